Context: an optimization exercise on an open-source flow, tuned for a short achievable clock period and few clock cycles. The choices shown serve that exercise and are no tape-out recipe.
Only simulation tests tie the RTL to the original design; equivalence was not proved.
Runs are listed by start time; runs that overlapped did not see each other's results, and the first one shown may already differ from the original design.
The series may have gaps, and a smaller design here may also do less where the tests do not look.

==> flow/design.v <==
`timescale 1ns/1ps
module yfcpu2 #(
    parameter int IM_SIZE = 8,
    parameter int RF_SIZE = 4,
    parameter int DW      = 8
) (
    input  logic                   clk,
    input  logic                   rst,
    input  logic                   imem_we,
    input  logic [IM_SIZE-1:0]     imem_waddr,
    input  logic [4+3*RF_SIZE-1:0] imem_wdata,
    input  logic [RF_SIZE-1:0]     dbg_raddr,
    output logic [IM_SIZE-1:0]     pc_out,
    output logic                   halted,
    output logic                   zero,
    output logic [DW-1:0]          dbg_rdata
);
    localparam int IW = 4 + 3*RF_SIZE;
    localparam logic [3:0] OP_HALT = 4'd0;
    localparam logic [3:0] OP_LRI  = 4'd1;
    localparam logic [3:0] OP_ADD  = 4'd4;
    localparam logic [3:0] OP_SUB  = 4'd5;
    localparam logic [3:0] OP_OR   = 4'd6;
    localparam logic [3:0] OP_XOR  = 4'd7;
    localparam logic [3:0] OP_AND  = 4'd8;
    localparam logic [3:0] OP_BZ   = 4'd9;
    localparam logic [3:0] OP_JMP  = 4'd10;
    logic [IW-1:0]      imem [2**IM_SIZE];
    logic [DW-1:0]      rf_q [2**RF_SIZE];
    logic [IM_SIZE-1:0] pc_q, pc_d;
    logic [IW-1:0]      ex_q;
    logic               zero_q;
    logic               halted_q;
    assign pc_out = pc_q;
    assign halted = halted_q;
    assign zero   = zero_q;
    logic [DW-1:0]      dbg_q;
    assign dbg_rdata = dbg_q;
    always_ff @(posedge clk) begin
        dbg_q <= rf_q[dbg_raddr];
    end
    always_ff @(posedge clk) begin
        if (imem_we) begin
            imem[imem_waddr] <= imem_wdata;
        end
    end
    logic [3:0]         x_op;
    logic [RF_SIZE-1:0] x_ra, x_rb, x_rd;
    logic [DW-1:0]      a, b, w;
    logic               x_wr;       
    logic               x_z;        
    assign x_op = ex_q[IW-1 -: 4];
    assign x_ra = ex_q[3*RF_SIZE-1 -: RF_SIZE];
    assign x_rb = ex_q[2*RF_SIZE-1 -: RF_SIZE];
    assign x_rd = ex_q[RF_SIZE-1:0];
    assign a    = rf_q[x_ra];
    assign b    = rf_q[x_rb];
    always_comb begin
        x_wr = 1'b1;
        case (x_op)
            OP_LRI:  w = {x_ra, x_rb};
            OP_ADD:  w = a + b;
            OP_SUB:  w = a - b;
            OP_OR:   w = a | b;
            OP_XOR:  w = a ^ b;
            OP_AND:  w = a & b;
            default: begin
                w    = a & b;
                x_wr = 1'b0;
            end
        endcase
    end
    logic [DW-1:0] add_chk;
    assign add_chk = (a ^ b) ^ {a[DW-2:0] | b[DW-2:0], 1'b0};
    always_comb begin
        case (x_op)
            OP_LRI:  x_z = ({x_ra, x_rb} == '0);
            OP_ADD:  x_z = (add_chk == '0);
            OP_SUB:  x_z = (a == b);
            OP_OR:   x_z = ((a | b) == '0);
            OP_XOR:  x_z = (a == b);
            default: x_z = ((a & b) == '0);
        endcase
    end
    logic [IW-1:0]      f_ins;
    logic [3:0]         f_op;
    logic               z_fwd;
    logic               f_take;
    assign f_ins  = imem[pc_q];
    assign f_op   = f_ins[IW-1 -: 4];
    assign z_fwd  = x_wr ? x_z : zero_q;
    assign f_take = (f_op == OP_JMP) || ((f_op == OP_BZ) && z_fwd);
    always_comb begin
        if (halted_q)    pc_d = pc_q;
        else if (f_take) pc_d = IM_SIZE'(f_ins[3*RF_SIZE-1 -: 2*RF_SIZE]);
        else             pc_d = pc_q + IM_SIZE'(1);
    end
    always_ff @(posedge clk or negedge rst) begin
        if (!rst) begin
            pc_q     <= '0;
            ex_q     <= '0;
            zero_q   <= 1'b0;
            halted_q <= 1'b0;
            for (int i = 0; i < 2**RF_SIZE; i++) begin
                rf_q[i] <= '0;
            end
        end else begin
            pc_q <= pc_d;
            if (!halted_q) begin
                ex_q     <= f_ins;
                halted_q <= (f_op == OP_HALT);
            end
            if (x_wr) begin
                zero_q      <= x_z;
                rf_q[x_rd]  <= w;
            end
        end
    end
endmodule
==> flow/run.sh <==
#!/bin/bash
# synth_recipe.tcl (not shown) runs the flow's synth.tcl, then flattens the netlist and writes it again
# the make line also repeats each setting of config.mk as NAME=value (left out here)
make -C /OpenROAD-flow-scripts/flow DESIGN_CONFIG=/design/flow/config.mk WORK_HOME=/design/flow/orfs CLKGATE_MAP_FILE= SYNTH_SCRIPT=/design/flow/synth_recipe.tcl finish
==> flow/config.mk <==
export PLATFORM = sky130hd
export DESIGN_NAME = yfcpu2
export DESIGN_NICKNAME = yfcpu2
export VERILOG_FILES = /design/flow/design.v
export SDC_FILE = /design/flow/constraint.sdc
export NUM_CORES = 4
export LEC_CHECK = 0
export CAP_MARGIN = 20
export CORE_MARGIN = 2
export CORE_UTILIZATION = 40
export SLEW_MARGIN = 20
export SYNTH_MEMORY_MAX_BITS = 8192
==> flow/constraint.sdc <==
create_clock -name core_clock -period 10.0 [get_ports {clk}]
set_input_delay 2.0000 -clock core_clock [delete_from_list [all_inputs] [get_ports {clk}]]
set_output_delay 2.0000 -clock core_clock [all_outputs]
set_load 0.01 [all_outputs]
==> key figures, run 1 <==
Detailed routing
  – Post-detailed-route wirelength per cell: 34.3 um
  – DR vias: 83400
  – Antenna Nets Post-Route: 0
  – Via-to-Cell Ratio: 6.07
  – DR DRC count: 0
  – Drt first pass iters: 6
  – DRT iter0 DRCs: 12000
  – Total wire length: 471000 um

STA
  – Final setup fails: 0
  – Period minus WS final: ~6300 ps
  – Final Slew Violations: 0
  – Setup Skew: 82.3 ps
  – Crit share post-route: 62.7%
  – Worst rel slew slack: 22.2%
  – Fmax: 159 MHz
  – Setup Total Neg Slack: 0 ps
  – Fin. Hold Viols: 0
  – RSZ-0062 raised after global routing: no
  – Worst slew pin tran: 1170 ps

Global route
  – First-pass GRT wire length: 659000 um
  – GR Overflow Total: 0
  – Initial antenna violation count: 34
  – Vias in the first global route: 81700
  – GRT Total Usage: 21.8%
  – Pin count of the biggest net entering global routing: 167

Yosys
  – Most used DFF post-synth: edfxtp_1
  – Avg Inst Size Synth: 22.1 um^2
  – Post-Syn Area: roughly 170000 um^2
  – Register area share after synthesis: 75.5%
  – Async set-reset flop share out of synthesis: about 3.6%
  – Synth area leaders: edfxtp_1 (73%), mux4_2 (17%), dfrtp_1 (2.3%), nor2_1 (0.85%), mux2_2 (0.80%)
  – Netlist cell types: 74
  – Cells after synthesis: 7613
  – Post-synth EDFFs: 4096
  – Largest area contributor in the netlist: edfxtp_1
  – Syn Nets: 7670
  – Flops & latches, synth: about 4300
  – Yosys warns: 2
  – Top-area cell type share of the netlist area: 73.2%

Floorplanning
  – Die Area: around 430000 um^2
  – Core box area: 419000 um^2
  – # IOs: between 40 and 50
  – Core Rows: 238
  – Die width: approximately 650 um
  – Die H: 652 um
  – Initial Util: 40.1%

Placement
  – # port buffers: between 40 and 50
  – Gpl congestion: between 0.9 and 1
  – Post-DP HPWL: 285000 um

CTS
  – Reg clk slew, reported paths: 60 ps
  – CTS root buf: clkbuf_16
  – Clk latency of the worst-skew pair: 1010 ps
  – Post-cts sizing count: 0
  – Post-CTS Setup Bufs: 0
  – Clk sinks: 4258
  – CTS Hold Bufs: 0
  – TritonCTS clock tree: done
  – H-tree levels: 5
  – CTS max path bufs: 4
  – CTS buffer count: 429

Worst setup path
  – Critical R2R Launch: pc_q[0]
  – Family with the most delay on the worst path: buffers and inverters
  – CP startpoint: pc_q[0]
  – Worst R2R Path Depth: 9
  – CP endpoint kind: output pin
  – FF-to-FF End: pc_q[7]
  – Max incr delay on CP: 850 ps
  – Critical path class: register to output pin
  – Cells along the critical path: buf_12, buf_4, buf_4, clkdlybuf4s50_1
  – R2R Setup Slk: a little under 4000 ps
  – Slowest CP cell: dfrtp_4
  – Most common cell type on the critical path: buf_4
  – Crit path launch type: register
  – CP bufs+invs: 4
  – CP Data Required Time: about 8000 ps
  – Critical Path AT: 4270 ps
  – CP Max Fanout: 50

Run
  – Max cap viols: 0

Status
  – Status: complete, no violations

Final layout
  – Fraction of layout cells with a size suffix above 1: 30.3%
  – Nets@finish: 7901
  – Area Overhead vs Synth: 12.9%
  – Final Util: a little under half

Worst hold path
  – Worst hold start: ex_q[8]
  – Worst min path class: register to register
  – Hold endpoint: ex_q[8]
  – Hold depth: 1
==> per-stage QoR <==
stage | std cells | worst slack, ps | hold slack, ps | area (um^2)
after global placement | 12900 | 2570 | 466 | 176000
final | 13700 | 3730 | 489 | 190000
after detailed placement | 12900 | 3880 | 470 | 176000
after global routing | 13700 | 3450 | 506 | 190000
after CTS | 13700 | 3580 | 488 | 190000
after floorplan | 7613 | 5580 | 473 | 168000
==> metal layers <==
metal	GRT usage (%)	vias up	wire, um
met5	0	-	11
met4	7.40	2	17300
met3	3.88	771	43100
met2	33.7	4516	220000
met1	31.4	45300	191000
li1	-	32800	-
==> registers in the layout, indices dropped and copies added, names as in the netlist <==
| register | count |
|---|---|
| imem | 4096 |
| rf_q | 128 |
| ex_q | 16 |
| dbg_q | 8 |
| pc_q | 8 |
| halted_q | 1 |
| zero_q | 1 |
==> final cells by class <==
class,count,area (um^2)
repair buffers,248,2370
diodes,20,50.0
clock inverters,256,2570
well taps,5520,6910
clock buffers,526,11200
fillers,34400,229000
inverters,54,205
flip-flops and latches,4258,127000
multi-input cells,2853,39500
==> cell families (layout without fill, tap and decap cells) <==
family	count (synthesis)	count (layout)	synth area share (%)
buf+inv	502	1084	1.55
simple gates	793	793	2.06
flops	4258	4258	75.5
compound gates	522	522	2.10
other cells	0	20	0
fa+ha+maj	26	26	0.202
xor+xnor	13	13	0.0677
mux	1499	1499	18.5
==> cell usage after synthesis, types with 70 or more instances <==
| cell | number |
|---|---|
| nand3_1 | 70 |
| buf_2 | 116 |
| dfrtp_1 | 154 |
| a21oi_1 | 96 |
| mux2_2 | 120 |
| mux4_2 | 1271 |
| nor2_1 | 379 |
| edfxtp_1 | 4096 |
| o21ai_0 | 122 |
| clkbuf_1 | 186 |
| nand2_1 | 186 |
| mux2i_1 | 108 |
==> worst max-delay path by stage <==
stage                   to  slack (ps)  cells past startpoint
2_1_floorplan  rf_q[11][2]        5580                     16
3_3_place_gp       pc_q[4]        2570                     10
3_5_place_dp       pc_q[5]        3880                     10
4_1_cts          pc_out[0]        3580                      4
5_1_grt          pc_out[0]        3450                      4
6_report         pc_out[0]        3730                      4
==> cell usage in the layout, fill, tap and decap left out, types with 120 or more instances in the layout <==
cell	count
dfrtp_1	146
mux4_2	1271
mux2_2	120
nor2_2	191
edfxtp_1	4096
nand2_1	183
buf_4	169
o21ai_0	122
nor2_1	150
clkbuf_16	432
Testbench counts, summed over its fixed seeds: cycles 28,033.
Power of run 1 is not shown: the default activity estimate is doubtful for this run.
==> run 2, diff against run 1 <==
==> flow/design.v (replaced) <==
`timescale 1ns/1ps
module yfcpu2 #(
    parameter int IM_SIZE = 8,
    parameter int RF_SIZE = 4,
    parameter int DW      = 8
) (
    input  logic                   clk,
    input  logic                   rst,
    input  logic                   imem_we,
    input  logic [IM_SIZE-1:0]     imem_waddr,
    input  logic [4+3*RF_SIZE-1:0] imem_wdata,
    input  logic [RF_SIZE-1:0]     dbg_raddr,
    output logic [IM_SIZE-1:0]     pc_out,
    output logic                   halted,
    output logic                   zero,
    output logic [DW-1:0]          dbg_rdata
);
    localparam int IW = 4 + 3*RF_SIZE;
    localparam logic [3:0] OP_HALT = 4'd0;
    localparam logic [3:0] OP_LRI  = 4'd1;
    localparam logic [3:0] OP_ADD  = 4'd4;
    localparam logic [3:0] OP_SUB  = 4'd5;
    localparam logic [3:0] OP_OR   = 4'd6;
    localparam logic [3:0] OP_XOR  = 4'd7;
    localparam logic [3:0] OP_AND  = 4'd8;
    localparam logic [3:0] OP_BZ   = 4'd9;
    localparam logic [3:0] OP_JMP  = 4'd10;
    logic [IW-1:0]      imem [2**IM_SIZE];
    logic [DW-1:0]      rf_q [2**RF_SIZE];
    logic [IM_SIZE-1:0] pc_q, pc_d;      
    logic [IM_SIZE-1:0] pc1_q, pc1_d;    
    logic [IW-1:0]      e0_q, e1_q;      
    logic               zero_q;
    logic               halted_q;
    assign pc_out = pc_q;
    assign halted = halted_q;
    assign zero   = zero_q;
    logic [DW-1:0]      dbg_q;
    assign dbg_rdata = dbg_q;
    always_ff @(posedge clk) begin
        dbg_q <= rf_q[dbg_raddr];
    end
    always_ff @(posedge clk) begin
        if (imem_we) begin
            imem[imem_waddr] <= imem_wdata;
        end
    end
    function automatic logic is_alu(input logic [3:0] op);
        is_alu = (op >= OP_ADD) && (op <= OP_AND);
    endfunction
    function automatic logic [DW+1:0] alu(input logic [IW-1:0] ins,
                                           input logic [DW-1:0] a, input logic [DW-1:0] b);
        logic [3:0]    op;
        logic [DW-1:0] w, add_chk;
        logic          wr, z;
        op = ins[IW-1 -: 4];
        wr = 1'b1;
        add_chk = (a ^ b) ^ {a[DW-2:0] | b[DW-2:0], 1'b0};
        case (op)
            OP_LRI: begin w = ins[3*RF_SIZE-1 -: 2*RF_SIZE]; z = (w == '0); end
            OP_ADD: begin w = a + b; z = (add_chk == '0); end
            OP_SUB: begin w = a - b; z = (a == b); end
            OP_OR:  begin w = a | b; z = ((a | b) == '0); end
            OP_XOR: begin w = a ^ b; z = (a == b); end
            OP_AND: begin w = a & b; z = ((a & b) == '0); end
            default: begin w = a & b; z = 1'b0; wr = 1'b0; end
        endcase
        alu = {wr, z, w};
    endfunction
    logic [DW-1:0] w0, w1;
    logic          wr0, wr1, xz0, xz1;
    assign {wr0, xz0, w0} = alu(e0_q, rf_q[e0_q[3*RF_SIZE-1 -: RF_SIZE]], rf_q[e0_q[2*RF_SIZE-1 -: RF_SIZE]]);
    assign {wr1, xz1, w1} = alu(e1_q, rf_q[e1_q[3*RF_SIZE-1 -: RF_SIZE]], rf_q[e1_q[2*RF_SIZE-1 -: RF_SIZE]]);
    logic [IW-1:0]      f0, f1;
    logic [3:0]         op0, op1;
    logic [2*RF_SIZE-1:0] imm0, imm1;
    logic               z0, z1;           
    logic               take0, take1, pair;
    assign f0   = imem[pc_q];
    assign f1   = imem[pc1_q];
    assign op0  = f0[IW-1 -: 4];
    assign op1  = f1[IW-1 -: 4];
    assign imm0 = f0[3*RF_SIZE-1 -: 2*RF_SIZE];
    assign imm1 = f1[3*RF_SIZE-1 -: 2*RF_SIZE];
    assign z0 = wr1 ? xz1 : (wr0 ? xz0 : zero_q);
    assign z1 = (op0 == OP_LRI) ? (imm0 == '0) : z0;
    assign take0 = (op0 == OP_JMP) || ((op0 == OP_BZ) && z0);
    assign take1 = (op1 == OP_JMP) || ((op1 == OP_BZ) && z1);
    logic dep;
    assign dep = ((op0 == OP_LRI) || is_alu(op0)) && is_alu(op1) &&
                 ((f1[3*RF_SIZE-1 -: RF_SIZE] == f0[RF_SIZE-1:0]) ||
                  (f1[2*RF_SIZE-1 -: RF_SIZE] == f0[RF_SIZE-1:0]));
    assign pair = !take0 && (op0 != OP_HALT) && (op1 != OP_HALT) && !dep &&
                  !(is_alu(op0) && (op1 == OP_BZ));
    always_comb begin
        if (halted_q) begin
            pc_d  = pc_q;
            pc1_d = pc1_q;
        end else if (take0) begin
            pc_d  = IM_SIZE'(imm0);
            pc1_d = IM_SIZE'(imm0) + IM_SIZE'(1);
        end else if (!pair) begin
            pc_d  = pc1_q;
            pc1_d = pc1_q + IM_SIZE'(1);
        end else if (take1) begin
            pc_d  = IM_SIZE'(imm1);
            pc1_d = IM_SIZE'(imm1) + IM_SIZE'(1);
        end else begin
            pc_d  = pc1_q + IM_SIZE'(1);
            pc1_d = pc1_q + IM_SIZE'(2);
        end
    end
    always_ff @(posedge clk or negedge rst) begin
        if (!rst) begin
            pc_q     <= '0;
            pc1_q    <= IM_SIZE'(1);
            e0_q     <= '0;
            e1_q     <= '0;
            zero_q   <= 1'b0;
            halted_q <= 1'b0;
            for (int i = 0; i < 2**RF_SIZE; i++) begin
                rf_q[i] <= '0;
            end
        end else begin
            pc_q  <= pc_d;
            pc1_q <= pc1_d;
            if (!halted_q) begin
                e0_q     <= f0;
                e1_q     <= pair ? f1 : '0;
                halted_q <= (op0 == OP_HALT);
            end
            if (wr0 || wr1) begin
                zero_q <= wr1 ? xz1 : xz0;
            end
            if (wr0) begin
                rf_q[e0_q[RF_SIZE-1:0]] <= w0;
            end
            if (wr1) begin
                rf_q[e1_q[RF_SIZE-1:0]] <= w1;
            end
        end
    end
endmodule
--- a/flow/config.mk
+++ b/flow/config.mk
@@ -5,8 +5,10 @@
 export SDC_FILE = /design/flow/constraint.sdc
 export NUM_CORES = 4
 export LEC_CHECK = 0
+export ABC_CLOCK_PERIOD_IN_PS = 3000
 export CAP_MARGIN = 20
 export CORE_MARGIN = 2
 export CORE_UTILIZATION = 40
+export SETUP_SLACK_MARGIN = 5
 export SLEW_MARGIN = 20
 export SYNTH_MEMORY_MAX_BITS = 8192
==> key figures, run 2 <==
Worst setup path
  – CP bufs+invs: 4 (unchanged)
  – CP Data Required Time: 10950 ps (was 8000 ps)
  – Slowest CP cell: o211ai_1 (was dfrtp_4)
  – CP startpoint: pc1_q[4] (was pc_q[0])
  – CP endpoint kind: register (was output pin)
  – CP Max Fanout: 40 (was 50)
  – Family with the most delay on the worst path: compound AO/OA/AOI/OAI gates (was buffers and inverters)
  – Cells along the critical path: inv_12, buf_12, mux4_2, o211ai_1, a41o_2, xor2_1, nor4_4, o221ai_4, buf_12, buf_4, nand3_4, nor3_1, and4b_1 (was buf_12, buf_4, buf_4, clkdlybuf4s50_1)
  – Crit path launch type: register (unchanged)
  – Critical R2R Launch: pc1_q[4] (was pc_q[0])
  – Worst R2R Path Depth: 13 (was 9)
  – Critical Path AT: 6580 ps (was 4270 ps)
  – Max incr delay on CP: 1090 ps (was 850 ps)
  – Most common cell type on the critical path: buf_12 (was buf_4)
  – Critical Path End: pc_q[0] (was pc_out[0])
  – FF-to-FF End: pc_q[0] (was pc_q[7])
  – Critical Path Stages: 13 (was 4)
  – Critical path class: register to register (was register to output pin)
  – R2R Setup Slk: 4370 ps (was 3970 ps)

Placement
  – # port buffers: 48 (unchanged)
  – Post-Place Cell Area: 219000 um^2 (was 176000 um^2)
  – Post-DP HPWL: 559000 um (was 285000 um)
  – Gpl congestion: 0.987 (was 0.990)

Detailed routing
  – DRT iter0 DRCs: 28300 (was 12000)
  – Post-detailed-route wirelength per cell: 47.4 um (was 34.3 um)
  – Antenna Nets Post-Route: 0 (unchanged)
  – Via-to-Cell Ratio: 7.29 (was 6.07)
  – DR DRC count: 0 (unchanged)
  – Total wire length: 943000 um (was 471000 um)
  – DR vias: 145000 (was 83400)
  – Drt first pass iters: 8 (was 6)

Yosys
  – Adder-Cell Fraction of Synth Area: 0.344% (was 0.202%)
  – Top-area cell type share of the netlist area: 58.9% (was 73.2%)
  – Largest family of logic cells by synthesized area: multiplexers (unchanged)
  – Most used DFF post-synth: edfxtp_1 (unchanged)
  – Register area share after synthesis: 61.1% (was 75.5%)
  – Post-synthesis compound-gate area fraction: 6.46% (was 2.10%)
  – Area share of and/or/nand/nor cells after synthesis: 3.76% (was 2.06%)
  – Flops & latches, synth: 4282 (was 4258)
  – Yosys warns: 2 (unchanged)
  – Synth area leaders: edfxtp_1 (59%), mux4_2 (21%), mux2i_1 (3.8%), dfrtp_1 (2.1%), nand2_1 (1.1%) (was edfxtp_1 (73%), mux4_2 (17%), dfrtp_1 (2.3%), nor2_1 (0.85%), mux2_2 (0.80%))
  – Post-synth EDFFs: 4096 (unchanged)
  – Count leader, synth: edfxtp_1 (unchanged)
  – Most frequent cells after synthesis: edfxtp_1 (4096), mux4_2 (1917), mux2i_1 (792) (was edfxtp_1 (4096), mux4_2 (1271), nor2_1 (379))
  – Largest area contributor in the netlist: edfxtp_1 (unchanged)
  – Mux contribution to synthesized area: 25.2% (was 18.5%)
  – Xor/xnor share of the synthesized area: 0.239% (was 0.0677%)
  – Netlist cell types: 108 (was 74)
  – Cells after synthesis: 12000 (was 7613)
  – Async set-reset flop share out of synthesis: 4.16% (was 3.62%)
  – Post-Syn Area: 209000 um^2 (was 168000 um^2)
  – Syn Nets: 12100 (was 7670)
  – Avg Inst Size Synth: 17.4 um^2 (was 22.1 um^2)

STA
  – Fmax: 178 MHz (was 159 MHz)
  – Crit share post-route: 56.3% (was 62.7%)
  – Fin. Hold Viols: 0 (unchanged)
  – Final setup fails: 0 (unchanged)
  – Final Slew Violations: 0 (unchanged)
  – Setup Skew: 102 ps (was 82.3 ps)
  – Worst rel slew slack: 10.0% (was 22.2%)
  – RSZ-0062 raised after global routing: yes (was no)
  – Period minus WS final: 5630 ps (was 6270 ps)
  – Worst slew pin tran: 1340 ps (was 1170 ps)
  – Setup Total Neg Slack: 0 ps (unchanged)

CTS
  – Clk sinks: 4282 (was 4258)
  – CTS buffer count: 451 (was 429)
  – Reg clk slew, reported paths: 60 ps (about the same)
  – CTS root buf: clkbuf_16 (unchanged)
  – CTS max path bufs: 4 (unchanged)
  – TritonCTS clock tree: done (unchanged)
  – Clk latency of the worst-skew pair: 1110 ps (was 1010 ps)
  – H-tree levels: 5 (unchanged)

Final layout
  – Most common cell after layout, fill and taps aside: edfxtp_1 (unchanged)
  – Fraction of layout cells with a size suffix above 1: 33.5% (was 30.3%)
  – Fill cell count: 43500 (was 34400)
  – Final Cell Area: 243000 um^2 (was 190000 um^2)
  – Register Area: 128000 um^2 (was 127000 um^2)
  – Max reg flops: 4096 (unchanged)
  – Biggest regs: imem: 4096 flops, rf_q: 128 flops (was imem: 4096 flops, rf_q: 128 flops, ex_q: 16 flops)
  – Nets@finish: 12500 (was 7901)
  – Most frequent cells in the layout: edfxtp_1 (4096), mux4_2 (1917), mux2i_1 (782) (was edfxtp_1 (4096), mux4_2 (1271), clkbuf_16 (432))
  – Area occupied by multi-input gates: 79000 um^2 (was 39500 um^2)
  – Largest Register: imem (unchanged)
  – Area Overhead vs Synth: 16.4% (was 12.9%)

Global route
  – Initial antenna violation count: 107 (was 34)
  – GR Overflow Total: 0 (unchanged)
  – Vias in the first global route: 137000 (was 81700)
  – Pin count of the biggest net entering global routing: 154 (was 167)
  – GRT met2 Usage: 49.8% (was 33.7%)
  – Grt met1 use: 43.0% (was 31.4%)
  – First-pass GRT wire length: 1240000 um (was 659000 um)
  – Met3 GRT Util: 13.6% (was 3.88%)
  – GRT Total Usage: 34.8% (was 21.8%)
  – Gr busiest metal: met2 (unchanged)

Status
  – Status: complete, no violations (unchanged)

Floorplanning
  – Core box area: 521000 um^2 (was 419000 um^2)
  – Core Rows: 265 (was 238)
  – Die width: 727 um (was 652 um)
  – Initial Util: 40.1% (about the same)
  – # IOs: 49 (unchanged)
  – Die Area: 528000 um^2 (was 426000 um^2)
  – Die H: 727 um (was 652 um)

Worst hold path
  – Worst hold start: e0_q[8] (was ex_q[8])
  – Worst min path class: register to register (unchanged)

Run
  – Max cap viols: 0 (unchanged)
-- run 2: logic make-up after synthesis --
family,count (synthesis)
flip-flops,4282
AO/OA/AOI/OAI,1956
buffers and inverters,1087
AND/OR/NAND/NOR,1750
XOR/XNOR,57
multiplexers,2853
adder cells (fa/ha/maj),55
-- run 2: final cells by class --
class,count,area share (%)
Tap cell,6942,3.57
Inverter,96,0.198
Timing Repair inverter,1,0.00360
Clock inverter,282,1.20
Timing Repair Buffer,951,5.15
Sequential cell,4282,52.5
Antenna cell,97,0.0998
Multi-Input combinational cell,6677,32.5
Clock buffer,558,4.82
-- run 2: worst min-delay path: cells and delay by family (launching register included) --
kind / cells / cell delay, ps
compound gates: 1 / 60
flops: 1 / 370
simple gates: 1 / 60
-- run 2: stage by stage --
| step | util (%) | instances | setup WS [ps] | hold slack [ps] |
|---|---|---|---|---|
| 3_5_place_dp | 42.1 | 18600 | 2680 | 495 |
| 5_1_grt | 46.7 | 19800 | 4670 | 550 |
| 6_report | 46.7 | 19900 | 4370 | 532 |
| 3_3_place_gp | 42.0 | 18600 | 2140 | 483 |
| 4_1_cts | 46.4 | 19700 | 4920 | 529 |
| 2_1_floorplan | - | 12000 | 5010 | 493 |
-- run 2: worst min-delay path by stage --
stage               end  slack, ps  cells past startpoint
2_1_floorplan   e1_q[0]        490                      2
3_5_place_dp    e0_q[8]        490                      2
5_1_grt         e0_q[8]        550                      2
4_1_cts         e0_q[8]        530                      2
6_report        e0_q[8]        530                      2
3_3_place_gp   e0_q[10]        480                      2
-- run 2: timing repair --
action | CTS | global route
resized for setup | 638 | 110
endpoints found under the setup margin | 176 | 457
pin swaps | 61 | 58
hold buffers | 0 | 0
cloned | 90 | 4
setup buffers | 211 | 66
-- run 2: layer usage --
layer,vias up,share of wire [%]
li1,51800,-
met1,75300,33
met2,14400,42
met3,3573,15
met4,42,9.0
met5,-,0.096
Testbench counts for the RTL of run 2, summed over its fixed seeds: cycles 16,391.
Power of run 2 is not shown: the default activity estimate is doubtful for this run.
==> run 3, diff against run 2 <==
==> flow/design.v (replaced) <==
`timescale 1ns/1ps
module yfcpu2 #(
    parameter int IM_SIZE = 8,
    parameter int RF_SIZE = 4,
    parameter int DW      = 8
) (
    input  logic                   clk,
    input  logic                   rst,
    input  logic                   imem_we,
    input  logic [IM_SIZE-1:0]     imem_waddr,
    input  logic [4+3*RF_SIZE-1:0] imem_wdata,
    input  logic [RF_SIZE-1:0]     dbg_raddr,
    output logic [IM_SIZE-1:0]     pc_out,
    output logic                   halted,
    output logic                   zero,
    output logic [DW-1:0]          dbg_rdata
);
    localparam int IW = 4 + 3*RF_SIZE;
    localparam int NI = 2**IM_SIZE;
    localparam int NR = 2**RF_SIZE;
    localparam int NW = 4;               
    localparam logic [3:0] OP_HALT = 4'd0;
    localparam logic [3:0] OP_LRI  = 4'd1;
    localparam logic [3:0] OP_ADD  = 4'd4;
    localparam logic [3:0] OP_SUB  = 4'd5;
    localparam logic [3:0] OP_OR   = 4'd6;
    localparam logic [3:0] OP_XOR  = 4'd7;
    localparam logic [3:0] OP_AND  = 4'd8;
    localparam logic [3:0] OP_BZ   = 4'd9;
    localparam logic [3:0] OP_JMP  = 4'd10;
    localparam int K_LRI = 0, K_ADD = 1, K_SUB = 2, K_OR = 3, K_XOR = 4, K_AND = 5, NK = 6;
    logic [IW-1:0]      imem [NI];
    logic [DW-1:0]      rf_q [NR];
    logic [NI-1:0]      pc_oh_q;             
    logic [IM_SIZE-1:0] pc_q;                
    logic               zero_q;
    logic               halted_q;
    logic [NK-1:0]      xk_q  [NW];          
    logic [NR-1:0]      xa_q  [NW];          
    logic [NR-1:0]      xb_q  [NW];          
    logic [NR-1:0]      xd_q  [NW];          
    logic [DW-1:0]      xi_q  [NW];          
    assign pc_out = pc_q;
    assign halted = halted_q;
    assign zero   = zero_q;
    logic [DW-1:0]      dbg_q;
    assign dbg_rdata = dbg_q;
    always_ff @(posedge clk) begin
        dbg_q <= rf_q[dbg_raddr];
    end
    always_ff @(posedge clk) begin
        if (imem_we) begin
            imem[imem_waddr] <= imem_wdata;
        end
    end
    function automatic logic is_alu(input logic [3:0] op);
        is_alu = (op >= OP_ADD) && (op <= OP_AND);
    endfunction
    logic [DW-1:0] xw  [NW];         
    logic          xwr [NW];         
    logic          xz  [NW];         
    logic          zf;               
    always_comb begin
        logic [DW-1:0] a, b, add_chk;
        zf = zero_q;
        for (int k = 0; k < NW; k++) begin
            a = '0;
            b = '0;
            for (int i = 0; i < NR; i++) begin
                a = a | ({DW{xa_q[k][i]}} & rf_q[i]);
                b = b | ({DW{xb_q[k][i]}} & rf_q[i]);
            end
            add_chk = (a ^ b) ^ {a[DW-2:0] | b[DW-2:0], 1'b0};
            xw[k] = ({DW{xk_q[k][K_LRI]}} & xi_q[k])
                  | ({DW{xk_q[k][K_ADD]}} & (a + b))
                  | ({DW{xk_q[k][K_SUB]}} & (a - b))
                  | ({DW{xk_q[k][K_OR]}}  & (a | b))
                  | ({DW{xk_q[k][K_XOR]}} & (a ^ b))
                  | ({DW{xk_q[k][K_AND]}} & (a & b));
            xz[k] = (xk_q[k][K_LRI] & (xi_q[k] == '0))
                  | (xk_q[k][K_ADD] & (add_chk == '0))
                  | (xk_q[k][K_SUB] & (a == b))
                  | (xk_q[k][K_OR]  & ((a | b) == '0))
                  | (xk_q[k][K_XOR] & (a == b))
                  | (xk_q[k][K_AND] & ((a & b) == '0));
            xwr[k] = |xk_q[k];
            if (xwr[k]) zf = xz[k];
        end
    end
    logic [IW-1:0]          f [NW];
    logic [3:0]             fop [NW];
    logic [2*RF_SIZE-1:0]   fimm [NW];
    always_comb begin
        for (int k = 0; k < NW; k++) begin
            f[k] = '0;
            for (int i = 0; i < NI; i++) begin
                f[k] = f[k] | ({IW{pc_oh_q[i]}} & imem[(i + k) % NI]);
            end
            fop[k]  = f[k][IW-1 -: 4];
            fimm[k] = f[k][3*RF_SIZE-1 -: 2*RF_SIZE];
        end
    end
    logic [NK-1:0]      dk [NW];
    logic [NR-1:0]      da [NW];
    logic [NR-1:0]      db [NW];
    logic [NR-1:0]      dd [NW];
    always_comb begin
        for (int k = 0; k < NW; k++) begin
            dk[k] = '0;
            case (fop[k])
                OP_LRI: dk[k][K_LRI] = 1'b1;
                OP_ADD: dk[k][K_ADD] = 1'b1;
                OP_SUB: dk[k][K_SUB] = 1'b1;
                OP_OR:  dk[k][K_OR]  = 1'b1;
                OP_XOR: dk[k][K_XOR] = 1'b1;
                OP_AND: dk[k][K_AND] = 1'b1;
                default: ;
            endcase
            da[k] = NR'(1) << f[k][3*RF_SIZE-1 -: RF_SIZE];
            db[k] = NR'(1) << f[k][2*RF_SIZE-1 -: RF_SIZE];
            dd[k] = NR'(1) << f[k][RF_SIZE-1:0];
        end
    end
    logic [NW-1:0]      iss  [2];
    logic [NI-1:0]      noh  [2];
    logic [IM_SIZE-1:0] npc  [2];
    always_comb begin
        for (int zin = 0; zin < 2; zin++) begin
            logic          z, zk, ok, stop, take, last;
            logic [NR-1:0] wm;                   
            logic [NW-1:0] sel_seq, sel_tgt;     
            z    = zin[0];
            zk   = 1'b1;
            wm   = '0;
            stop = 1'b0;
            for (int k = 0; k < NW; k++) begin
                take = (fop[k] == OP_JMP) || ((fop[k] == OP_BZ) && z);
                if (k == 0) begin
                    iss[zin][k] = 1'b1;
                end else begin
                    ok = (fop[k] != OP_HALT) &&
                         !(is_alu(fop[k]) && |(wm & (da[k] | db[k]))) &&
                         !((fop[k] == OP_BZ) && !zk);
                    iss[zin][k] = iss[zin][k-1] && !stop && ok;
                end
                stop = take || (fop[k] == OP_HALT);
                sel_tgt[k] = take;
                if ((fop[k] == OP_LRI) || is_alu(fop[k])) wm = wm | dd[k];
                if (fop[k] == OP_LRI) begin
                    z  = (fimm[k] == '0);
                    zk = 1'b1;
                end else if (is_alu(fop[k])) begin
                    zk = 1'b0;
                end
            end
            for (int k = 0; k < NW; k++) begin
                last = iss[zin][k] && ((k == NW-1) || !iss[zin][(k + 1) % NW]);
                sel_seq[k] = last && !sel_tgt[k];
                sel_tgt[k] = last && sel_tgt[k];
            end
            noh[zin] = '0;
            npc[zin] = '0;
            for (int k = 0; k < NW; k++) begin
                for (int j = 0; j < NI; j++) begin
                    noh[zin][j] = noh[zin][j] | (sel_seq[k] & pc_oh_q[(j + NI - k - 1) % NI])
                                              | (sel_tgt[k] & (fimm[k] == IM_SIZE'(j)));
                end
                npc[zin] = npc[zin] | ({IM_SIZE{sel_seq[k]}} & (pc_q + IM_SIZE'(k + 1)))
                                    | ({IM_SIZE{sel_tgt[k]}} & IM_SIZE'(fimm[k]));
            end
        end
    end
    logic [NW-1:0] isz;
    assign isz = zf ? iss[1] : iss[0];
    always_ff @(posedge clk or negedge rst) begin
        if (!rst) begin
            pc_oh_q  <= NI'(1);
            pc_q     <= '0;
            for (int k = 0; k < NW; k++) begin
                xk_q[k] <= '0;
                xa_q[k] <= '0;
                xb_q[k] <= '0;
                xd_q[k] <= '0;
                xi_q[k] <= '0;
            end
            zero_q   <= 1'b0;
            halted_q <= 1'b0;
            for (int i = 0; i < NR; i++) begin
                rf_q[i] <= '0;
            end
        end else begin
            if (!halted_q) begin
                pc_oh_q  <= zf ? noh[1] : noh[0];
                pc_q     <= zf ? npc[1] : npc[0];
                for (int k = 0; k < NW; k++) begin
                    xk_q[k] <= isz[k] ? dk[k] : '0;
                    xa_q[k] <= da[k];
                    xb_q[k] <= db[k];
                    xd_q[k] <= dd[k];
                    xi_q[k] <= fimm[k];
                end
                halted_q <= (fop[0] == OP_HALT);
            end else begin
                for (int k = 0; k < NW; k++) xk_q[k] <= '0;
            end
            zero_q <= zf;
            for (int k = 0; k < NW; k++) begin
                for (int i = 0; i < NR; i++) begin
                    if (xwr[k] && xd_q[k][i]) rf_q[i] <= xw[k];
                end
            end
        end
    end
endmodule
==> flow/flow/run.sh (new file) <==
#!/bin/bash
# The standard layout (standard.sh), with timing repair aiming at a setup slack of
# MARGIN ns against the design's clock, so that the layout closes at a shorter period than
# the constraint. Every tool's output goes to flow_make.log (ORFS also keeps its per-step
# logs under orfs/logs).
set -euo pipefail
MARGIN=$(cat flow/margin.txt)
bash standard.sh SETUP_SLACK_MARGIN="$MARGIN" finish > flow_make.log 2>&1
==> flow/flow/margin.txt (new file) <==
6.5
==> flow/standard.sh (new file) <==
#!/bin/bash
# synth_recipe.tcl (not shown) runs the flow's synth.tcl, then flattens the netlist and writes it again
# the make line also repeats each setting of config.mk as NAME=value (left out here)
make -C /OpenROAD-flow-scripts/flow DESIGN_CONFIG=/design/flow/config.mk WORK_HOME=/design/flow/orfs CLKGATE_MAP_FILE= SYNTH_SCRIPT=/design/flow/synth_recipe.tcl "${@:-finish}"
==> flow/config.mk (replaced) <==
export PLATFORM = sky130hd
export DESIGN_NAME = yfcpu2
export DESIGN_NICKNAME = yfcpu2
export VERILOG_FILES = /design/flow/design.v
export SDC_FILE = /design/flow/constraint.sdc
export NUM_CORES = 4
export LEC_CHECK = 0
export ABC_CLOCK_PERIOD_IN_PS = 2500
export CAP_MARGIN = 20
export CORE_MARGIN = 2
export CORE_UTILIZATION = 40
export SLEW_MARGIN = 20
export SYNTH_MEMORY_MAX_BITS = 8192
removed: flow/run.sh
==> key figures, run 3 <==
CTS
  – Clk sinks: 4746 (was 4282)
  – CTS Hold Bufs: 0 (unchanged)
  – CTS root buf: clkbuf_16 (unchanged)
  – CTS buffer count: 569 (was 451)
  – CTS max path bufs: 4 (unchanged)
  – H-tree levels: 6 (was 5)

Global route
  – Pin count of the biggest net entering global routing: 208
  – First-pass GRT wire length: 5460000 um
  – GRT Total Usage: 114%
  – Vias in the first global route: 447000
  – GR Overflow Total: 90800

Yosys
  – Post-synth EDFFs: 4096 (unchanged)
  – Post-synthesis compound-gate area fraction: 36.1% (was 6.46%)
  – Largest area contributor in the netlist: edfxtp_1 (unchanged)
  – Most used DFF post-synth: edfxtp_1 (unchanged)
  – Syn Nets: 25600 (was 12100)
  – Top-area cell type share of the netlist area: 43.5% (was 58.9%)
  – Async set-reset flop share out of synthesis: 13.5% (was 4.16%)
  – Largest family of logic cells by synthesized area: compound AO/OA/AOI/OAI gates (was multiplexers)
  – Avg Inst Size Synth: 11.1 um^2 (was 17.4 um^2)
  – Netlist cell types: 104 (was 108)
  – Adder-Cell Fraction of Synth Area: 0.486% (was 0.344%)
  – Most frequent cells after synthesis: a221oi_1 (4339), edfxtp_1 (4096), a22o_1 (4003) (was edfxtp_1 (4096), mux4_2 (1917), mux2i_1 (792))
  – Yosys warns: 20 (was 2)
  – Post-Syn Area: 283000 um^2 (was 209000 um^2)
  – Area share of and/or/nand/nor cells after synthesis: 8.28% (was 3.76%)
  – Register area share after synthesis: 49.2% (was 61.1%)
  – Xor/xnor share of the synthesized area: 0.254% (was 0.239%)
  – Synth area leaders: edfxtp_1 (43%), a221oi_1 (13%), a22o_1 (12%), dfrtp_1 (5.7%), nand4_1 (2.6%) (was edfxtp_1 (59%), mux4_2 (21%), mux2i_1 (3.8%), dfrtp_1 (2.1%), nand2_1 (1.1%))
  – Mux contribution to synthesized area: 0.427% (was 25.2%)
  – Flops & latches, synth: 4746 (was 4282)
  – Count leader, synth: a221oi_1 (was edfxtp_1)
  – Cells after synthesis: 25500 (was 12000)

Floorplanning
  – # IOs: 49 (unchanged)
  – Die H: 845 um (was 727 um)
  – Initial Util: 40.2% (was 40.1%)
  – Die width: 845 um (was 727 um)
  – Core Rows: 308 (was 265)

Placement
  – Pre-CTS WS: 924 ps (was 2680 ps)
  – # port buffers: 48 (unchanged)
  – Post-placement cell count: 34100 (was 18600)
  – Gpl congestion: 1.52 (was 0.987)
  – Post-DP HPWL: 2590000 um (was 559000 um)

Status
  – Halt Stage: 5_1_grt
  – Status: aborted with a tool error (was complete, no violations)
  – Error: [ERROR GRT-0116] Global routing finished with congestion. Check the congestion regions in the DRC Viewer.
[run 3: cell count changes after synthesis, moves of 307 or more]
cell      delta
a221o_1    +591
o21ai_0    +447
nor2_1     +307
clkbuf_1  +1252
mux4_2    -1917
buf_1      +534
mux2i_1    -777
a22o_1    +3933
buf_2      +741
nand2_1    +562
a22oi_1    +657
a221oi_1  +4238
dfrtp_1    +464
nand4_1   +1132
[run 3: routing by layer]
layer	GRT usage (%)	GRT overflow
met1	109	19100
met2	127	42100
met3	108	14100
met4	114	13800
met5	103	1662
[run 3: worst max-delay path by stage]
stage,start,slack [ps],to,depth (start not counted)
after CTS,pc_oh_q[80],3350,pc_oh_q[140],23
after global placement,pc_oh_q[84],-980,pc_oh_q[140],19
after floorplan,pc_oh_q[173],4810,pc_oh_q[75],23
after detailed placement,pc_oh_q[87],920,pc_oh_q[140],23
[run 3: cell families after synthesis]
| logic type | after synthesis |
|---|---|
| fa+ha+maj | 105 |
| simple gates | 4553 |
| flops | 4746 |
| mux | 109 |
| xor+xnor | 82 |
| buf+inv | 3512 |
| compound gates | 12400 |
[run 3: timing repair]
action                     in CTS
gates cloned                  175
setup endpoints to repair    4734
pin swaps                    1153
setup buffers                2357
resized for setup            4984
[run 3: stage by stage]
| step | instance area (um^2) | TNS (ps) |
|---|---|---|
| after global placement | 310000 | -3340 |
| after detailed placement | 310000 | 0 |
| after CTS | 382000 | 0 |
| after floorplan | 291000 | 0 |
Testbench counts for the RTL of run 3, summed over its fixed seeds: cycles 11,058.
==> run 4, diff against run 3 <==
==> flow/design.v (replaced) <==
`timescale 1ns/1ps
module yfcpu2_grp #(
    parameter int NW = 4
) (
    input  logic [NW*16-1:0]        win,     
    output logic [2*(NW+9)-1:0]     grp
);
    logic [3:0] op [NW];
    logic [3:0] ra [NW];
    logic [3:0] rb [NW];
    logic [3:0] rd [NW];
    logic [7:0] imm [NW];
    logic       halt [NW], lri [NW], alu [NW], bz [NW], jmp [NW], wr [NW];
    logic [NW-1:0] dep;              
    always_comb begin
        for (int k = 0; k < NW; k++) begin
            op[k]   = win[16*k+12 +: 4];
            ra[k]   = win[16*k+8 +: 4];
            rb[k]   = win[16*k+4 +: 4];
            rd[k]   = win[16*k +: 4];
            imm[k]  = win[16*k+4 +: 8];
            halt[k] = (op[k] == 4'd0);
            lri[k]  = (op[k] == 4'd1);
            alu[k]  = (op[k] >= 4'd4) && (op[k] <= 4'd8);
            bz[k]   = (op[k] == 4'd9);
            jmp[k]  = (op[k] == 4'd10);
            wr[k]   = lri[k] || alu[k];
        end
        for (int k = 0; k < NW; k++) begin
            dep[k] = 1'b0;
            for (int j = 0; j < k; j++) begin
                dep[k] = dep[k] | (alu[k] && wr[j] && ((ra[k] == rd[j]) || (rb[k] == rd[j])));
            end
        end
    end
    for (genvar zin = 0; zin < 2; zin++) begin : g_z
        logic [NW-1:0] iss, tk, last;
        logic [7:0]    tgt;
        always_comb begin
            logic z, zk, stop;
            z    = zin[0];
            zk   = 1'b1;
            stop = 1'b0;
            for (int k = 0; k < NW; k++) begin
                tk[k] = jmp[k] || (bz[k] && z);
                if (k == 0) iss[k] = 1'b1;
                else        iss[k] = iss[k-1] && !stop && !halt[k] && !dep[k] && !(bz[k] && !zk);
                stop = tk[k] || halt[k];
                if (lri[k]) begin
                    z  = (imm[k] == 8'd0);
                    zk = 1'b1;
                end else if (alu[k]) begin
                    zk = 1'b0;
                end
            end
            tgt = '0;
            for (int k = 0; k < NW; k++) begin
                last[k] = iss[k] && ((k == NW-1) || !iss[(k + 1) % NW]);
                if (last[k]) tgt = imm[k];
            end
        end
        assign grp[zin*(NW+9) +: NW+9] = {last, |(last & tk), tgt};
    end
endmodule
module yfcpu2 #(
    parameter int IM_SIZE = 8,
    parameter int RF_SIZE = 4,
    parameter int DW      = 8
) (
    input  logic                   clk,
    input  logic                   rst,
    input  logic                   imem_we,
    input  logic [IM_SIZE-1:0]     imem_waddr,
    input  logic [4+3*RF_SIZE-1:0] imem_wdata,
    input  logic [RF_SIZE-1:0]     dbg_raddr,
    output logic [IM_SIZE-1:0]     pc_out,
    output logic                   halted,
    output logic                   zero,
    output logic [DW-1:0]          dbg_rdata
);
    localparam int IW = 4 + 3*RF_SIZE;
    localparam int NI = 2**IM_SIZE;
    localparam int NR = 2**RF_SIZE;
    localparam int NW = 3;                   
    localparam int NB = 4;                   
    localparam int NROW = NI / NB;
    localparam int PW = NW + 1 + IM_SIZE;    
    localparam logic [3:0] OP_HALT = 4'd0;
    localparam logic [3:0] OP_LRI  = 4'd1;
    localparam logic [3:0] OP_ADD  = 4'd4;
    localparam logic [3:0] OP_SUB  = 4'd5;
    localparam logic [3:0] OP_OR   = 4'd6;
    localparam logic [3:0] OP_XOR  = 4'd7;
    localparam logic [3:0] OP_AND  = 4'd8;
    localparam logic [3:0] OP_BZ   = 4'd9;
    localparam logic [3:0] OP_JMP  = 4'd10;
    localparam int K_LRI = 0, K_ADD = 1, K_SUB = 2, K_OR = 3, K_XOR = 4, K_AND = 5, NK = 6;
    logic [IW-1:0]      imem [NI];
    logic [DW-1:0]      rf_q [NR];
    logic [2*PW-1:0]    pre_q [NI];          
    logic [NI-1:0]      pc_oh_q;             
    logic [NI/4-1:0]    row_oh_q;            
    logic [3:0]         lane_oh_q;           
    logic [IM_SIZE-1:0] pc_q;                
    logic               first_q;             
    logic               zero_q;
    logic               halted_q;
    logic [NK-1:0]      xk_q  [NW];          
    logic [NR-1:0]      xa_q  [NW];          
    logic [NR-1:0]      xb_q  [NW];          
    logic [NR-1:0]      xd_q  [NW];          
    logic [DW-1:0]      xi_q  [NW];          
    assign pc_out = pc_q;
    logic               halted_o_q;
    assign halted = halted_o_q;
    assign zero   = zero_q;
    logic [DW-1:0]      dbg_q;
    assign dbg_rdata = dbg_q;
    always_ff @(posedge clk) begin
        dbg_q <= rf_q[dbg_raddr];
    end
    always_ff @(posedge clk) begin
        if (imem_we) begin
            imem[imem_waddr] <= imem_wdata;
        end
    end
    for (genvar a = 0; a < NI; a++) begin : g_pre
        logic [NW*16-1:0] win;
        logic [2*PW-1:0]  grp;
        for (genvar k = 0; k < NW; k++) begin : g_w
            assign win[16*k +: 16] = imem[(a + k) % NI];
        end
        yfcpu2_grp #(.NW(NW)) u_grp (.win(win), .grp(grp));
        always_ff @(posedge clk) begin
            pre_q[a] <= grp;
        end
    end
    logic [DW-1:0] xw  [NW];         
    logic          xwr [NW];         
    logic          xz  [NW];         
    logic          zf;               
    always_comb begin
        logic [DW-1:0] a, b, add_chk;
        for (int k = 0; k < NW; k++) begin
            a = '0;
            b = '0;
            for (int i = 0; i < NR; i++) begin
                a = a | ({DW{xa_q[k][i]}} & rf_q[i]);
                b = b | ({DW{xb_q[k][i]}} & rf_q[i]);
            end
            add_chk = (a ^ b) ^ {a[DW-2:0] | b[DW-2:0], 1'b0};
            xw[k] = ({DW{xk_q[k][K_LRI]}} & xi_q[k])
                  | ({DW{xk_q[k][K_ADD]}} & (a + b))
                  | ({DW{xk_q[k][K_SUB]}} & (a - b))
                  | ({DW{xk_q[k][K_OR]}}  & (a | b))
                  | ({DW{xk_q[k][K_XOR]}} & (a ^ b))
                  | ({DW{xk_q[k][K_AND]}} & (a & b));
            xz[k] = (xk_q[k][K_LRI] & (xi_q[k] == '0))
                  | (xk_q[k][K_ADD] & (add_chk == '0))
                  | (xk_q[k][K_SUB] & (a == b))
                  | (xk_q[k][K_OR]  & ((a | b) == '0))
                  | (xk_q[k][K_XOR] & (a == b))
                  | (xk_q[k][K_AND] & ((a & b) == '0));
            xwr[k] = |xk_q[k];
        end
        zf = zero_q;
        for (int k = 0; k < NW; k++) if (xwr[k]) zf = xz[k];
    end
    logic [2*PW-1:0]    fp;
    always_comb begin
        fp = '0;
        for (int i = 0; i < NI; i++) begin
            fp = fp | ({2*PW{pc_oh_q[i]}} & pre_q[i]);
        end
    end
    logic [NROW-1:0]    row_oh;              
    logic [NB-1:0]      lane_oh;             
    logic [IW-1:0]      bank [NB];
    logic [IW-1:0]      f [NW];
    always_comb begin
        row_oh  = row_oh_q;
        lane_oh = lane_oh_q;
        for (int b = 0; b < NB; b++) begin
            logic here;                      
            here = 1'b0;
            for (int l = 0; l <= b; l++) here = here | lane_oh[l];
            bank[b] = '0;
            for (int r = 0; r < NROW; r++) begin
                bank[b] = bank[b] | ({IW{here ? row_oh[r] : row_oh[(r + NROW - 1) % NROW]}}
                                     & imem[NB*r + b]);
            end
        end
        for (int k = 0; k < NW; k++) begin
            f[k] = '0;
            for (int l = 0; l < NB; l++) begin
                f[k] = f[k] | ({IW{lane_oh[l]}} & bank[(l + k) % NB]);
            end
        end
    end
    logic [NW-1:0]      h_last [2];
    logic               h_take [2];
    logic [IM_SIZE-1:0] h_tgt  [2];
    always_comb begin
        for (int zin = 0; zin < 2; zin++) begin
            if (first_q) begin
                h_last[zin] = NW'(1);
                h_take[zin] = (imem[0][IW-1 -: 4] == OP_JMP);
                h_tgt[zin]  = imem[0][3*RF_SIZE-1 -: 2*RF_SIZE];
            end else begin
                {h_last[zin], h_take[zin], h_tgt[zin]} = fp[zin*PW +: PW];
            end
        end
    end
    logic [NW-1:0]      g_last;
    assign g_last = zf ? h_last[1] : h_last[0];
    logic [NK-1:0]      dk [NW];
    logic [NR-1:0]      da [NW];
    logic [NR-1:0]      db [NW];
    logic [NR-1:0]      dd [NW];
    logic [NW-1:0]      g_iss;
    always_comb begin
        for (int k = 0; k < NW; k++) begin
            dk[k] = '0;
            case (f[k][IW-1 -: 4])
                OP_LRI: dk[k][K_LRI] = 1'b1;
                OP_ADD: dk[k][K_ADD] = 1'b1;
                OP_SUB: dk[k][K_SUB] = 1'b1;
                OP_OR:  dk[k][K_OR]  = 1'b1;
                OP_XOR: dk[k][K_XOR] = 1'b1;
                OP_AND: dk[k][K_AND] = 1'b1;
                default: ;
            endcase
            da[k] = NR'(1) << f[k][3*RF_SIZE-1 -: RF_SIZE];
            db[k] = NR'(1) << f[k][2*RF_SIZE-1 -: RF_SIZE];
            dd[k] = NR'(1) << f[k][RF_SIZE-1:0];
            g_iss[k] = |(g_last >> k);
        end
    end
    logic [NI-1:0]      h_oh [2];
    logic [IM_SIZE-1:0] h_pc [2];
    always_comb begin
        for (int zin = 0; zin < 2; zin++) begin
            h_oh[zin] = '0;
            h_pc[zin] = '0;
            for (int k = 0; k < NW; k++) begin
                for (int j = 0; j < NI; j++) begin
                    h_oh[zin][j] = h_oh[zin][j] | (h_last[zin][k] & !h_take[zin]
                                                   & pc_oh_q[(j + NI - k - 1) % NI]);
                end
                h_pc[zin] = h_pc[zin] | ({IM_SIZE{h_last[zin][k] & !h_take[zin]}}
                                         & (pc_q + IM_SIZE'(k + 1)));
            end
            for (int j = 0; j < NI; j++) begin
                h_oh[zin][j] = h_oh[zin][j] | (h_take[zin] & (h_tgt[zin] == IM_SIZE'(j)));
            end
            h_pc[zin] = h_pc[zin] | ({IM_SIZE{h_take[zin]}} & h_tgt[zin]);
        end
    end
    logic [NROW-1:0]    h_row [2];
    logic [NB-1:0]      h_lane [2];
    always_comb begin
        for (int zin = 0; zin < 2; zin++) begin
            h_row[zin]  = '0;
            h_lane[zin] = '0;
            for (int k = 0; k < NW; k++) begin
                logic carry;             
                carry = 1'b0;
                for (int l = 0; l < NB; l++) if (l + k + 1 >= NB) carry = carry | lane_oh_q[l];
                for (int r = 0; r < NROW; r++) begin
                    h_row[zin][r] = h_row[zin][r] | (h_last[zin][k] & !h_take[zin] &
                        (carry ? row_oh_q[(r + NROW - 1) % NROW] : row_oh_q[r]));
                end
                for (int l = 0; l < NB; l++) begin
                    h_lane[zin][l] = h_lane[zin][l] | (h_last[zin][k] & !h_take[zin] &
                        lane_oh_q[(l + 2*NB - k - 1) % NB]);
                end
            end
            for (int r = 0; r < NROW; r++) begin
                h_row[zin][r] = h_row[zin][r] | (h_take[zin] & (h_tgt[zin][IM_SIZE-1:2] == (IM_SIZE-2)'(r)));
            end
            for (int l = 0; l < NB; l++) begin
                h_lane[zin][l] = h_lane[zin][l] | (h_take[zin] & (h_tgt[zin][1:0] == 2'(l)));
            end
        end
    end
    logic [NI-1:0]      pc_oh_d;
    logic [IM_SIZE-1:0] pc_d;
    assign pc_oh_d = zf ? h_oh[1] : h_oh[0];
    assign pc_d    = zf ? h_pc[1] : h_pc[0];
    always_ff @(posedge clk or negedge rst) begin
        if (!rst) begin
            pc_oh_q  <= NI'(1);
            row_oh_q <= (NI/4)'(1);
            lane_oh_q <= 4'b0001;
            halted_o_q <= 1'b0;
            pc_q     <= '0;
            first_q  <= 1'b1;
            for (int k = 0; k < NW; k++) begin
                xk_q[k] <= '0;
                xa_q[k] <= '0;
                xb_q[k] <= '0;
                xd_q[k] <= '0;
                xi_q[k] <= '0;
            end
            zero_q   <= 1'b0;
            halted_q <= 1'b0;
            for (int i = 0; i < NR; i++) begin
                rf_q[i] <= '0;
            end
        end else begin
            first_q <= 1'b0;
            if (!halted_q) begin
                pc_oh_q  <= pc_oh_d;
                row_oh_q <= zf ? h_row[1] : h_row[0];
                lane_oh_q <= zf ? h_lane[1] : h_lane[0];
                pc_q     <= pc_d;
                for (int k = 0; k < NW; k++) begin
                    xk_q[k] <= g_iss[k] ? dk[k] : '0;
                    xa_q[k] <= da[k];
                    xb_q[k] <= db[k];
                    xd_q[k] <= dd[k];
                    xi_q[k] <= f[k][3*RF_SIZE-1 -: 2*RF_SIZE];
                end
                halted_q <= (f[0][IW-1 -: 4] == OP_HALT);
            end else begin
                for (int k = 0; k < NW; k++) xk_q[k] <= '0;
            end
            halted_o_q <= halted_o_q | (f[0][IW-1 -: 4] == OP_HALT);
            zero_q <= zf;
            for (int k = 0; k < NW; k++) begin
                for (int i = 0; i < NR; i++) begin
                    if (xwr[k] && xd_q[k][i]) rf_q[i] <= xw[k];
                end
            end
        end
    end
endmodule
--- a/flow/config.mk
+++ b/flow/config.mk
@@ -8,6 +8,7 @@
 export ABC_CLOCK_PERIOD_IN_PS = 2500
 export CAP_MARGIN = 20
 export CORE_MARGIN = 2
-export CORE_UTILIZATION = 40
+export CORE_UTILIZATION = 30
+export PLACE_DENSITY = 0.38
 export SLEW_MARGIN = 20
 export SYNTH_MEMORY_MAX_BITS = 8192
==> key figures, run 4 <==
Global route
  – GR Overflow Total: 365000
  – Pin count of the biggest net entering global routing: 133
  – First-pass GRT wire length: 14100000 um
  – GRT Total Usage: 120%
  – Vias in the first global route: 827000

Yosys
  – Count leader, synth: dfxtp_1 (was a221oi_1)
  – Top-area cell type share of the netlist area: 22.1% (was 43.5%)
  – Register area share after synthesis: 47.1% (was 49.2%)
  – Avg Inst Size Synth: 9.57 um^2 (was 11.1 um^2)
  – Yosys warns: 36 (was 20)
  – Largest area contributor in the netlist: dfxtp_1 (was edfxtp_1)
  – Post-synth EDFFs: 4096 (unchanged)
  – Netlist cell types: 107 (was 104)
  – Most used DFF post-synth: dfxtp_1 (was edfxtp_1)
  – Post-Syn Area: 557000 um^2 (was 283000 um^2)
  – Synth area leaders: dfxtp_1 (22%), edfxtp_1 (22%), mux2i_1 (7.8%), nor2_1 (3.9%), xor2_1 (3.8%) (was edfxtp_1 (43%), a221oi_1 (13%), a22o_1 (12%), dfrtp_1 (5.7%), nand4_1 (2.6%))
  – Cells after synthesis: 58300 (was 25500)
  – Syn Nets: 58400 (was 25600)
  – Async set-reset flop share out of synthesis: 5.96% (was 13.5%)
  – Most frequent cells after synthesis: dfxtp_1 (6152), nor2_1 (5845), clkbuf_1 (5560) (was a221oi_1 (4339), edfxtp_1 (4096), a22o_1 (4003))
  – Flops & latches, synth: 10900 (was 4746)

Floorplanning
  – Die width: 1370 um (was 845 um)
  – Initial Util: 30.1% (was 40.2%)
  – Die H: 1370 um (was 845 um)
  – Core Rows: 500 (was 308)
  – # IOs: 49 (unchanged)

CTS
  – CTS max path bufs: 6 (was 4)
  – CTS buffer count: 1431 (was 569)
  – CTS Hold Bufs: 0 (unchanged)
  – H-tree levels: 7 (was 6)
  – Clk sinks: 10900 (was 4746)
  – CTS root buf: clkbuf_16 (unchanged)

Status
  – Halt Stage: 5_1_grt (unchanged)
  – Error: [ERROR GRT-0116] Global routing finished with congestion. Check the congestion regions in the DRC Viewer. (unchanged)
  – Status: aborted with a tool error (unchanged)

Placement
  – Post-DP HPWL: 8750000 um (was 2590000 um)
  – # port buffers: 48 (unchanged)
  – Gpl congestion: 2.21 (was 1.52)
  – Post-placement cell count: 84500 (was 34100)
## run 4: changes by cell type after synthesis, moves of 1313 or more
cell / previous run / this run
a21oi_1: 617 / 4094
o21ai_0: 777 / 2405
nor2_1: 874 / 5845
a22o_1: 4003 / 1681
dfxtp_1: 8 / 6152
a221oi_1: 4339 / 2210
nand2_1: 1192 / 3126
a22oi_1: 946 / 2259
mux2i_1: 15 / 4326
xor2_1: 41 / 2421
xnor2_1: 41 / 1734
clkbuf_1: 1673 / 5560
## run 4: worst max path at each step
stage / to / startpoint / slack, ps / depth (start not counted)
after floorplan: imem[147][0] / imem_waddr[4] / 6080 / 5
after global placement: pc_oh_q[194] / pc_oh_q[73] / 690 / 12
after detailed placement: xa_q[1][6] / lane_oh_q[0] / 1990 / 13
after CTS: xk_q[1][0] / pc_oh_q[47] / 4310 / 14
## run 4: repair_timing
item / CTS
cloned: 178
setup endpoints to repair: 9081
pin swaps: 903
resized for setup: 5177
setup buffers: 2870
## run 4: routing by layer
metal | overflow | global-route usage, %
met1 | 81300 | 113
met2 | 205000 | 150
met3 | 43800 | 104
met4 | 31800 | 106
met5 | 2809 | 88.6
## run 4: kinds of logic after synthesis
family / share of synthesized area [%]
mux: 8.15
buf+inv: 5.03
other cells: 0.000673
fa+ha+maj: 0.234
xor+xnor: 6.53
flops: 47.1
compound gates: 19.3
simple gates: 13.7
## run 4: per-stage QoR
stage | worst slack, ps | cell area, um^2 | util [%]
2_1_floorplan | 6080 | 563000 | -
3_3_place_gp | 687 | 638000 | 34.4
3_5_place_dp | 1990 | 648000 | 35.0
4_1_cts | 4310 | 751000 | 40.5
Testbench counts for the RTL of run 4, summed over its fixed seeds: cycles 12,909.
==> run 5, diff against run 4 <==
--- a/flow/design.v
+++ b/flow/design.v
@@ -1,67 +1,4 @@
 `timescale 1ns/1ps
-module yfcpu2_grp #(
-    parameter int NW = 4
-) (
-    input  logic [NW*16-1:0]        win,     
-    output logic [2*(NW+9)-1:0]     grp
-);
-    logic [3:0] op [NW];
-    logic [3:0] ra [NW];
-    logic [3:0] rb [NW];
-    logic [3:0] rd [NW];
-    logic [7:0] imm [NW];
-    logic       halt [NW], lri [NW], alu [NW], bz [NW], jmp [NW], wr [NW];
-    logic [NW-1:0] dep;              
-    always_comb begin
-        for (int k = 0; k < NW; k++) begin
-            op[k]   = win[16*k+12 +: 4];
-            ra[k]   = win[16*k+8 +: 4];
-            rb[k]   = win[16*k+4 +: 4];
-            rd[k]   = win[16*k +: 4];
-            imm[k]  = win[16*k+4 +: 8];
-            halt[k] = (op[k] == 4'd0);
-            lri[k]  = (op[k] == 4'd1);
-            alu[k]  = (op[k] >= 4'd4) && (op[k] <= 4'd8);
-            bz[k]   = (op[k] == 4'd9);
-            jmp[k]  = (op[k] == 4'd10);
-            wr[k]   = lri[k] || alu[k];
-        end
-        for (int k = 0; k < NW; k++) begin
-            dep[k] = 1'b0;
-            for (int j = 0; j < k; j++) begin
-                dep[k] = dep[k] | (alu[k] && wr[j] && ((ra[k] == rd[j]) || (rb[k] == rd[j])));
-            end
-        end
-    end
-    for (genvar zin = 0; zin < 2; zin++) begin : g_z
-        logic [NW-1:0] iss, tk, last;
-        logic [7:0]    tgt;
-        always_comb begin
-            logic z, zk, stop;
-            z    = zin[0];
-            zk   = 1'b1;
-            stop = 1'b0;
-            for (int k = 0; k < NW; k++) begin
-                tk[k] = jmp[k] || (bz[k] && z);
-                if (k == 0) iss[k] = 1'b1;
-                else        iss[k] = iss[k-1] && !stop && !halt[k] && !dep[k] && !(bz[k] && !zk);
-                stop = tk[k] || halt[k];
-                if (lri[k]) begin
-                    z  = (imm[k] == 8'd0);
-                    zk = 1'b1;
-                end else if (alu[k]) begin
-                    zk = 1'b0;
-                end
-            end
-            tgt = '0;
-            for (int k = 0; k < NW; k++) begin
-                last[k] = iss[k] && ((k == NW-1) || !iss[(k + 1) % NW]);
-                if (last[k]) tgt = imm[k];
-            end
-        end
-        assign grp[zin*(NW+9) +: NW+9] = {last, |(last & tk), tgt};
-    end
-endmodule
 module yfcpu2 #(
     parameter int IM_SIZE = 8,
     parameter int RF_SIZE = 4,
@@ -81,10 +18,9 @@
     localparam int IW = 4 + 3*RF_SIZE;
     localparam int NI = 2**IM_SIZE;
     localparam int NR = 2**RF_SIZE;
-    localparam int NW = 3;                   
+    localparam int NW = 4;                   
     localparam int NB = 4;                   
     localparam int NROW = NI / NB;
-    localparam int PW = NW + 1 + IM_SIZE;    
     localparam logic [3:0] OP_HALT = 4'd0;
     localparam logic [3:0] OP_LRI  = 4'd1;
     localparam logic [3:0] OP_ADD  = 4'd4;
@@ -97,12 +33,10 @@
     localparam int K_LRI = 0, K_ADD = 1, K_SUB = 2, K_OR = 3, K_XOR = 4, K_AND = 5, NK = 6;
     logic [IW-1:0]      imem [NI];
     logic [DW-1:0]      rf_q [NR];
-    logic [2*PW-1:0]    pre_q [NI];          
     logic [NI-1:0]      pc_oh_q;             
     logic [NI/4-1:0]    row_oh_q;            
     logic [3:0]         lane_oh_q;           
     logic [IM_SIZE-1:0] pc_q;                
-    logic               first_q;             
     logic               zero_q;
     logic               halted_q;
     logic [NK-1:0]      xk_q  [NW];          
@@ -124,17 +58,9 @@
             imem[imem_waddr] <= imem_wdata;
         end
     end
-    for (genvar a = 0; a < NI; a++) begin : g_pre
-        logic [NW*16-1:0] win;
-        logic [2*PW-1:0]  grp;
-        for (genvar k = 0; k < NW; k++) begin : g_w
-            assign win[16*k +: 16] = imem[(a + k) % NI];
-        end
-        yfcpu2_grp #(.NW(NW)) u_grp (.win(win), .grp(grp));
-        always_ff @(posedge clk) begin
-            pre_q[a] <= grp;
-        end
-    end
+    function automatic logic is_alu(input logic [3:0] op);
+        is_alu = (op >= OP_ADD) && (op <= OP_AND);
+    endfunction
     logic [DW-1:0] xw  [NW];         
     logic          xwr [NW];         
     logic          xz  [NW];         
@@ -166,13 +92,6 @@
         zf = zero_q;
         for (int k = 0; k < NW; k++) if (xwr[k]) zf = xz[k];
     end
-    logic [2*PW-1:0]    fp;
-    always_comb begin
-        fp = '0;
-        for (int i = 0; i < NI; i++) begin
-            fp = fp | ({2*PW{pc_oh_q[i]}} & pre_q[i]);
-        end
-    end
     logic [NROW-1:0]    row_oh;              
     logic [NB-1:0]      lane_oh;             
     logic [IW-1:0]      bank [NB];
@@ -201,14 +120,41 @@
     logic               h_take [2];
     logic [IM_SIZE-1:0] h_tgt  [2];
     always_comb begin
+        logic [3:0]    op [NW];
+        logic [NR-1:0] wm;                   
+        logic          z, zk, stop, ok;
+        logic [NW-1:0] iss, tk;
+        for (int k = 0; k < NW; k++) op[k] = f[k][IW-1 -: 4];
         for (int zin = 0; zin < 2; zin++) begin
-            if (first_q) begin
-                h_last[zin] = NW'(1);
-                h_take[zin] = (imem[0][IW-1 -: 4] == OP_JMP);
-                h_tgt[zin]  = imem[0][3*RF_SIZE-1 -: 2*RF_SIZE];
-            end else begin
-                {h_last[zin], h_take[zin], h_tgt[zin]} = fp[zin*PW +: PW];
+            z    = zin[0];
+            zk   = 1'b1;
+            stop = 1'b0;
+            wm   = '0;
+            for (int k = 0; k < NW; k++) begin
+                tk[k] = (op[k] == OP_JMP) || ((op[k] == OP_BZ) && z);
+                if (k == 0) begin
+                    iss[k] = 1'b1;
+                end else begin
+                    ok = (op[k] != OP_HALT) &&
+                         !(is_alu(op[k]) && |(wm & (da[k] | db[k]))) &&
+                         !((op[k] == OP_BZ) && !zk);
+                    iss[k] = iss[k-1] && !stop && ok;
+                end
+                stop = tk[k] || (op[k] == OP_HALT);
+                if ((op[k] == OP_LRI) || is_alu(op[k])) wm = wm | dd[k];
+                if (op[k] == OP_LRI) begin
+                    z  = (f[k][3*RF_SIZE-1 -: 2*RF_SIZE] == '0);
+                    zk = 1'b1;
+                end else if (is_alu(op[k])) begin
+                    zk = 1'b0;
+                end
+            end
+            h_tgt[zin] = '0;
+            for (int k = 0; k < NW; k++) begin
+                h_last[zin][k] = iss[k] && ((k == NW-1) || !iss[(k + 1) % NW]);
+                if (h_last[zin][k]) h_tgt[zin] = f[k][3*RF_SIZE-1 -: 2*RF_SIZE];
             end
+            h_take[zin] = |(h_last[zin] & tk);
         end
     end
     logic [NW-1:0]      g_last;
@@ -294,7 +240,6 @@
             lane_oh_q <= 4'b0001;
             halted_o_q <= 1'b0;
             pc_q     <= '0;
-            first_q  <= 1'b1;
             for (int k = 0; k < NW; k++) begin
                 xk_q[k] <= '0;
                 xa_q[k] <= '0;
@@ -308,7 +253,6 @@
                 rf_q[i] <= '0;
             end
         end else begin
-            first_q <= 1'b0;
             if (!halted_q) begin
                 pc_oh_q  <= pc_oh_d;
                 row_oh_q <= zf ? h_row[1] : h_row[0];
==> key figures, run 5 <==
Status
  – Status: complete, no violations (was aborted with a tool error)

Worst setup path
  – Critical Path AT: 8990 ps
  – CP endpoint kind: register
  – Critical path class: register to register
  – R2R Setup Slk: 1960 ps
  – Worst R2R Path Depth: 34
  – Slowest CP cell: nor4_4
  – FF-to-FF End: row_oh_q[9]
  – Critical R2R Launch: lane_oh_q[0]
  – Max incr delay on CP: 570 ps
  – Crit path launch type: register
  – CP Data Required Time: approximately 11000 ps
  – CP Max Fanout: 12

Yosys
  – Adder-Cell Fraction of Synth Area: 0.673% (was 0.234%)
  – Largest area contributor in the netlist: edfxtp_1 (was dfxtp_1)
  – Largest family of logic cells by synthesized area: compound AO/OA/AOI/OAI gates (unchanged)
  – Yosys warns: 24 (was 36)
  – Synth area leaders: edfxtp_1 (60%), dfrtp_1 (5.6%), o21ai_0 (4.9%), a22oi_1 (4.7%), clkbuf_1 (2.1%) (was dfxtp_1 (22%), edfxtp_1 (22%), mux2i_1 (7.8%), nor2_1 (3.9%), xor2_1 (3.8%))
  – Mux contribution to synthesized area: 2.49% (was 8.15%)
  – Top-area cell type share of the netlist area: 60.2% (was 22.1%)
  – Post-synth EDFFs: 4096 (unchanged)
  – Register area share after synthesis: 65.9% (was 47.1%)
  – Syn Nets: 16200 (was 58400)
  – Avg Inst Size Synth: 12.7 um^2 (was 9.57 um^2)
  – Most used DFF post-synth: edfxtp_1 (was dfxtp_1)
  – Async set-reset flop share out of synthesis: 9.98% (was 5.96%)
  – Cells after synthesis: 16000 (was 58300)
  – Netlist cell types: 125 (was 107)
  – Flops & latches, synth: 4559 (was 10900)
  – Count leader, synth: edfxtp_1 (was dfxtp_1)
  – Post-synthesis compound-gate area fraction: 18.6% (was 19.3%)
  – Most frequent cells after synthesis: edfxtp_1 (4096), o21ai_0 (2004), a22oi_1 (1268) (was dfxtp_1 (6152), nor2_1 (5845), clkbuf_1 (5560))
  – Post-Syn Area: 204000 um^2 (was 557000 um^2)
  – Xor/xnor share of the synthesized area: 0.330% (was 6.53%)
  – Area share of and/or/nand/nor cells after synthesis: 8.97% (was 13.7%)

Detailed routing
  – Total wire length: around 1400000 um
  – Antenna Nets Post-Route: 0
  – Via-to-Cell Ratio: 6.60
  – Drt first pass iters: 10
  – Post-detailed-route wirelength per cell: 49.5 um
  – DR DRC count: 0
  – DRT iter0 DRCs: about 33000
  – DR vias: between 150k and 200k

CTS
  – CTS buffer count: 551 (was 1431)
  – Clk sinks: 4559 (was 10900)
  – Clk latency of the worst-skew pair: 1160 ps
  – CTS max path bufs: 4 (was 6)
  – Reg clk slew, reported paths: 60 ps
  – CTS root buf: clkbuf_16 (unchanged)
  – H-tree levels: 6 (was 7)
  – TritonCTS clock tree: done
  – CTS Hold Bufs: 0 (unchanged)

STA
  – Crit share post-route: approximately four fifths
  – RSZ-0062 raised after global routing: yes
  – Worst rel slew slack: roughly a fifth
  – Worst slew pin tran: 1180 ps
  – Final worst slack: 1960 ps
  – Final setup fails: 0
  – WHS: 484 ps
  – Setup Skew: 80.4 ps
  – Period minus WS final: 8040 ps
  – Fin. Hold Viols: 0
  – Final Slew Violations: 0
  – Fmax: 124 MHz

Final layout
  – Max reg flops: 4096
  – Largest Register: imem
  – Most common cell after layout, fill and taps aside: edfxtp_1
  – Post-route insts no fill: 27300
  – Fraction of layout cells with a size suffix above 1: 29.6%
  – Final Util: 39.3%
  – Most frequent cells in the layout: edfxtp_1 (4096), o21ai_0 (1731), buf_4 (1706)
  – Area Overhead vs Synth: 30.8%
  – Biggest regs: imem: 4096 flops, rf_q: 128 flops
  – Nets@finish: 18000

Global route
  – GR Overflow Total: 0
  – Vias in the first global route: approximately 160k
  – First-pass GRT wire length: 1720000 um
  – Initial antenna violation count: 184
  – Pin count of the biggest net entering global routing: ~160
  – GRT Total Usage: a little under two fifths

Floorplanning
  – Die width: 829 um (was 1370 um)
  – Die H: 829 um (was 1370 um)
  – Initial Util: 30.1% (about the same)
  – Core Rows: 303 (was 500)
  – Die Area: a little under 700000 um^2
  – Core box area: 679000 um^2
  – # IOs: 49 (unchanged)

Worst hold path
  – Hold depth: 2
  – Hold endpoint: xd_q[0][12]
  – Worst min path class: register to register
  – Worst hold start: xd_q[0][12]

Placement
  – Gpl congestion: 0.966 (was 2.21)
  – Post-placement cell count: 25200 (was 84500)
  – Post-DP HPWL: 866000 um (was 8750000 um)
  – # port buffers: 48 (unchanged)
  – Pre-CTS WS: 568 ps (was 1990 ps)

Run
  – Max cap viols: 0
## run 5: cell count changes after synthesis, moves of 782 or more
| cell | previous run | this run |
|---|---|---|
| a21oi_1 | 4094 | 467 |
| a221oi_1 | 2210 | 399 |
| a22o_1 | 1681 | 334 |
| a22oi_1 | 2259 | 1268 |
| clkbuf_1 | 5560 | 1119 |
| dfxtp_1 | 6152 | 8 |
| mux2i_1 | 4326 | 233 |
| nand2_1 | 3126 | 990 |
| nor2_1 | 5845 | 872 |
| nor3_1 | 877 | 95 |
| nor4_1 | 1092 | 175 |
| xnor2_1 | 1734 | 40 |
| xor2_1 | 2421 | 37 |
## run 5: through the flow
stage / cell area (um^2) / TNS [ps]
2_1_floorplan: 209000 / 0
3_3_place_gp: 227000 / -1870
6_report: 267000 / 0
4_1_cts: 261000 / 0
3_5_place_dp: 228000 / 0
5_1_grt: 267000 / 0
## run 5: worst max path at each step
stage | to | startpoint
detailed placement | row_oh_q[57] | lane_oh_q[0]
CTS | row_oh_q[29] | lane_oh_q[0]
floorplan | row_oh_q[5] | lane_oh_q[2]
finish | row_oh_q[9] | lane_oh_q[0]
global placement | row_oh_q[6] | lane_oh_q[0]
global route | row_oh_q[58] | lane_oh_q[0]
## run 5: repair_timing
item                                     CTS  global route
gates resized for setup                 1524           840
setup buffers                            821           235
endpoints found under the setup margin  4460          1681
cloned                                    28            18
pin swaps                                429           347
## run 5: cells by family (layout without fill, tap and decap cells)
kind of cell | Yosys count | in the layout
other | 0 | 105
AO/OA/AOI/OAI | 5607 | 5608
XOR/XNOR | 77 | 77
flip-flops | 4559 | 4559
AND/OR/NAND/NOR | 3626 | 3627
adder cells (fa/ha/maj) | 105 | 105
multiplexers | 474 | 476
buffers and inverters | 1590 | 3781
## run 5: cell type report
cell class	count	area, um^2
Antenna cell	105	263
Clock buffer	725	14700
Clock inverter	245	2470
Fill cell	64600	412000
Inverter	214	833
Multi-Input combinational cell	9893	75400
Sequential cell	4559	135000
Tap cell	8997	11300
Timing Repair Buffer	2597	27300
## run 5: worst max-delay path: cells and delay by family (launching register included)
kind | cells | cell delay [ps]
and+or+nand+nor | 10 | 2100
buffers and inverters | 15 | 2450
DFF | 1 | 500
AOI/OAI and AO/OA | 8 | 2200
muxes | 1 | 520
## run 5: metal layers
metal | up-vias | track usage, % | wire, um
li1 | 67900 | - | -
met1 | 94200 | 48.7 | 517000
met2 | 14500 | 55.2 | 574000
met3 | 3606 | 11.2 | 158000
met4 | 70 | 23.1 | 104000
met5 | - | 0.0344 | 476
Testbench counts for the RTL of run 5, summed over its fixed seeds: cycles 11,058.
Power of run 5 is not shown: the default activity estimate is doubtful for this run.

what the ideal ports hide:
Ports are ideal in the flow. The routed layouts listed here were re-timed in OpenROAD. Step 1 assumes that a clkbuf_16 drives the clock port and a buf_2 every other input. Step 2, shift: input delay + t, output delay - t, t = (earliest + latest rising clock arrival at the registers) / 2. This alone moves slack from input paths to output paths. Three values: ideal, step 1, step 2; two values: the first two.
| run | t (ns) | setup WS [ns] | worst setup path after step 2 | worst register clock-pin slew, ns | worst slew at a driven data input, ns |
|---|---|---|---|---|---|
| run 1 | 1.079 | 3.728 / 3.615 / 3.973 | register to register | 0.07 / 0.07 | 0.13 |
| run 2 | 1.191 | 4.366 / 4.366 / 3.821 | input to register | 0.07 / 0.07 | 0.17 |
| run 5 | 1.268 | 1.962 / 1.962 / 1.962 | register to register | 0.07 / 0.07 | 0.31 |
After both steps every run listed still meets setup and hold. The setup slack of run 2, which loses most, moves by 0.000 ns with the drivers and by -0.545 ns with both steps.
